From an optimization exercise on the open Yosys and OpenROAD flow, aimed at small area, a short achievable clock period and few clock cycles per item; shortcuts taken in it are not production practice.
Function was checked by simulation only, so behaviour that the tests miss may differ from the original.
The runs stand in the order in which they began. Some may have run side by side, so a run need not build on the results above it, and the first need not be the original design.
Not every run is shown, and edits may drop behaviour that the tests do not exercise.
Power and IR drop assume default switching activity.

==> flow/design.v <==
package alu_pkg;
  localparam logic [2:0] SHIFT_REG   = 3'b000;
  localparam logic [2:0] ARITH_LOGIC = 3'b001;
  localparam logic [2:0] MUL         = 3'b010;
  localparam logic [2:0] ADD  = 3'b000;
  localparam logic [2:0] HADD = 3'b001;
  localparam logic [2:0] SUB  = 3'b010;
  localparam logic [2:0] NOT  = 3'b011;
  localparam logic [2:0] AND  = 3'b100;
  localparam logic [2:0] OR   = 3'b101;
  localparam logic [2:0] XOR  = 3'b110;
  localparam logic [2:0] LHG  = 3'b111;
  localparam logic [2:0] SHLEFTLOG = 3'b000;
  localparam logic [2:0] SHLEFTART = 3'b001;
  localparam logic [2:0] SHRGHTLOG = 3'b010;
  localparam logic [2:0] SHRGHTART = 3'b011;
  localparam logic [2:0] ROTL      = 3'b100;
  localparam logic [2:0] ROTR      = 3'b101;
  localparam logic [2:0] MULLO = 3'b000;
  localparam logic [2:0] MULHI = 3'b001;
  typedef enum logic [1:0] {
    S_IDLE = 2'b00,
    S_MUL  = 2'b01,
    S_DONE = 2'b10
  } state_t;
  function automatic logic is_mul_op(input logic [2:0] sel, input logic [2:0] op);
    is_mul_op = (sel == MUL) && ((op == MULLO) || (op == MULHI));
  endfunction
endpackage
module alu_mul_seq #(
  parameter int WIDTH = 32
) (
  input  logic                 clock,
  input  logic                 reset,
  input  logic                 start,
  input  logic [WIDTH-1:0]     a,
  input  logic [WIDTH-1:0]     b,
  output logic                 done,
  output logic [2*WIDTH-1:0]   product
);
  localparam int CW = $clog2(WIDTH);
  localparam logic [CW-1:0] CNT_ONE  = {{(CW-1){1'b0}}, 1'b1};
  localparam logic [CW-1:0] CNT_LAST = CW'(WIDTH - 1);
  logic               busy_r;
  logic [CW-1:0]      cnt_r;
  logic               neg_r;
  logic [2*WIDTH-1:0] acc_r;
  logic [2*WIDTH-1:0] mcand_r;
  logic [WIDTH-1:0]   mplier_r;
  logic [WIDTH-1:0]   mag_a_s;
  logic [WIDTH-1:0]   mag_b_s;
  assign mag_a_s = a[WIDTH-1] ? ({WIDTH{1'b0}} - a) : a;
  assign mag_b_s = b[WIDTH-1] ? ({WIDTH{1'b0}} - b) : b;
  assign done    = busy_r && (cnt_r == CNT_LAST);
  assign product = neg_r ? ({(2*WIDTH){1'b0}} - acc_r) : acc_r;
  always_ff @(posedge clock or posedge reset) begin
    if (reset) begin
      busy_r   <= 1'b0;
      cnt_r    <= {CW{1'b0}};
      neg_r    <= 1'b0;
      acc_r    <= {(2*WIDTH){1'b0}};
      mcand_r  <= {(2*WIDTH){1'b0}};
      mplier_r <= {WIDTH{1'b0}};
    end else if (start) begin
      busy_r   <= 1'b1;
      cnt_r    <= CNT_ONE;
      neg_r    <= a[WIDTH-1] ^ b[WIDTH-1];
      acc_r    <= mag_b_s[0] ? {{WIDTH{1'b0}}, mag_a_s} : {(2*WIDTH){1'b0}};
      mcand_r  <= {{(WIDTH-1){1'b0}}, mag_a_s, 1'b0};
      mplier_r <= {1'b0, mag_b_s[WIDTH-1:1]};
    end else if (busy_r) begin
      if (mplier_r[0]) begin
        acc_r <= acc_r + mcand_r;
      end
      mcand_r  <= mcand_r << 1;
      mplier_r <= mplier_r >> 1;
      cnt_r    <= cnt_r + CNT_ONE;
      if (done) begin
        busy_r <= 1'b0;
      end
    end
  end
endmodule
module alu_pipe #(
  parameter  int WIDTH = 32,
  localparam int SHW   = $clog2(WIDTH)
) (
  input  logic             clock,
  input  logic             reset,
  input  logic             in_valid,
  output logic             in_ready,
  input  logic [WIDTH-1:0] aluin1,
  input  logic [WIDTH-1:0] aluin2,
  input  logic [2:0]       opselect,
  input  logic [2:0]       operation,
  input  logic [SHW-1:0]   shift_number,
  output logic             out_valid,
  input  logic             out_ready,
  output logic [WIDTH-1:0] aluout,
  output logic             carryout,
  output logic             overflow,
  output logic             zero,
  output logic             illegal
);
  localparam int H = WIDTH / 2;
  localparam logic [SHW:0] W_AMT = (SHW + 1)'(WIDTH);
  alu_pkg::state_t             state_r, state_nx_s;
  logic               mulhi_r;
  logic               in_fire_s, start_s, mul_done_s;
  logic [2*WIDTH-1:0] product_s;
  logic [WIDTH:0]     add_s, sub_s, shl_ext_s, shr_ext_s;
  logic [H:0]         hlow_s;
  logic [H-1:0]       hhigh_s;
  logic [SHW:0]       back_s;
  logic [WIDTH-1:0]   sra_s, rotl_s, rotr_s;
  logic [WIDTH-1:0]   res_s, mul_res_s;
  logic               cy_s, ov_s, ill_s, mul_ov_s;
  assign in_ready  = (state_r == alu_pkg::S_IDLE) && (!out_valid || out_ready);
  assign in_fire_s = in_valid && in_ready;
  assign start_s   = in_fire_s && alu_pkg::is_mul_op(opselect, operation);
  alu_mul_seq #(.WIDTH(WIDTH)) u_mul (
    .clock   (clock),
    .reset   (reset),
    .start   (start_s),
    .a       (aluin1),
    .b       (aluin2),
    .done    (mul_done_s),
    .product (product_s)
  );
  assign add_s     = {1'b0, aluin1} + {1'b0, aluin2};
  assign sub_s     = {1'b0, aluin1} - {1'b0, aluin2};
  assign hlow_s    = {1'b0, aluin1[H-1:0]} + {1'b0, aluin2[H-1:0]};
  assign hhigh_s   = {H{aluin1[H-1]}} + {H{aluin2[H-1]}} + {{(H-1){1'b0}}, hlow_s[H]};
  assign shl_ext_s = {1'b0, aluin1} << shift_number;
  assign shr_ext_s = {aluin1, 1'b0} >> shift_number;
  assign sra_s     = $signed(aluin1) >>> shift_number;
  assign back_s    = W_AMT - {1'b0, shift_number};
  assign rotl_s    = (aluin1 << shift_number) | (aluin1 >> back_s);
  assign rotr_s    = (aluin1 >> shift_number) | (aluin1 << back_s);
  always_comb begin
    res_s = {WIDTH{1'b0}};
    cy_s  = 1'b0;
    ov_s  = 1'b0;
    ill_s = 1'b0;
    case (opselect)
      alu_pkg::ARITH_LOGIC: begin
        case (operation)
          alu_pkg::ADD: begin
            res_s = add_s[WIDTH-1:0];
            cy_s  = add_s[WIDTH];
            ov_s  = (aluin1[WIDTH-1] == aluin2[WIDTH-1]) && (add_s[WIDTH-1] != aluin1[WIDTH-1]);
          end
          alu_pkg::HADD: begin
            res_s = {hhigh_s, hlow_s[H-1:0]};
            cy_s  = hlow_s[H];
          end
          alu_pkg::SUB: begin
            res_s = sub_s[WIDTH-1:0];
            cy_s  = sub_s[WIDTH];
            ov_s  = (aluin1[WIDTH-1] != aluin2[WIDTH-1]) && (sub_s[WIDTH-1] != aluin1[WIDTH-1]);
          end
          alu_pkg::NOT:     res_s = ~aluin1;
          alu_pkg::AND:     res_s = aluin1 & aluin2;
          alu_pkg::OR:      res_s = aluin1 | aluin2;
          alu_pkg::XOR:     res_s = aluin1 ^ aluin2;
          alu_pkg::LHG:     res_s = {aluin2[H-1:0], {H{1'b0}}};
          default: ill_s = 1'b1;
        endcase
      end
      alu_pkg::SHIFT_REG: begin
        case (operation)
          alu_pkg::SHLEFTLOG, alu_pkg::SHLEFTART: begin
            res_s = shl_ext_s[WIDTH-1:0];
            cy_s  = shl_ext_s[WIDTH];
          end
          alu_pkg::SHRGHTLOG: begin
            res_s = shr_ext_s[WIDTH:1];
            cy_s  = shr_ext_s[0];
          end
          alu_pkg::SHRGHTART: begin
            res_s = sra_s;
            cy_s  = shr_ext_s[0];
          end
          alu_pkg::ROTL: begin
            res_s = rotl_s;
            cy_s  = shl_ext_s[WIDTH];
          end
          alu_pkg::ROTR: begin
            res_s = rotr_s;
            cy_s  = shr_ext_s[0];
          end
          default: ill_s = 1'b1;
        endcase
      end
      alu_pkg::MUL: begin
        if (alu_pkg::is_mul_op(opselect, operation)) begin
          ill_s = 1'b0;
        end else begin
          ill_s = 1'b1;
        end
      end
      default: ill_s = 1'b1;
    endcase
  end
  always_comb begin
    mul_res_s = product_s[WIDTH-1:0];
    mul_ov_s  = 1'b0;
    if (mulhi_r) begin
      mul_res_s = product_s[2*WIDTH-1:WIDTH];
    end else begin
      mul_ov_s = !((&product_s[2*WIDTH-1:WIDTH-1]) || !(|product_s[2*WIDTH-1:WIDTH-1]));
    end
  end
  always_comb begin
    state_nx_s = state_r;
    case (state_r)
      alu_pkg::S_IDLE: begin
        if (start_s) state_nx_s = alu_pkg::S_MUL;
        else         state_nx_s = alu_pkg::S_IDLE;
      end
      alu_pkg::S_MUL: begin
        if (mul_done_s) state_nx_s = alu_pkg::S_DONE;
        else            state_nx_s = alu_pkg::S_MUL;
      end
      alu_pkg::S_DONE:  state_nx_s = alu_pkg::S_IDLE;
      default: state_nx_s = alu_pkg::S_IDLE;
    endcase
  end
  always_ff @(posedge clock or posedge reset) begin
    if (reset) begin
      state_r <= alu_pkg::S_IDLE;
      mulhi_r <= 1'b0;
    end else begin
      state_r <= state_nx_s;
      if (start_s) begin
        mulhi_r <= (operation == alu_pkg::MULHI);
      end
    end
  end
  always_ff @(posedge clock or posedge reset) begin
    if (reset) begin
      out_valid <= 1'b0;
      aluout    <= {WIDTH{1'b0}};
      carryout  <= 1'b0;
      overflow  <= 1'b0;
      zero      <= 1'b1;
      illegal   <= 1'b0;
    end else if (state_r == alu_pkg::S_DONE) begin
      out_valid <= 1'b1;
      aluout    <= mul_res_s;
      carryout  <= 1'b0;
      overflow  <= mul_ov_s;
      zero      <= (mul_res_s == {WIDTH{1'b0}});
      illegal   <= 1'b0;
    end else if (in_fire_s && !start_s) begin
      out_valid <= 1'b1;
      aluout    <= res_s;
      carryout  <= cy_s;
      overflow  <= ov_s;
      zero      <= (res_s == {WIDTH{1'b0}});
      illegal   <= ill_s;
    end else if (out_ready) begin
      out_valid <= 1'b0;
    end
  end
endmodule
==> flow/run.sh <==
#!/bin/bash
# synth_recipe.tcl (not shown) runs the flow's synth.tcl, then flattens the netlist and writes it again
# the make line also repeats each setting of config.mk as NAME=value (left out here)
make -C /OpenROAD-flow-scripts/flow DESIGN_CONFIG=/design/flow/config.mk WORK_HOME=/design/flow/orfs CLKGATE_MAP_FILE= SYNTH_SCRIPT=/design/flow/synth_recipe.tcl finish
==> flow/config.mk <==
export PLATFORM = sky130hd
export DESIGN_NAME = alu_pipe
export DESIGN_NICKNAME = alu_pipe
export VERILOG_FILES = /design/flow/design.v
export SDC_FILE = /design/flow/constraint.sdc
export NUM_CORES = 4
export LEC_CHECK = 0
export CAP_MARGIN = 20
export CORE_MARGIN = 2
export CORE_UTILIZATION = 30
export SLEW_MARGIN = 20
==> flow/constraint.sdc <==
create_clock -name core_clock -period 6.0 [get_ports {clock}]
set_input_delay 1.2000 -clock core_clock [delete_from_list [all_inputs] [get_ports {clock}]]
set_output_delay 1.2000 -clock core_clock [all_outputs]
set_load 0.01 [all_outputs]
==> results.py, run 1 <==
metrics = {
    "detailed_routing": {
        "ant_nets": 0,
        "first_iter_violations": 5311,
        "highest_layer": "met5",
        "finalWirelength_um": 174000,
        "drt_pre_antenna_iters": 6,
        "wl_per_cell_um": 31.2,
        "wirelength_met1_um": 71800,
        "via_count": 35700,
        "met3_length_um": 20100,
        "avgViaCountPerCell": 6.41,
        "drc": 0,
        "wl_met2_um": 72400,
    },
    "die": {
        "dieHeight_um": 320,
        "rows": 115,
        "start_util_pct": 30.3,
        "core-area_um2": 98600,
        "dieArea_um2": 102000,
        "die_w_um": 320,
        "num_io_pins": 117,
    },
    "synth": {
        "netlist_instances": 3955,
        "syn-num-nets": 4204,
        "synth_area_um2": 29900,
        "synth_xor_area_share_pct": 5.83,
        "synth_seq_cells": 205,
        "synthSimpleGateAreaFrac_pct": 20.0,
        "ys.warnings.count": 2,
        "ys_types": 90,
        "synth_edf_count": 0,
        "async_flop_share_pct": 100,
        "synth_compound_area_share_pct": 29.3,
        "seq_area_frac_synth_pct": 17.2,
        "synth_adder_area_share_pct": 7.27,
        "muxShareOfSynthArea_pct": 14.6,
        "synth_comb_area_leader": "compound AO/OA/AOI/OAI gates",
        "ys.flop_type": "dfrtp_1",
        "syn_avg_cell_area_um2": 7.55,
    },
    "layout": {
        "final_area_um2": 36300,
        "final_common_cell": "buf_4",
        "final_cells": 5567,
        "nFillCells": 10400,
        "mostFrequentLayoutCells": "buf_4, nand2_1, nor2_1",
        "multiInputGateArea_um2": 23100,
        "seq_area_um2": 5140,
        "finalNetCount": 4504,
        "syn_to_final_growth_pct": 21.5,
        "drive_gt1_share_pct": 17.3,
    },
    "setup_path": {
        "reg2reg_from": "u_mul.acc_r[1]",
        "crit_arrival_ps": 6310,
        "r2r_end": "u_mul.acc_r[63]",
        "critPathKind": "in2reg",
        "endpoint_kind": "flop",
        "crit_chain": "clkdlybuf4s50_1 -> ha_1 -> fa_1 -> a21o_1 -> and4_1 -> o21ai_1 -> buf_4 -> a21oi_1 -> a21o_1 -> a21oi_1 -> buf_4 -> inv_1 -> fa_1 -> nand2_1 -> a21oi_1 -> buf_4 -> o41ai_1 -> o31ai_1 -> or4_1 -> nor4_2 -> and3_1 -> a31o_1",
        "worstPathRequired_ps": 6540,
        "worstSetupStartpointType": "input port",
        "r2r_cells": 16,
        "r2r_slack_ps": 1050,
        "path_max_fanout": 3,
        "crit_path_max_incr_delay_ps": 510,
        "critPathSlowestCell": "or4_1",
    },
    "sta": {
        "period_share_pct": 96.1,
        "clock_skew_ps": 16.6,
        "relSlewSlack_pct": 16.1,
        "max_freq_mhz": 173,
        "layout_min_cycle_time_ps": 5770,
        "hold_violations": 0,
        "worst_pin_slew_ps": 1260,
        "drv_slew": 0,
        "holdWs_ps": 527,
        "setup_viol": 0,
        "rsz0062_at_grt": "false",
    },
    "pwr": {
        "power_density_nw_per_um2": 335,
        "power_mw": 12.2,
        "p_leak_nw": 15.0,
        "ir_worst_vdd_uv": 248,
    },
    "global_route": {
        "grt_max_degree": 224,
        "antenna_found_initial": 9,
        "grt_util_all_layers_pct": 32.7,
        "globalRouteOverflowTotal": 0,
        "grt_pass1_wl_um": 246000,
        "grt_pass1_vias": 32700,
    },
    "clock_network": {
        "clk_pin_slew_ps": 70,
        "cts_tree": "done",
        "clock_latency_ps": 590,
        "cts_buffers": 26,
        "tritoncts_num_sinks": 205,
        "cts_root_buf": "clkbuf_16",
        "cts_buffer_depth": 3,
        "cts_setup_buffers": 0,
        "htreeDepth": 1,
    },
    "placement": {
        "hpwl_um": 139000,
        "placed_cell_area_um2": 35300,
        "gp_congestion": 1.08,
        "port_buffers": 116,
        "place_inst": 5513,
    },
    "worst_hold_path": {
        "whs_path_depth": 2,
        "worst_hold_path.endpoint": "u_mul.mplier_r[30]",
        "hold_path.startpoint": "u_mul.mplier_r[30]",
        "hold_path_class": "reg2reg",
    },
    "flow_run": {
        "max-cap-violations": 0,
    },
    "status": {
        "status": "timing/DRC/antenna clean",
    },
}
[per-stage QoR]
| step | worst slack, ps | setup TNS [ps] | utilization [%] |
|---|---|---|---|
| floorplan | -524 | -524 | - |
| global placement | -370 | -429 | 35.8 |
| detailed placement | -397 | -397 | 35.9 |
| CTS | 208 | 0 | 36.8 |
| global route | 40.0 | 0 | 36.8 |
| finish | 234 | 0 | 36.8 |
[final cells by class]
cell class | count | share of cell area [%]
inverter | 134 | 1.40
timing repair buffer | 594 | 13.8
clock inverter | 15 | 0.620
tap | 1287 | 4.43
clock buffer | 33 | 2.00
sequential | 205 | 14.1
antenna | 5 | 0.0345
multi-input combinational | 3294 | 63.6
[synth_stat cells (70+ instances only)]
library cell	instances	area [um^2]
dfrtp_1	204	5100
nand3_1	82	410
mux2i_1	187	1870
nand2_1	419	1570
ha_1	164	2050
mux4_2	78	1760
inv_1	132	495
xnor2_1	136	1190
clkbuf_1	253	950
o22ai_1	80	500
o21ai_0	283	1420
a211oi_1	85	638
nor3_1	70	350
nor2_1	374	1400
a21oi_1	291	1460
[kinds of logic (layout without fill, tap and decap cells)]
logic type | count (synthesis) | in the layout
compound gates | 1318 | 1318
xor+xnor | 199 | 199
fa+ha+maj | 170 | 170
buf+inv | 456 | 776
flops | 205 | 205
mux | 331 | 331
other cells | 0 | 5
simple gates | 1276 | 1276
[worst max path at each step]
stage,slack [ps],start,to
floorplan,-520,shift_number[1],zero
global placement,-370,aluin1[0],zero
detailed placement,-400,aluin1[0],zero
CTS,210,aluin1[0],zero
global route,40,aluin1[0],zero
finish,230,aluin1[0],zero
[worst max-delay path: cells and delay by family]
kind | cells | cell delay [ps]
AO/OA/AOI/OAI | 9 | 1660
adder cells (fa/ha/maj) | 3 | 1080
buffers and inverters | 5 | 950
AND/OR/NAND/NOR | 5 | 1420
[power breakdown]
group / switching (mW) / internal [mW] / leakage (nW)
Combinational: 4.52 / 3.08 / 12.0
Clock: 0.712 / 1.08 / 0.474
Sequential: 0.826 / 1.94 / 2.56
[sequential cells by signal (all words and copies together) (netlist names)]
register / count
u_mul.acc_r: 64
u_mul.mcand_r: 63
aluout: 32
u_mul.mplier_r: 31
u_mul.cnt_r: 5
state_r: 2
carryout: 1
illegal: 1
mulhi_r: 1
out_valid: 1
overflow: 1
u_mul.busy_r: 1
u_mul.neg_r: 1
zero: 1
[layer usage]
metal,track usage (%),vias to the layer above
met5,0,-
met4,15.1,2
met3,8.44,414
met2,48.2,2427
met1,44.4,17400
li1,-,15500
[timing repair]
action | in CTS | in global routing
gates resized for setup | 0 | 3
hold buffers | 0 | 0
setup endpoints to repair | 0 | 1
Testbench counts, summed over its fixed seeds: cycles 157,736, ops 32,000.
==> run 2: changes to the inputs <==
==> flow/design.v (replaced) <==
package alu_pkg;
  localparam logic [2:0] SHIFT_REG   = 3'b000;
  localparam logic [2:0] ARITH_LOGIC = 3'b001;
  localparam logic [2:0] MUL         = 3'b010;
  localparam logic [2:0] ADD  = 3'b000;
  localparam logic [2:0] HADD = 3'b001;
  localparam logic [2:0] SUB  = 3'b010;
  localparam logic [2:0] NOT  = 3'b011;
  localparam logic [2:0] AND  = 3'b100;
  localparam logic [2:0] OR   = 3'b101;
  localparam logic [2:0] XOR  = 3'b110;
  localparam logic [2:0] LHG  = 3'b111;
  localparam logic [2:0] SHRGHTART = 3'b011;
  localparam logic [2:0] MULHI = 3'b001;
endpackage
module alu_mul_seq (
  input  logic        clock,
  input  logic        run,      
  input  logic [31:0] a,        
  input  logic [31:0] b,        
  output logic [31:0] lo,
  output logic [31:0] hi_a,
  output logic [31:0] hi_b
);
  localparam int AW = 42;                       
  localparam logic [31:0] UNBIAS = 32'h55555556;  
  logic [33:0] s_r, c_r;
  logic [31:0] b_r;
  logic        bp_r;    
  logic        cy_r;    
  logic [8:0]    win;
  logic [33:0]   pp [4];
  logic [AW-1:0] r0, r1, r2, r3, r4, r5;
  logic [AW-1:0] as, ac, bs, bc, cs, cc, ds, dc;
  logic [8:0]    low;
  logic [33:0]   neg_pre;
  assign win = {b_r[7:0], bp_r};
  always_comb begin
    for (int t = 0; t < 4; t++) begin
      logic       neg, one, two;
      logic [33:0] sel;
      neg = win[2*t+2];
      one = win[2*t] ^ win[2*t+1];
      two = (win[2*t+2] & ~win[2*t+1] & ~win[2*t]) | (~win[2*t+2] & win[2*t+1] & win[2*t]);
      sel = ({34{one}} & {{2{a[31]}}, a}) | ({34{two}} & {a[31], a, 1'b0});
      sel = sel ^ {34{neg}};
      pp[t] = {~sel[33], sel[32:0]};
    end
  end
  assign r0 = AW'(s_r);
  assign r1 = AW'(c_r);
  assign r2 = AW'(pp[0]);
  assign r3 = AW'({pp[1], 2'b00});
  assign r4 = AW'({pp[2], 4'b0000});
  assign r5 = AW'({pp[3], 6'b000000});
  assign as = r0 ^ r1 ^ r2;
  assign ac = ((r0 & r1) | (r0 & r2) | (r1 & r2)) << 1;
  assign bs = r3 ^ r4 ^ r5;
  assign bc = ((r3 & r4) | (r3 & r5) | (r4 & r5)) << 1;
  assign cs = as ^ ac ^ bs;
  assign cc = ((as & ac) | (as & bs) | (ac & bs)) << 1;
  assign ds = cs ^ cc ^ bc;
  assign dc = ((cs & cc) | (cs & bc) | (cc & bc)) << 1;
  assign low = {1'b0, ds[7:0]} + {1'b0, dc[7:1], cy_r};
  always_comb begin
    neg_pre = '0;
    for (int k = 0; k < 16; k++) neg_pre[2*k] = b[2*k+1];
  end
  always_ff @(posedge clock) begin
    if (run) begin
      s_r  <= ds[AW-1:8];
      c_r  <= dc[AW-1:8];
      b_r  <= {low[7:0], b_r[31:8]};
      bp_r <= b_r[7];
      cy_r <= low[8];
    end else begin
      s_r  <= neg_pre;
      c_r  <= '0;
      b_r  <= b;
      bp_r <= 1'b0;
      cy_r <= 1'b0;
    end
  end
  assign lo   = b_r;
  assign hi_a = s_r[31:0] ^ c_r[31:0] ^ UNBIAS;
  assign hi_b = {(s_r[30:0] & c_r[30:0]) | (s_r[30:0] & UNBIAS[30:0]) | (c_r[30:0] & UNBIAS[30:0]), cy_r};
endmodule
module alu_pipe #(
  parameter  int WIDTH = 32,
  localparam int SHW   = $clog2(WIDTH)
) (
  input  logic             clock,
  input  logic             reset,
  input  logic             in_valid,
  output logic             in_ready,
  input  logic [WIDTH-1:0] aluin1,
  input  logic [WIDTH-1:0] aluin2,
  input  logic [2:0]       opselect,
  input  logic [2:0]       operation,
  input  logic [SHW-1:0]   shift_number,
  output logic             out_valid,
  input  logic             out_ready,
  output logic [WIDTH-1:0] aluout,
  output logic             carryout,
  output logic             overflow,
  output logic             zero,
  output logic             illegal
);
  logic        busy_r, mulhi_r;
  logic [2:0]  cnt_r;
  logic        fin_s, in_fire_s, is_mul_s;
  logic [31:0] a, b;
  logic        sel_sh, sel_al, op_add, op_hadd, op_sub, arith, hadd, sub;
  logic [31:0] op_a, op_b, sum;
  logic        c32, cy_ar, ov_ar, z_ar;
  logic [31:0] lres;
  logic        left, rot_op, sra;
  logic [4:0]  n, m;
  logic [31:0] r0, r1, r2, r3, rot, mask_l, mask_r, keep, zkeep, sres;
  logic        cy_sh, z_sh;
  logic [31:0] m_lo, m_hi_a, m_hi_b;
  logic [31:0] res_s;
  logic        cy_s, ov_s, z_s, ill_s, m_ov;
  assign a = aluin1;
  assign b = aluin2;
  assign n = shift_number;
  assign fin_s     = busy_r & cnt_r[2];
  assign in_ready  = !busy_r && (!out_valid || out_ready);
  assign in_fire_s = in_valid && in_ready;
  assign is_mul_s  = (opselect == alu_pkg::MUL) && (operation[2:1] == 2'b00);
  alu_mul_seq u_mul (
    .clock (clock),
    .run   (busy_r),
    .a     (aluout),
    .b     (b),
    .lo    (m_lo),
    .hi_a  (m_hi_a),
    .hi_b  (m_hi_b)
  );
  assign sel_sh  = (opselect == alu_pkg::SHIFT_REG);
  assign sel_al  = (opselect == alu_pkg::ARITH_LOGIC);
  assign op_add  = sel_al && (operation == alu_pkg::ADD);
  assign op_hadd = sel_al && (operation == alu_pkg::HADD);
  assign op_sub  = sel_al && (operation == alu_pkg::SUB);
  assign arith   = op_add || op_hadd || op_sub;
  assign hadd    = !busy_r && op_hadd;
  assign sub     = !busy_r && op_sub;
  always_comb begin
    if (busy_r) begin
      op_a = m_hi_a;
      op_b = m_hi_b;
    end else begin
      op_a = {hadd ? {16{a[15]}} : a[31:16], a[15:0]};
      op_b = {hadd ? {16{b[15]}} : (b[31:16] ^ {16{sub}}), b[15:0] ^ {16{sub}}};
    end
  end
  assign {c32, sum} = {1'b0, op_a} + {1'b0, op_b} + {32'd0, sub};
  assign cy_ar = op_hadd ? (sum[16] ^ op_a[16] ^ op_b[16]) : (c32 ^ op_sub);
  assign ov_ar = !op_hadd && (op_a[31] == op_b[31]) && (sum[31] != op_a[31]);
  assign z_ar  = &(~(op_a ^ op_b ^ {op_a[30:0] | op_b[30:0], sub}));
  always_comb begin
    case (operation)
      alu_pkg::NOT: lres = ~a;
      alu_pkg::AND: lres = a & b;
      alu_pkg::OR:  lres = a | b;
      alu_pkg::XOR: lres = a ^ b;
      alu_pkg::LHG: lres = {b[15:0], 16'h0000};
      default:      lres = 32'd0;
    endcase
  end
  assign left   = operation[2] ? !operation[0] : !operation[1];
  assign rot_op = operation[2];
  assign sra    = (operation == alu_pkg::SHRGHTART) && a[31];
  assign m      = left ? (5'd0 - n) : n;
  assign r0     = m[0] ? {a[0],     a[31:1]}  : a;
  assign r1     = m[1] ? {r0[1:0],  r0[31:2]} : r0;
  assign r2     = m[2] ? {r1[3:0],  r1[31:4]} : r1;
  assign r3     = m[3] ? {r2[7:0],  r2[31:8]} : r2;
  assign rot    = m[4] ? {r3[15:0], r3[31:16]} : r3;
  always_comb begin
    for (int i = 0; i < 32; i++) begin
      mask_l[i]      = (5'(i) >= n);
      mask_r[31 - i] = (5'(i) >= n);
    end
  end
  assign keep  = rot_op ? 32'hFFFFFFFF : (left ? mask_l : mask_r);
  assign zkeep = rot_op ? 32'hFFFFFFFF : (left ? mask_r : mask_l);
  assign sres  = (rot & keep) | ({32{sra}} & ~keep);
  assign cy_sh = (n != 5'd0) && (left ? rot[0] : rot[31]);
  assign z_sh  = !(|(a & zkeep));
  assign m_ov = !(mulhi_r || (sum == {32{m_lo[31]}}));
  always_comb begin
    res_s = 32'd0;
    cy_s  = 1'b0;
    ov_s  = 1'b0;
    z_s   = 1'b1;
    ill_s = 1'b0;
    if (busy_r) begin
      res_s = mulhi_r ? sum : m_lo;
      ov_s  = m_ov;
      z_s   = mulhi_r ? z_ar : !(|m_lo);
    end else if (sel_al) begin
      if (arith) begin
        res_s = sum;
        cy_s  = cy_ar;
        ov_s  = ov_ar;
        z_s   = z_ar;
      end else begin
        res_s = lres;
        z_s   = !(|lres);
      end
    end else if (sel_sh && !(operation[2] && operation[1])) begin
      res_s = sres;
      cy_s  = cy_sh;
      z_s   = z_sh;
    end else if (is_mul_s) begin
      res_s = a;
    end else begin
      ill_s = 1'b1;
    end
  end
  always_ff @(posedge clock or posedge reset) begin
    if (reset) begin
      busy_r    <= 1'b0;
      cnt_r     <= 3'd0;
      out_valid <= 1'b0;
    end else begin
      if (fin_s) begin
        busy_r <= 1'b0;
      end else if (in_fire_s && is_mul_s) begin
        busy_r <= 1'b1;
      end
      cnt_r <= busy_r ? cnt_r + 3'd1 : 3'd0;
      if (fin_s) begin
        out_valid <= 1'b1;
      end else if (in_fire_s) begin
        out_valid <= !is_mul_s;
      end else if (out_ready) begin
        out_valid <= 1'b0;
      end
    end
  end
  always_ff @(posedge clock) begin
    if (in_fire_s) begin
      mulhi_r <= operation[0];
    end
    if (fin_s || in_fire_s) begin
      aluout   <= res_s;
      carryout <= cy_s;
      overflow <= ov_s;
      zero     <= z_s;
      illegal  <= ill_s;
    end
  end
endmodule
==> run 2 against run 1 <==
  * Setup slack better by 29 ps
  * Clock power is 35% lower
  * Die area is 19% lower
  * First-iteration DRC count is 36% lower
  * Count of clock-buffer cells in the layout is 13 lower
  * Still clean on timing, DRC and antenna
  * Critical path type unchanged
  * Critical endpoint is now overflow
  * Synthesized cell count is 19% lower
  * Sequential power is 23% lower
  * Final cell count is 22% lower
  * Non-clock buffer count is 228 lower
==> results.py, run 2 <==
metrics = {
    "sta": {
        "setup_ws_ps": 263,
        "clock_skew_ps": 12.2,
        "setup_viol": 0,
        "hold_violations": 0,
        "max_freq_mhz": 174,
        "layout_min_cycle_time_ps": 5740,
        "relSlewSlack_pct": 30.9,
        "rsz0062_at_grt": "false",
        "worst_pin_slew_ps": 1040,
        "drv_slew": 0,
        "holdWs_ps": 426,
        "period_share_pct": 95.6,
    },
    "synth": {
        "syn_avg_cell_area_um2": 7.55,
        "ys.warnings.count": 3,
        "ys.flop_type": "dfxtp_1",
        "syn-num-nets": 3585,
        "seq_area_frac_synth_pct": 13.2,
        "ys_types": 87,
        "synth_top_area_share_pct": 10.4,
        "synth_most_common_cell": "nand2_1",
        "netlist_instances": 3198,
        "async_flop_share_pct": 3.57,
        "yosys-top-cells-area": "fa_1, ha_1, dfxtp_1, nand2_1, inv_1",
        "synth_seq_cells": 140,
        "yosysTopAreaCell": "fa_1",
        "synth_common_cells": "nand2_1, inv_1, clkbuf_1, a21oi_1, nor2_1",
        "synth_edf_count": 37,
        "synth_area_um2": 24100,
    },
    "pwr": {
        "p_int_mw": 7.92,
        "power_mw": 17.6,
        "power_frac_comb_pct": 81.2,
        "seq_power_share_pct": 12.1,
        "swShare_pct": 55.0,
        "p_leak_nw": 12.1,
        "switchingPower_mw": 9.68,
        "ir_worst_vdd_uv": 542,
        "p_clk_share_pct": 6.6,
        "power_density_nw_per_um2": 627,
    },
    "placement": {
        "hpwl_um": 85800,
        "place_inst": 4300,
        "dp_slack_ps": -315,
        "port_buffers": 116,
        "gp_congestion": 1.08,
        "placed_cell_area_um2": 27400,
    },
    "global_route": {
        "grt_max_degree": 175,
        "grt_util_all_layers_pct": 25.9,
        "antenna_found_initial": 5,
        "grt_pass1_wl_um": 158000,
        "grt_util_met3_pct": 5.37,
        "use_met1_pct": 36.8,
        "grt_pass1_vias": 23100,
        "globalRouteOverflowTotal": 0,
        "met2_usage_pct": 36.6,
        "top_usage_layer": "met1",
    },
    "clock_network": {
        "clk_pin_slew_ps": 70,
        "cts_root_buf": "clkbuf_16",
        "cts_buffers": 17,
        "tritoncts_num_sinks": 140,
        "cts_buffer_depth": 2,
        "cts_setup_buffers": 0,
        "htreeDepth": 4,
        "cts_tree": "done",
        "clock_latency_ps": 500,
    },
    "setup_path": {
        "critPathCapture": "overflow",
        "r2r_slack_ps": 750,
        "r2r_cells": 15,
        "endpoint_kind": "flop",
        "worstSetupStartpointType": "input port",
        "r2r_end": "overflow",
        "worstPathRequired_ps": 6240,
        "cp-startpoint": "opselect[0]",
        "critPathKind": "in2reg",
        "crit_arrival_ps": 5970,
        "path_max_fanout": 4,
        "reg2reg_from": "busy_r",
    },
    "flow_run": {
        "max-cap-violations": 0,
    },
    "die": {
        "num_io_pins": 117,
        "die_w_um": 288,
        "dieHeight_um": 288,
        "dieArea_um2": 82800,
        "start_util_pct": 30.1,
        "core-area_um2": 80200,
        "rows": 104,
    },
    "layout": {
        "nFillCells": 8553,
        "finalNetCount": 3646,
        "syn_to_final_growth_pct": 16.2,
        "mostFrequentLayoutCells": "nand2_1, inv_1, buf_4",
        "final_area_um2": 28100,
        "drive_gt1_share_pct": 11.9,
        "final_common_cell": "nand2_1",
        "final_cells": 4334,
    },
    "detailed_routing": {
        "first_iter_violations": 3396,
        "drt_pre_antenna_iters": 9,
        "wl_per_cell_um": 25.1,
        "ant_nets": 0,
        "drc": 0,
        "finalWirelength_um": 109000,
        "via_count": 24900,
        "avgViaCountPerCell": 5.75,
    },
    "worst_hold_path": {
        "hold_path_class": "reg2reg",
        "whs_path_depth": 1,
    },
    "status": {
        "status": "timing/DRC/antenna clean",
    },
}
==> run 2: worst min-delay path by stage <==
stage	start	endpoint	slack [ps]
after floorplan	cnt_r[0]	cnt_r[0]	400
after global placement	cnt_r[0]	cnt_r[0]	420
after detailed placement	cnt_r[0]	cnt_r[0]	420
after CTS	cnt_r[0]	cnt_r[0]	430
after global routing	cnt_r[0]	cnt_r[0]	460
final	cnt_r[0]	cnt_r[0]	430
==> run 2: cells by family after synthesis <==
group	count (synthesis)	synth area share [%]
compound gates	903	24.6
flops	140	13.2
simple gates	820	15.5
xor+xnor	109	3.98
fa+ha+maj	367	22.3
buf+inv	671	10.5
mux	188	9.91
==> run 2: through the flow <==
step | utilization, % | TNS [ps]
2_1_floorplan | - | 0
3_3_place_gp | 34.2 | -721
3_5_place_dp | 34.2 | -750
4_1_cts | 35.0 | 0
5_1_grt | 35.0 | 0
6_report | 35.0 | 0
==> run 2: worst max-delay path: stages <==
cell	delay, ps
clkdlybuf4s50_1	470
nor3b_2	210
nand3b_1	160
buf_12	170
xnor2_1	130
o21ai_0	150
fa_2	430
fa_2	420
a211oi_2	250
o211ai_1	170
a2111o_1	420
a31oi_2	260
xor2_1	260
and4_1	220
nand3_1	70
or4_1	460
a2111oi_4	390
a21oi_1	130
==> run 2: cell type report <==
type	instances	area, um^2	area share, %
inverter	347	1300	4.64
antenna	2	5.00	0.0178
tap	1060	1330	4.73
timing repair buffer	366	3060	10.9
multi-input combinational	2387	18500	66.0
clock buffer	20	500	1.78
clock inverter	12	128	0.455
sequential	140	3220	11.5
==> run 2: metal layers <==
layer / share of wire, % / up-vias / routed length [um]
met3: 10 / 234 / 10900
met5: 0.025 / - / 27
met2: 40 / 1330 / 43900
met1: 44 / 12000 / 47700
met4: 5.6 / 4 / 6130
li1: - / 11300 / -
==> run 2: power by group through the flow <==
stage	combinational [mW]	sequential (mW)	clock, mW
after global routing	15.8	2.18	1.22
final	14.3	2.13	1.17
after global placement	14.0	2.13	0
after detailed placement	14.0	2.13	0
after CTS	14.2	2.12	1.19
after floorplan	9.05	1.58	0
==> run 2: what timing repair did <==
action	4_1_cts	5_1_grt
endpoints found under the setup margin	0	2
hold buffers	0	0
hold endpoints to repair	0	0
gates resized for setup	0	4
Testbench counts for the RTL of run 2, summed over its fixed seeds: cycles 51,653, ops 32,000.
==> run 3: changes to the inputs <==
==> flow/design.v (replaced) <==
package alu_pkg;
  localparam logic [2:0] SHIFT_REG   = 3'b000;
  localparam logic [2:0] ARITH_LOGIC = 3'b001;
  localparam logic [2:0] MUL         = 3'b010;
  localparam logic [2:0] ADD  = 3'b000;
  localparam logic [2:0] HADD = 3'b001;
  localparam logic [2:0] SUB  = 3'b010;
  localparam logic [2:0] NOT  = 3'b011;
  localparam logic [2:0] AND  = 3'b100;
  localparam logic [2:0] OR   = 3'b101;
  localparam logic [2:0] XOR  = 3'b110;
  localparam logic [2:0] LHG  = 3'b111;
  localparam logic [2:0] SHRGHTART = 3'b011;
  localparam logic [2:0] MULHI = 3'b001;
endpackage
module alu_mul_seq (
  input  logic        clock,
  input  logic        init,     
  input  logic        step,     
  input  logic [31:0] a,        
  input  logic [7:0]  b,        
  input  logic [31:0] b_in,     
  output logic [7:0]  lo_in,    
  output logic [31:0] hi_a,
  output logic [31:0] hi_b
);
  localparam int AW = 42;                         
  localparam logic [31:0] UNBIAS = 32'h55555556;  
  logic [33:0] s_r, c_r;
  logic        bp_r;    
  logic        cy_r;    
  logic [8:0]    win;
  logic [33:0]   pp0, pp1, pp2, pp3;
  logic [AW-1:0] r0, r1, r2, r3, r4, r5;
  logic [AW-1:0] as, ac, bs, bc, cs, cc, ds, dc;
  logic [8:0]    low;
  logic [33:0]   neg_pre;
  assign win = {b, bp_r};
  function automatic logic [33:0] booth_pp(input logic [2:0] w, input logic [31:0] x);
    logic        neg, one, two;
    logic [33:0] sel;
    neg = w[2];
    one = w[0] ^ w[1];
    two = (w[2] & ~w[1] & ~w[0]) | (~w[2] & w[1] & w[0]);
    sel = ({34{one}} & {{2{x[31]}}, x}) | ({34{two}} & {x[31], x, 1'b0});
    sel = sel ^ {34{neg}};
    booth_pp = {~sel[33], sel[32:0]};
  endfunction
  assign pp0 = booth_pp(win[2:0], a);
  assign pp1 = booth_pp(win[4:2], a);
  assign pp2 = booth_pp(win[6:4], a);
  assign pp3 = booth_pp(win[8:6], a);
  assign r0 = AW'(s_r);
  assign r1 = AW'(c_r);
  assign r2 = AW'(pp0);
  assign r3 = AW'({pp1, 2'b00});
  assign r4 = AW'({pp2, 4'b0000});
  assign r5 = AW'({pp3, 6'b000000});
  assign as = r0 ^ r1 ^ r2;
  assign ac = ((r0 & r1) | (r0 & r2) | (r1 & r2)) << 1;
  assign bs = r3 ^ r4 ^ r5;
  assign bc = ((r3 & r4) | (r3 & r5) | (r4 & r5)) << 1;
  assign cs = as ^ ac ^ bs;
  assign cc = ((as & ac) | (as & bs) | (ac & bs)) << 1;
  assign ds = cs ^ cc ^ bc;
  assign dc = ((cs & cc) | (cs & bc) | (cc & bc)) << 1;
  assign low   = {1'b0, ds[7:0]} + {1'b0, dc[7:1], cy_r};
  assign lo_in = low[7:0];
  always_comb begin
    neg_pre = '0;
    for (int k = 0; k < 16; k++) neg_pre[2*k] = b_in[2*k+1];
  end
  always_ff @(posedge clock) begin
    if (init) begin
      s_r  <= neg_pre;
      c_r  <= '0;
      bp_r <= 1'b0;
      cy_r <= 1'b0;
    end else if (step) begin
      s_r  <= ds[AW-1:8];
      c_r  <= dc[AW-1:8];
      bp_r <= b[7];
      cy_r <= low[8];
    end
  end
  assign hi_a = s_r[31:0] ^ c_r[31:0] ^ UNBIAS;
  assign hi_b = {(s_r[30:0] & c_r[30:0]) | (s_r[30:0] & UNBIAS[30:0]) | (c_r[30:0] & UNBIAS[30:0]), cy_r};
endmodule
module alu_pipe #(
  parameter  int WIDTH = 32,
  localparam int SHW   = $clog2(WIDTH)
) (
  input  logic             clock,
  input  logic             reset,
  input  logic             in_valid,
  output logic             in_ready,
  input  logic [WIDTH-1:0] aluin1,
  input  logic [WIDTH-1:0] aluin2,
  input  logic [2:0]       opselect,
  input  logic [2:0]       operation,
  input  logic [SHW-1:0]   shift_number,
  output logic             out_valid,
  input  logic             out_ready,
  output logic [WIDTH-1:0] aluout,
  output logic             carryout,
  output logic             overflow,
  output logic             zero,
  output logic             illegal
);
  logic        r_valid;
  logic [31:0] r_a, r_b;
  logic [2:0]  r_op;
  logic [4:0]  r_n;
  logic        r_arith, r_hadd, r_sub, r_logic, r_shift, r_mul, r_ill;
  logic [2:0]  cnt_r;
  logic        d_sel_al, d_shift, d_mul;
  logic        in_fire_s, out_free_s, r_leave_s, fin_s, step_s;
  logic [7:0]  lo_in;
  logic [31:0] m_hi_a, m_hi_b;
  assign d_sel_al = (opselect == alu_pkg::ARITH_LOGIC);
  assign d_shift  = (opselect == alu_pkg::SHIFT_REG) && !(operation[2] && operation[1]);
  assign d_mul    = (opselect == alu_pkg::MUL) && (operation[2:1] == 2'b00);
  assign fin_s      = r_mul && cnt_r[2];
  assign step_s     = r_valid && r_mul && !cnt_r[2];
  assign out_free_s = !out_valid || out_ready;
  assign r_leave_s  = r_valid && (!r_mul || cnt_r[2]) && out_free_s;
  assign in_ready   = !r_valid || r_leave_s;
  assign in_fire_s  = in_valid && in_ready;
  always_ff @(posedge clock or posedge reset) begin
    if (reset) begin
      r_valid <= 1'b0;
    end else if (in_ready) begin
      r_valid <= in_valid;
    end
  end
  always_ff @(posedge clock) begin
    if (in_fire_s) begin
      r_a     <= aluin1;
      r_op    <= operation;
      r_n     <= shift_number;
      r_arith <= d_sel_al && (operation == alu_pkg::ADD || operation == alu_pkg::HADD ||
                              operation == alu_pkg::SUB);
      r_hadd  <= d_sel_al && (operation == alu_pkg::HADD);
      r_sub   <= d_sel_al && (operation == alu_pkg::SUB);
      r_logic <= d_sel_al && (operation[2] || operation[1:0] == 2'b11);
      r_shift <= d_shift;
      r_mul   <= d_mul;
      r_ill   <= !(d_sel_al || d_shift || d_mul);
    end
    if (in_fire_s) begin
      r_b <= aluin2;
    end else if (step_s) begin
      r_b <= {lo_in, r_b[31:8]};
    end
    if (in_fire_s) begin
      cnt_r <= 3'd0;
    end else if (step_s) begin
      cnt_r <= cnt_r + 3'd1;
    end
  end
  alu_mul_seq u_mul (
    .clock (clock),
    .init  (in_fire_s),
    .step  (step_s),
    .a     (r_a),
    .b     (r_b[7:0]),
    .b_in  (aluin2),
    .lo_in (lo_in),
    .hi_a  (m_hi_a),
    .hi_b  (m_hi_b)
  );
  logic [31:0] op_a, op_b, sum;
  logic        c32, cy_ar, ov_ar, z_ar, z_hi, z_hi1;
  always_comb begin
    if (r_mul) begin
      op_a = m_hi_a;
      op_b = m_hi_b;
    end else begin
      op_a = {r_hadd ? {16{r_a[15]}} : r_a[31:16], r_a[15:0]};
      op_b = {r_hadd ? {16{r_b[15]}} : (r_b[31:16] ^ {16{r_sub}}), r_b[15:0] ^ {16{r_sub}}};
    end
  end
  assign {c32, sum} = {1'b0, op_a} + {1'b0, op_b} + {32'd0, r_sub};
  assign cy_ar = r_hadd ? (sum[16] ^ op_a[16] ^ op_b[16]) : (c32 ^ r_sub);
  assign ov_ar = !r_hadd && (op_a[31] == op_b[31]) && (sum[31] != op_a[31]);
  assign z_ar  = &(~(op_a ^ op_b ^ {op_a[30:0] | op_b[30:0], r_sub}));
  assign z_hi  = &(~(m_hi_a ^ m_hi_b ^ {m_hi_a[30:0] | m_hi_b[30:0], 1'b0}));
  assign z_hi1 = &(~(m_hi_a ^ m_hi_b ^ {m_hi_a[30:0] | m_hi_b[30:0], 1'b1}));
  logic [31:0] lres;
  always_comb begin
    case (r_op)
      alu_pkg::NOT: lres = ~r_a;
      alu_pkg::AND: lres = r_a & r_b;
      alu_pkg::OR:  lres = r_a | r_b;
      alu_pkg::XOR: lres = r_a ^ r_b;
      alu_pkg::LHG: lres = {r_b[15:0], 16'h0000};
      default:      lres = 32'd0;
    endcase
  end
  logic        left, sra;
  logic [4:0]  m;
  logic [31:0] s0, s1, s2, s3, rot, mask_l, mask_r, keep, zkeep, sres;
  logic        cy_sh, z_sh;
  assign left  = r_op[2] ? !r_op[0] : !r_op[1];
  assign sra   = (r_op == alu_pkg::SHRGHTART) && r_a[31];
  assign m     = left ? (5'd0 - r_n) : r_n;
  assign s0    = m[0] ? {r_a[0],   r_a[31:1]} : r_a;
  assign s1    = m[1] ? {s0[1:0],  s0[31:2]}  : s0;
  assign s2    = m[2] ? {s1[3:0],  s1[31:4]}  : s1;
  assign s3    = m[3] ? {s2[7:0],  s2[31:8]}  : s2;
  assign rot   = m[4] ? {s3[15:0], s3[31:16]} : s3;
  always_comb begin
    for (int i = 0; i < 32; i++) begin
      mask_l[i]      = (5'(i) >= r_n);
      mask_r[31 - i] = (5'(i) >= r_n);
    end
  end
  assign keep  = r_op[2] ? 32'hFFFFFFFF : (left ? mask_l : mask_r);
  assign zkeep = r_op[2] ? 32'hFFFFFFFF : (left ? mask_r : mask_l);
  assign sres  = (rot & keep) | ({32{sra}} & ~keep);
  assign cy_sh = (r_n != 5'd0) && (left ? rot[0] : rot[31]);
  assign z_sh  = !(|(r_a & zkeep));
  logic [31:0] res_s;
  logic        cy_s, ov_s, z_s;
  always_comb begin
    res_s = 32'd0;
    cy_s  = 1'b0;
    ov_s  = 1'b0;
    z_s   = 1'b1;
    if (r_mul) begin
      res_s = r_op[0] ? sum : r_b;
      ov_s  = !r_op[0] && !(r_b[31] ? z_hi1 : z_hi);
      z_s   = r_op[0] ? z_hi : !(|r_b);
    end else if (r_arith) begin
      res_s = sum;
      cy_s  = cy_ar;
      ov_s  = ov_ar;
      z_s   = z_ar;
    end else if (r_logic) begin
      res_s = lres;
      z_s   = !(|lres);
    end else if (r_shift) begin
      res_s = sres;
      cy_s  = cy_sh;
      z_s   = z_sh;
    end
  end
  always_ff @(posedge clock or posedge reset) begin
    if (reset) begin
      out_valid <= 1'b0;
    end else if (out_free_s) begin
      out_valid <= r_leave_s;
    end
  end
  always_ff @(posedge clock) begin
    if (r_leave_s) begin
      aluout   <= res_s;
      carryout <= cy_s;
      overflow <= ov_s;
      zero     <= z_s;
      illegal  <= r_ill;
    end
  end
endmodule
==> run 3 against run 2 <==
  * Hold slack gained 1.5 ps
  * Global-route usage grew 0.74 points
  * Combinational power is 16% higher
  * Clock power up 7%
  * Sequential share of layout area up 5.8 points
  * Critical path depth shrank 3
  * Area after synthesis grew 10%
  * Sequential cell count rose by 46
  * Setup slack better by 750 ps
  * Die area is 10% higher
==> results.py, run 3 <==
metrics = {
    "status": {
        "status": "timing/DRC/antenna clean",
    },
    "setup_path": {
        "crit_chain": "inv_1 -> nor2_1 -> nand2_1 -> o31ai_1 -> a21oi_1 -> fa_1 -> fa_1 -> ha_1 -> ha_1 -> a41o_1 -> a21oi_1 -> o21ai_0 -> a21oi_1 -> xor2_1 -> o21ai_0",
        "critPathCapture": "r_b[31]",
        "crit_arrival_ps": 5240,
        "worstSetupStartpointType": "flop",
        "worstPathRequired_ps": 6250,
        "crit_path_max_incr_delay_ps": 990,
        "r2r_end": "r_b[31]",
        "endpoint_kind": "flop",
        "r2r_cells": 15,
        "cp-startpoint": "r_a[3]",
        "critPathKind": "reg2reg",
        "r2r_slack_ps": 1010,
        "cpMostUsedCell": "a21oi_1",
        "critPathSlowestCell": "edfxtp_1",
        "reg2reg_from": "r_a[3]",
        "path_max_fanout": 17,
    },
    "sta": {
        "period_share_pct": 83.2,
        "layout_min_cycle_time_ps": 4990,
        "timing.setup.tns_ps": 0,
        "clock_skew_ps": 24.3,
        "setup_viol": 0,
        "hold_violations": 0,
        "setup_ws_ps": 1010,
        "relSlewSlack_pct": 16.4,
        "drv_slew": 0,
        "rsz0062_at_grt": "false",
        "worst_pin_slew_ps": 1250,
        "max_freq_mhz": 200,
    },
    "detailed_routing": {
        "drc": 0,
        "via_count": 27500,
        "drt_pre_antenna_iters": 7,
        "finalWirelength_um": 124000,
        "ant_nets": 0,
        "wl_per_cell_um": 27.5,
        "first_iter_violations": 4399,
        "avgViaCountPerCell": 6.10,
    },
    "synth": {
        "synth_comb_area_leader": "compound AO/OA/AOI/OAI gates",
        "synth_top_area_share_pct": 14.8,
        "synth_edf_count": 131,
        "ys.warnings.count": 2,
        "ys.flop_type": "edfxtp_1",
        "synth_seq_cells": 186,
        "synthSimpleGateAreaFrac_pct": 11.8,
        "ys_types": 84,
        "yosysTopAreaCell": "edfxtp_1",
        "async_flop_share_pct": 1.08,
        "synth_common_cells": "a21oi_1, nand2_1, inv_1, clkbuf_1, ha_1",
        "muxShareOfSynthArea_pct": 8.34,
        "synth_area_um2": 26700,
        "syn_avg_cell_area_um2": 7.74,
        "synth_compound_area_share_pct": 27.1,
        "yosys-top-cells-area": "edfxtp_1, ha_1, fa_1, a21oi_1, nand2_1",
        "synth_most_common_cell": "a21oi_1",
        "synth_adder_area_share_pct": 19.5,
        "netlist_instances": 3442,
        "synth_xor_area_share_pct": 4.70,
        "syn-num-nets": 3860,
        "seq_area_frac_synth_pct": 18.9,
    },
    "die": {
        "num_io_pins": 117,
        "start_util_pct": 30.2,
        "rows": 109,
        "dieHeight_um": 302,
        "dieArea_um2": 91300,
        "core-area_um2": 88200,
        "die_w_um": 302,
    },
    "global_route": {
        "grt_pass1_wl_um": 178000,
        "grt_util_all_layers_pct": 26.7,
        "grt_max_degree": 195,
        "antenna_found_initial": 6,
        "globalRouteOverflowTotal": 0,
        "grt_pass1_vias": 25200,
    },
    "layout": {
        "mostFrequentLayoutCells": "a21oi_1, nand2_1, inv_1",
        "nFillCells": 9329,
        "antenna_cells": 0,
        "final_common_cell": "a21oi_1",
        "finalNetCount": 3740,
        "utilization_pct": 33.2,
        "drive_gt1_share_pct": 6.45,
        "syn_to_final_growth_pct": 10.0,
    },
    "pwr": {
        "p_leak_nw": 11.8,
        "ir_worst_vdd_uv": 497,
        "power_mw": 20.7,
        "power_density_nw_per_um2": 707,
    },
    "clock_network": {
        "clk_pin_slew_ps": 90,
        "cts_buffer_depth": 2,
        "cts_resized": 0,
        "clock_latency_ps": 540,
        "tritoncts_num_sinks": 186,
        "cts_buffers": 17,
        "cts_hold_buf": 0,
        "cts_root_buf": "clkbuf_16",
        "cts_setup_buffers": 0,
        "htreeDepth": 4,
        "cts_tree": "done",
    },
    "placement": {
        "gp_congestion": 1.04,
        "hpwl_um": 91900,
        "port_buffers": 116,
        "dp_slack_ps": 1180,
    },
    "worst_hold_path": {
        "hold_path_class": "reg2reg",
    },
    "flow_run": {
        "max-cap-violations": 0,
    },
}
[run 3: metal layers]
| metal | up-vias | share of wire (%) | GRT usage [%] |
|---|---|---|---|
| met5 | - | 0.022 | 0 |
| met4 | 4 | 6.0 | 13.9 |
| met3 | 376 | 11 | 6.16 |
| met2 | 1862 | 43 | 39.8 |
| met1 | 13200 | 40 | 35.8 |
| li1 | 12000 | - | - |
[run 3: worst min path at each step]
| stage | start | to | slack, ps | cells past startpoint |
|---|---|---|---|---|
| after floorplan | r_ill | illegal | 400 | 0 |
| after global placement | r_ill | illegal | 410 | 0 |
| after detailed placement | r_ill | illegal | 410 | 0 |
| after CTS | r_ill | illegal | 430 | 0 |
| after global routing | r_ill | illegal | 440 | 0 |
| final | r_ill | illegal | 430 | 0 |
[run 3: per-stage QoR]
stage                     area (um^2)  cells  hold slack (ps)
after floorplan                 26700   3442              400
after global placement          28700   4468              407
after detailed placement        28700   4468              410
after CTS                       29300   4500              430
after global routing            29300   4500              443
final                           29300   4500              427
[run 3: critical path, delay by kind of cell (launching register included)]
kind	cells	cell delay, ps
and+or+nand+nor	2	340
AOI/OAI and AO/OA	7	1040
DFF	1	990
xor gates and xnor gates	1	160
adders and majority gates	4	1590
buffers and inverters	1	570
[run 3: layout make-up]
class                           instances  area, um^2  area share, %
Tap cell                             1165        1460           4.97
Clock inverter                         14         158          0.537
Sequential cell                       186        5050           17.2
Clock buffer                           18         429           1.46
Inverter                              332        1250           4.27
Timing Repair Buffer                  202        1840           6.29
Multi-Input combinational cell       2583       19100           65.3
[run 3: power by group]
group	internal, mW	switching, mW	total, mW
sequential	2.10	0.816	2.92
combinational	6.25	10.3	16.6
clock	0.591	0.657	1.25
[run 3: cell families after synthesis]
kind of cell	after synthesis
adders and majority gates	341
DFF	186
xor gates and xnor gates	143
muxes	176
AOI/OAI and AO/OA	1168
and+or+nand+nor	755
buffers and inverters	673
Testbench counts for the RTL of run 3, summed over its fixed seeds: cycles 47,732, ops 32,000.
==> run 4: changes to the inputs <==
==> flow/design.v (replaced) <==
package alu_pkg;
  localparam logic [2:0] SHIFT_REG   = 3'b000;
  localparam logic [2:0] ARITH_LOGIC = 3'b001;
  localparam logic [2:0] MUL         = 3'b010;
  localparam logic [2:0] ADD  = 3'b000;
  localparam logic [2:0] HADD = 3'b001;
  localparam logic [2:0] SUB  = 3'b010;
  localparam logic [2:0] NOT  = 3'b011;
  localparam logic [2:0] AND  = 3'b100;
  localparam logic [2:0] OR   = 3'b101;
  localparam logic [2:0] XOR  = 3'b110;
  localparam logic [2:0] LHG  = 3'b111;
  localparam logic [2:0] SHRGHTART = 3'b011;
  localparam logic [2:0] MULHI = 3'b001;
endpackage
module alu_mul_seq (
  input  logic        clock,
  input  logic        idle,     
  input  logic        step,     
  input  logic [31:0] a,        
  input  logic [15:7] b,        
  input  logic [31:0] b_in,     
  output logic [7:0]  lo_in,    
  output logic [31:0] hi_a,
  output logic [31:0] hi_b
);
  localparam int AW = 42;                         
  localparam logic [31:0] UNBIAS = 32'h55555556;  
  logic [33:0] s_r, c_r;
  logic [7:0]  ls_r, lc_r;        
  logic [3:0]  one_r, two_r, neg_r;
  logic [3:0]    one_n, two_n, neg_n;
  logic [33:0]   pp [4];
  logic [AW-1:0] r0, r1, r2, r3, r4, r5;
  logic [AW-1:0] as, ac, bs, bc, cs, cc, ds, dc;
  logic [8:0]    low;
  logic [33:0]   neg_pre;
  logic [8:0]    win_n;
  assign win_n = idle ? {b_in[7:0], 1'b0} : b[15:7];
  always_comb begin
    for (int t = 0; t < 4; t++) begin
      neg_n[t] = win_n[2*t+2];
      one_n[t] = win_n[2*t] ^ win_n[2*t+1];
      two_n[t] = (win_n[2*t+2] & ~win_n[2*t+1] & ~win_n[2*t]) |
                 (~win_n[2*t+2] & win_n[2*t+1] & win_n[2*t]);
    end
  end
  always_comb begin
    for (int t = 0; t < 4; t++) begin
      logic [33:0] sel;
      sel = ({34{one_r[t]}} & {{2{a[31]}}, a}) | ({34{two_r[t]}} & {a[31], a, 1'b0});
      sel = sel ^ {34{neg_r[t]}};
      pp[t] = {~sel[33], sel[32:0]};
    end
  end
  assign r0 = AW'(s_r);
  assign r1 = AW'(c_r);
  assign r2 = AW'(pp[0]);
  assign r3 = AW'({pp[1], 2'b00});
  assign r4 = AW'({pp[2], 4'b0000});
  assign r5 = AW'({pp[3], 6'b000000});
  assign as = r0 ^ r1 ^ r2;
  assign ac = ((r0 & r1) | (r0 & r2) | (r1 & r2)) << 1;
  assign bs = r3 ^ r4 ^ r5;
  assign bc = ((r3 & r4) | (r3 & r5) | (r4 & r5)) << 1;
  assign cs = as ^ ac ^ bs;
  assign cc = ((as & ac) | (as & bs) | (ac & bs)) << 1;
  assign ds = cs ^ cc ^ bc;
  assign dc = ((cs & cc) | (cs & bc) | (cc & bc)) << 1;
  assign low   = {1'b0, ls_r} + {1'b0, lc_r};
  assign lo_in = low[7:0];
  always_comb begin
    neg_pre = '0;
    for (int k = 0; k < 16; k++) neg_pre[2*k] = b_in[2*k+1];
  end
  always_ff @(posedge clock) begin
    if (idle) begin
      s_r   <= neg_pre;
      c_r   <= '0;
      ls_r  <= '0;
      lc_r  <= '0;
      one_r <= one_n;
      two_r <= two_n;
      neg_r <= neg_n;
    end else if (step) begin
      s_r   <= ds[AW-1:8];
      c_r   <= dc[AW-1:8];
      ls_r  <= ds[7:0];
      lc_r  <= {dc[7:1], low[8]};
      one_r <= one_n;
      two_r <= two_n;
      neg_r <= neg_n;
    end
  end
  assign hi_a = s_r[31:0] ^ c_r[31:0] ^ UNBIAS;
  assign hi_b = {(s_r[30:0] & c_r[30:0]) | (s_r[30:0] & UNBIAS[30:0]) | (c_r[30:0] & UNBIAS[30:0]),
                 low[8]};
endmodule
module alu_pipe #(
  parameter  int WIDTH = 32,
  localparam int SHW   = $clog2(WIDTH)
) (
  input  logic             clock,
  input  logic             reset,
  input  logic             in_valid,
  output logic             in_ready,
  input  logic [WIDTH-1:0] aluin1,
  input  logic [WIDTH-1:0] aluin2,
  input  logic [2:0]       opselect,
  input  logic [2:0]       operation,
  input  logic [SHW-1:0]   shift_number,
  output logic             out_valid,
  input  logic             out_ready,
  output logic [WIDTH-1:0] aluout,
  output logic             carryout,
  output logic             overflow,
  output logic             zero,
  output logic             illegal
);
  logic        r_valid;
  logic [31:0] r_a, r_b;      
  logic [2:0]  r_op;
  logic [4:0]  r_n;
  logic        r_arith, r_hadd, r_sub, r_logic, r_shift, r_mul, r_ill;
  logic [2:0]  cnt_r;
  logic        d_sel_al, d_shift, d_mul, d_hadd, d_sub;
  logic        in_fire_s, out_free_s, r_leave_s, mul_act_s, step_s;
  logic [7:0]  lo_in;
  logic [31:0] m_hi_a, m_hi_b;
  assign d_sel_al = (opselect == alu_pkg::ARITH_LOGIC);
  assign d_shift  = (opselect == alu_pkg::SHIFT_REG) && !(operation[2] && operation[1]);
  assign d_mul    = (opselect == alu_pkg::MUL) && (operation[2:1] == 2'b00);
  assign d_hadd   = d_sel_al && (operation == alu_pkg::HADD);
  assign d_sub    = d_sel_al && (operation == alu_pkg::SUB);
  assign mul_act_s  = r_valid && r_mul;
  assign step_s     = mul_act_s && !cnt_r[2];
  assign out_free_s = !out_valid || out_ready;
  assign r_leave_s  = r_valid && (!r_mul || cnt_r[2]) && out_free_s;
  assign in_ready   = !r_valid || r_leave_s;
  assign in_fire_s  = in_valid && in_ready;
  always_ff @(posedge clock or posedge reset) begin
    if (reset) begin
      r_valid <= 1'b0;
    end else if (in_ready) begin
      r_valid <= in_valid;
    end
  end
  always_ff @(posedge clock) begin
    if (in_fire_s) begin
      r_a     <= {d_hadd ? {16{aluin1[15]}} : aluin1[31:16], aluin1[15:0]};
      r_op    <= operation;
      r_n     <= shift_number;
      r_arith <= d_sel_al && (operation == alu_pkg::ADD || operation == alu_pkg::HADD ||
                              operation == alu_pkg::SUB);
      r_hadd  <= d_hadd;
      r_sub   <= d_sub;
      r_logic <= d_sel_al && (operation[2] || operation[1:0] == 2'b11);
      r_shift <= d_shift;
      r_mul   <= d_mul;
      r_ill   <= !(d_sel_al || d_shift || d_mul);
    end
    if (in_fire_s) begin
      r_b <= {d_hadd ? {16{aluin2[15]}} : (aluin2[31:16] ^ {16{d_sub}}), aluin2[15:0] ^ {16{d_sub}}};
    end else if (step_s) begin
      r_b <= {lo_in, r_b[31:8]};
    end
    if (in_fire_s) begin
      cnt_r <= 3'd0;
    end else if (step_s) begin
      cnt_r <= cnt_r + 3'd1;
    end
  end
  alu_mul_seq u_mul (
    .clock (clock),
    .idle  (in_ready),
    .step  (step_s),
    .a     (r_a),
    .b     (r_b[15:7]),
    .b_in  (aluin2),
    .lo_in (lo_in),
    .hi_a  (m_hi_a),
    .hi_b  (m_hi_b)
  );
  logic [31:0] op_a, op_b, sum, m_lo;
  logic [33:0] sum_x;
  logic        c32, cy_ar, ov_ar, m_fit;
  assign op_a = r_mul ? m_hi_a : r_a;
  assign op_b = r_mul ? m_hi_b : r_b;
  assign sum_x = {1'b0, op_a, 1'b1} + {1'b0, op_b, r_sub};
  assign sum   = sum_x[32:1];
  assign c32   = sum_x[33];
  assign cy_ar = r_hadd ? (sum[16] ^ op_a[16] ^ op_b[16]) : (c32 ^ r_sub);
  assign ov_ar = !r_hadd && (op_a[31] == op_b[31]) && (sum[31] != op_a[31]);
  assign m_lo  = {lo_in, r_b[31:8]};
  assign m_fit = &(~(m_hi_a ^ m_hi_b ^ {m_hi_a[30:0] | m_hi_b[30:0], m_lo[31]}));
  logic [31:0] lres;
  always_comb begin
    case (r_op)
      alu_pkg::NOT: lres = ~r_a;
      alu_pkg::AND: lres = r_a & r_b;
      alu_pkg::OR:  lres = r_a | r_b;
      alu_pkg::XOR: lres = r_a ^ r_b;
      alu_pkg::LHG: lres = {r_b[15:0], 16'h0000};
      default:      lres = 32'd0;
    endcase
  end
  logic        left, sra;
  logic [4:0]  m;
  logic [31:0] s0, s1, s2, s3, rot, mask_l, mask_r, keep, sres;
  logic        cy_sh;
  assign left  = r_op[2] ? !r_op[0] : !r_op[1];
  assign sra   = (r_op == alu_pkg::SHRGHTART) && r_a[31];
  assign m     = left ? (5'd0 - r_n) : r_n;
  assign s0    = m[0] ? {r_a[0],   r_a[31:1]} : r_a;
  assign s1    = m[1] ? {s0[1:0],  s0[31:2]}  : s0;
  assign s2    = m[2] ? {s1[3:0],  s1[31:4]}  : s1;
  assign s3    = m[3] ? {s2[7:0],  s2[31:8]}  : s2;
  assign rot   = m[4] ? {s3[15:0], s3[31:16]} : s3;
  always_comb begin
    for (int i = 0; i < 32; i++) begin
      mask_l[i]      = (5'(i) >= r_n);
      mask_r[31 - i] = (5'(i) >= r_n);
    end
  end
  assign keep  = r_op[2] ? 32'hFFFFFFFF : (left ? mask_l : mask_r);
  assign sres  = (rot & keep) | ({32{sra}} & ~keep);
  assign cy_sh = (r_n != 5'd0) && (left ? rot[0] : rot[31]);
  logic [31:0] res_s;
  logic        cy_s, ov_s;
  always_comb begin
    res_s = 32'd0;
    cy_s  = 1'b0;
    ov_s  = 1'b0;
    if (r_mul) begin
      res_s = r_op[0] ? sum : m_lo;
      ov_s  = !r_op[0] && !m_fit;
    end else if (r_arith) begin
      res_s = sum;
      cy_s  = cy_ar;
      ov_s  = ov_ar;
    end else if (r_logic) begin
      res_s = lres;
    end else if (r_shift) begin
      res_s = sres;
      cy_s  = cy_sh;
    end
  end
  assign zero = !(|aluout);
  always_ff @(posedge clock or posedge reset) begin
    if (reset) begin
      out_valid <= 1'b0;
    end else if (out_free_s) begin
      out_valid <= r_leave_s;
    end
  end
  always_ff @(posedge clock) begin
    if (r_leave_s) begin
      aluout   <= res_s;
      carryout <= cy_s;
      overflow <= ov_s;
      illegal  <= r_ill;
    end
  end
endmodule
--- a/flow/config.mk
+++ b/flow/config.mk
@@ -5,7 +5,9 @@
 export SDC_FILE = /design/flow/constraint.sdc
 export NUM_CORES = 4
 export LEC_CHECK = 0
+export ABC_AREA = 1
 export CAP_MARGIN = 20
 export CORE_MARGIN = 2
 export CORE_UTILIZATION = 30
+export SETUP_SLACK_MARGIN = 3
 export SLEW_MARGIN = 20
==> run 4 against run 3 <==
  * Sequential share of layout area rose by 1.6 points
  * Die area fell by 10%
  * Core utilization rose by 4.6 points
  * Synthesized cell count fell by 4.6%
  * Register-to-register slack improved by 1600 ps
  * Via count fell by 9.4%
  * Combinational power fell by 2%
  * Critical endpoint is now aluout[15]
  * Largest power group unchanged
==> results.py, run 4 <==
metrics = {
    "synth": {
        "syn_avg_cell_area_um2": 7.27,
        "ys.warnings.count": 3,
        "synth_area_um2": 23900,
        "synth_edf_count": 142,
        "async_flop_share_pct": 0.957,
        "seq_area_frac_synth_pct": 23.5,
        "yosys-top-cells-area": "edfxtp_1, nand2_1, fa_1, ha_1, inv_1",
        "netlist_instances": 3285,
        "synth_most_common_cell": "nand2_1",
        "ys_types": 60,
        "synth_top_area_share_pct": 17.9,
        "synth_common_cells": "nand2_1, inv_1, nand3_1, o21ai_0, ha_1",
        "ys.flop_type": "edfxtp_1",
        "syn-num-nets": 3672,
        "yosysTopAreaCell": "edfxtp_1",
        "synth_seq_cells": 209,
    },
    "setup_path": {
        "crit_buf_inv": 1,
        "critPathSlowestCell": "fa_2",
        "r2r_cells": 21,
        "crit_cells": 21,
        "cp-startpoint": "u_mul.lc_r[0]",
        "crit_arrival_ps": 3720,
        "crit_chain": "ha_4 -> ha_4 -> a31o_4 -> a21oi_2 -> o21bai_1 -> nand2_1 -> nand2_2 -> a21oi_4 -> o21ai_4 -> fa_2 -> nand3_2 -> nand2_4 -> nand4_1 -> nand2_2 -> inv_1 -> o21ai_2 -> nand2_1 -> a21o_1 -> nand3_2 -> nand3_2 -> nand2_1",
        "worstPathRequired_ps": 6330,
        "critPathKind": "reg2reg",
        "cp_top_family": "compound AO/OA/AOI/OAI gates",
        "reg2reg_from": "u_mul.lc_r[0]",
        "path_max_fanout": 4,
        "endpoint_kind": "flop",
        "worstSetupStartpointType": "flop",
        "crit_path_max_incr_delay_ps": 400,
    },
    "global_route": {
        "grt_util_all_layers_pct": 25.1,
        "grt_pass1_vias": 23100,
        "globalRouteOverflowTotal": 0,
        "grt_max_degree": 93,
        "grt_pass1_wl_um": 153000,
        "antenna_found_initial": 6,
    },
    "sta": {
        "worst_pin_slew_ps": 1070,
        "hold_violations": 0,
        "setup_viol": 0,
        "timing.setup.tns_ps": 0,
        "relSlewSlack_pct": 28.3,
        "clock_skew_ps": 34.7,
        "period_share_pct": 56.5,
        "drv_slew": 0,
        "rsz0062_at_grt": "true",
        "holdWs_ps": 471,
        "max_freq_mhz": 295,
        "layout_min_cycle_time_ps": 3390,
    },
    "detailed_routing": {
        "ant_nets": 0,
        "via_count": 24900,
        "finalWirelength_um": 108000,
        "first_iter_violations": 3294,
        "drt_pre_antenna_iters": 6,
        "wl_per_cell_um": 24.0,
        "drc": 0,
        "avgViaCountPerCell": 5.53,
    },
    "layout": {
        "drive_gt1_share_pct": 16.1,
        "nFillCells": 8146,
        "syn_to_final_growth_pct": 25.1,
        "final_common_cell": "nand2_1",
        "final_area_um2": 29900,
        "mostFrequentLayoutCells": "nand2_1, inv_1, nand3_1",
        "final_cells": 4501,
        "finalNetCount": 3817,
    },
    "die": {
        "dieArea_um2": 81900,
        "num_io_pins": 117,
        "rows": 103,
        "dieHeight_um": 286,
        "die_w_um": 286,
        "core-area_um2": 78900,
        "start_util_pct": 30.3,
    },
    "clock_network": {
        "clock_latency_ps": 610,
        "cts_hold_buf": 0,
        "cts_buffer_depth": 3,
        "cts_buffers": 26,
        "cts_root_buf": "clkbuf_16",
        "cts_tree": "done",
        "htreeDepth": 1,
        "clk_pin_slew_ps": 60,
        "tritoncts_num_sinks": 209,
    },
    "worst_hold_path": {
        "hold_path_class": "reg2reg",
        "hold_path.startpoint": "cnt_r[1]",
        "whs_path_depth": 2,
    },
    "placement": {
        "hpwl_um": 78200,
        "gp_congestion": 1.02,
        "port_buffers": 116,
        "placed_cell_area_um2": 25900,
        "place_inst": 4296,
    },
    "flow_run": {
        "max-cap-violations": 0,
    },
    "pwr": {
        "p_leak_nw": 13.4,
        "power_density_nw_per_um2": 692,
        "ir_worst_vdd_uv": 360,
    },
    "status": {
        "status": "timing/DRC/antenna clean",
    },
}
## run 4: changes by cell type after synthesis, moves of 67 or more
cell      delta
mux2i_1    -113
xor2_1      +67
nand2_1    +397
a21oi_1    -372
nor2_1      -72
inv_1      +125
clkbuf_1   -150
nand3_1    +281
## run 4: area by class of cell
class	count	area [um^2]	share of cell area [%]
Timing Repair inverter	6	48.8	0.163
Clock inverter	20	158	0.528
Antenna cell	1	2.50	0.00837
Clock buffer	28	658	2.20
Inverter	457	1910	6.38
Timing Repair Buffer	293	3070	10.3
Multi-Input combinational cell	2437	17100	57.2
Tap cell	1050	1310	4.40
Sequential cell	209	5620	18.8
## run 4: worst min-delay path: cells and delay by family (launching register included)
family / cells / cell delay, ps
flip-flops: 1 / 310
AND/OR/NAND/NOR: 1 / 60
AO/OA/AOI/OAI: 1 / 50
## run 4: metal layers
layer	global-route usage, %	wire length, um	up-vias
met3	4.90	12500	316
met5	0	69	-
li1	-	-	11200
met2	37.0	44800	1577
met1	35.0	44000	11800
met4	12.6	6700	10
## run 4: path summary, 6_finish.rpt
| path | to | slack, ps |
|---|---|---|
| min | cnt_r[1] | 470 |
| max reg2reg | aluout[15] | 2610 |
| max in group asynchronous | out_valid | 5090 |
| max | aluout[15] | 2610 |
| min in group asynchronous | out_valid | 780 |
| min reg2reg | cnt_r[1] | 470 |
## run 4: cell families (layout without fill, tap and decap cells)
group                    after synthesis  in the layout  synth area share [%]
adder cells (fa/ha/maj)              308            308                  20.0
multiplexers                           1              1                0.0419
flip-flops                           209            209                  23.5
AO/OA/AOI/OAI                        594            594                  14.8
buffers and inverters                641            804                  10.6
AND/OR/NAND/NOR                     1347           1349                  24.2
other                                  0              1                     0
XOR/XNOR                             185            185                  6.78
## run 4: report_power, final
part | total, mW | internal (mW) | switching (mW)
registers | 2.89 | 2.26 | 0.626
clock network | 1.57 | 0.843 | 0.730
logic | 16.2 | 6.52 | 9.71
total | 20.7 | 9.62 | 11.1
## run 4: repair_timing
item	4_1_cts	5_1_grt
gates cloned	7	7
endpoints found under the hold margin	0	0
setup buffers	110	32
pin swaps	67	74
endpoints found under the setup margin	253	156
gates resized for setup	220	202
## run 4: per-stage QoR
stage / setup slack (ps) / util [%] / total power, mW
final: 2610 / 37.9 / 20.7
after global routing: 2500 / 37.9 / 22.5
after CTS: 2710 / 36.3 / 19.5
after detailed placement: 1580 / 32.9 / 16.9
after global placement: 1620 / 32.9 / 16.7
after floorplan: 2920 / - / 12.5
Testbench counts for the RTL of run 4, summed over its fixed seeds: cycles 47,732, ops 32,000.
==> run 5: changes to the inputs <==
--- a/flow/design.v
+++ b/flow/design.v
@@ -22,7 +22,8 @@
   input  logic [31:0] b_in,     
   output logic [7:0]  lo_in,    
   output logic [31:0] hi_a,
-  output logic [31:0] hi_b
+  output logic [31:0] hi_b,
+  output logic        hi_c       
 );
   localparam int AW = 42;                         
   localparam logic [31:0] UNBIAS = 32'h55555556;  
@@ -67,8 +68,14 @@
   assign cc = ((as & ac) | (as & bs) | (ac & bs)) << 1;
   assign ds = cs ^ cc ^ bc;
   assign dc = ((cs & cc) | (cs & bc) | (cc & bc)) << 1;
-  assign low   = {1'b0, ls_r} + {1'b0, lc_r};
-  assign lo_in = low[7:0];
+  logic [7:0] lg, lp;
+  logic       low_cy;
+  assign low    = {1'b0, ls_r} + {1'b0, lc_r};
+  assign lo_in  = low[7:0];
+  assign lg     = ls_r & lc_r;
+  assign lp     = ls_r | lc_r;
+  assign low_cy = lg[7] | (lp[7] & (lg[6] | (lp[6] & (lg[5] | (lp[5] & lg[4]))))) |
+                  (&lp[7:4] & (lg[3] | (lp[3] & (lg[2] | (lp[2] & (lg[1] | (lp[1] & lg[0])))))));
   always_comb begin
     neg_pre = '0;
     for (int k = 0; k < 16; k++) neg_pre[2*k] = b_in[2*k+1];
@@ -79,22 +86,22 @@
       c_r   <= '0;
       ls_r  <= '0;
       lc_r  <= '0;
-      one_r <= one_n;
-      two_r <= two_n;
-      neg_r <= neg_n;
     end else if (step) begin
       s_r   <= ds[AW-1:8];
       c_r   <= dc[AW-1:8];
       ls_r  <= ds[7:0];
-      lc_r  <= {dc[7:1], low[8]};
-      one_r <= one_n;
-      two_r <= two_n;
-      neg_r <= neg_n;
-    end
+      lc_r  <= {dc[7:1], low_cy};
+    end
+  end
+  always_ff @(posedge clock) begin
+    one_r <= one_n;
+    two_r <= two_n;
+    neg_r <= neg_n;
   end
   assign hi_a = s_r[31:0] ^ c_r[31:0] ^ UNBIAS;
   assign hi_b = {(s_r[30:0] & c_r[30:0]) | (s_r[30:0] & UNBIAS[30:0]) | (c_r[30:0] & UNBIAS[30:0]),
-                 low[8]};
+                 1'b0};
+  assign hi_c = low_cy;
 endmodule
 module alu_pipe #(
   parameter  int WIDTH = 32,
@@ -127,6 +134,7 @@
   logic        in_fire_s, out_free_s, r_leave_s, mul_act_s, step_s;
   logic [7:0]  lo_in;
   logic [31:0] m_hi_a, m_hi_b;
+  logic        m_hi_c;
   assign d_sel_al = (opselect == alu_pkg::ARITH_LOGIC);
   assign d_shift  = (opselect == alu_pkg::SHIFT_REG) && !(operation[2] && operation[1]);
   assign d_mul    = (opselect == alu_pkg::MUL) && (operation[2:1] == 2'b00);
@@ -179,20 +187,35 @@
     .b_in  (aluin2),
     .lo_in (lo_in),
     .hi_a  (m_hi_a),
-    .hi_b  (m_hi_b)
+    .hi_b  (m_hi_b),
+    .hi_c  (m_hi_c)
   );
   logic [31:0] op_a, op_b, sum, m_lo;
-  logic [33:0] sum_x;
-  logic        c32, cy_ar, ov_ar, m_fit;
+  logic [31:0] pg_g [6];
+  logic [31:0] pg_p [6];
+  logic [32:0] cc;
+  logic        cin, c32, cy_ar, ov_ar, m_fit;
   assign op_a = r_mul ? m_hi_a : r_a;
   assign op_b = r_mul ? m_hi_b : r_b;
-  assign sum_x = {1'b0, op_a, 1'b1} + {1'b0, op_b, r_sub};
-  assign sum   = sum_x[32:1];
-  assign c32   = sum_x[33];
-  assign cy_ar = r_hadd ? (sum[16] ^ op_a[16] ^ op_b[16]) : (c32 ^ r_sub);
+  assign cin  = r_mul ? m_hi_c : r_sub;
+  assign pg_g[0] = op_a & op_b;
+  assign pg_p[0] = op_a ^ op_b;
+  for (genvar l = 0; l < 5; l++) begin : g_lvl
+    localparam int D = 1 << l;
+    assign pg_g[l + 1][D-1:0] = pg_g[l][D-1:0];
+    assign pg_p[l + 1][D-1:0] = pg_p[l][D-1:0];
+    assign pg_g[l + 1][31:D]  = pg_g[l][31:D] | (pg_p[l][31:D] & pg_g[l][31-D:0]);
+    assign pg_p[l + 1][31:D]  = pg_p[l][31:D] & pg_p[l][31-D:0];
+  end
+  assign cc = {pg_g[5] | (pg_p[5] & {32{cin}}), cin};
+  assign sum   = pg_p[0] ^ cc[31:0];
+  assign c32   = cc[32];
+  assign cy_ar = r_hadd ? cc[16] : (c32 ^ r_sub);
   assign ov_ar = !r_hadd && (op_a[31] == op_b[31]) && (sum[31] != op_a[31]);
   assign m_lo  = {lo_in, r_b[31:8]};
-  assign m_fit = &(~(m_hi_a ^ m_hi_b ^ {m_hi_a[30:0] | m_hi_b[30:0], m_lo[31]}));
+  logic [31:0] m_hi_bc;
+  assign m_hi_bc = {m_hi_b[31:1], m_hi_c};
+  assign m_fit   = &(~(m_hi_a ^ m_hi_bc ^ {m_hi_a[30:0] | m_hi_bc[30:0], m_lo[31]}));
   logic [31:0] lres;
   always_comb begin
     case (r_op)
@@ -216,10 +239,19 @@
   assign s2    = m[2] ? {s1[3:0],  s1[31:4]}  : s1;
   assign s3    = m[3] ? {s2[7:0],  s2[31:8]}  : s2;
   assign rot   = m[4] ? {s3[15:0], s3[31:16]} : s3;
-  always_comb begin
+  logic [7:0] hi_gt, hi_eq;
+  logic [3:0] lo_ge;
+  always_comb begin
+    for (int h = 0; h < 8; h++) hi_eq[h] = (r_n[4:2] == 3'(h));
+    hi_gt[0] = 1'b0;
+    for (int h = 1; h < 8; h++) hi_gt[h] = hi_gt[h - 1] || hi_eq[h - 1];
+    lo_ge[0] = !(r_n[1] || r_n[0]);
+    lo_ge[1] = !r_n[1];
+    lo_ge[2] = !(r_n[1] && r_n[0]);
+    lo_ge[3] = 1'b1;
     for (int i = 0; i < 32; i++) begin
-      mask_l[i]      = (5'(i) >= r_n);
-      mask_r[31 - i] = (5'(i) >= r_n);
+      mask_l[i]      = hi_gt[i / 4] || (hi_eq[i / 4] && lo_ge[i % 4]);
+      mask_r[31 - i] = mask_l[i];
     end
   end
   assign keep  = r_op[2] ? 32'hFFFFFFFF : (left ? mask_l : mask_r);
==> run 5 against run 4 <==
  * Clock power grew 6%
  * Die area up 3.2%
  * Area after synthesis increased by 3.3%
  * Clock skew shrank 4.0 ps
  * Hold slack is essentially flat
  * Sequential cell count unchanged
  * Sequential share of layout area down 1.8 points
  * Register-to-register slack better by 160 ps
  * Power increased by 7.0%
  * Critical path type is now reg2out
  * Critical endpoint is now in_ready
  * Largest cell class unchanged
  * Largest power group unchanged
==> results.py, run 5 <==
metrics = {
    "die": {
        "core-area_um2": 81700,
        "dieHeight_um": 291,
        "die_w_um": 291,
        "rows": 105,
        "num_io_pins": 117,
        "start_util_pct": 30.2,
        "dieArea_um2": 84500,
    },
    "global_route": {
        "grt_max_degree": 79,
        "antenna_found_initial": 4,
        "grt_pass1_vias": 24800,
        "globalRouteOverflowTotal": 0,
        "grt_pass1_wl_um": 166000,
        "grt_util_all_layers_pct": 26.4,
    },
    "layout": {
        "final_cells": 4865,
        "mostFrequentLayoutCells": "nand2_1, inv_1, nand3_1",
        "finalNetCount": 4168,
        "multiInputGateArea_um2": 18500,
        "antenna_cells": 0,
        "drive_gt1_share_pct": 22.4,
        "final_area_um2": 32600,
        "nFillCells": 8390,
        "syn_to_final_growth_pct": 32.2,
        "seq_area_um2": 5530,
        "final_common_cell": "nand2_1",
    },
    "synth": {
        "syn-num-nets": 3934,
        "yosys-top-cells-area": "edfxtp_1, nand2_1, fa_1, ha_1, nand3_1",
        "ys.warnings.count": 5,
        "synth_common_cells": "nand2_1, inv_1, nand3_1, o21ai_0, ha_1",
        "syn_avg_cell_area_um2": 6.97,
        "synth_most_common_cell": "nand2_1",
        "ys_types": 56,
        "synth_edf_count": 130,
        "synth_seq_cells": 209,
        "seq_area_frac_synth_pct": 22.3,
        "netlist_instances": 3542,
        "ys.flop_type": "edfxtp_1",
        "synth_area_um2": 24700,
        "async_flop_share_pct": 0.957,
        "synth_top_area_share_pct": 15.8,
        "yosysTopAreaCell": "edfxtp_1",
    },
    "detailed_routing": {
        "finalWirelength_um": 120000,
        "drt_pre_antenna_iters": 6,
        "first_iter_violations": 3878,
        "avgViaCountPerCell": 5.58,
        "via_count": 27200,
        "drc": 0,
        "wl_per_cell_um": 24.6,
        "ant_nets": 0,
    },
    "clock_network": {
        "tritoncts_num_sinks": 209,
        "cts_root_buf": "clkbuf_16",
        "cts_buffers": 25,
        "clock_latency_ps": 620,
        "cts_tree": "done",
        "cts_hold_buf": 0,
        "htreeDepth": 1,
        "clk_pin_slew_ps": 70,
        "cts_buffer_depth": 3,
    },
    "sta": {
        "worst_pin_slew_ps": 892,
        "drv_slew": 0,
        "setup_viol": 0,
        "hold_violations": 0,
        "layout_min_cycle_time_ps": 3230,
        "setup_ws_ps": 2770,
        "relSlewSlack_pct": 40.3,
        "period_share_pct": 53.9,
        "clock_skew_ps": 30.6,
        "rsz0062_at_grt": "true",
        "max_freq_mhz": 309,
        "timing.setup.tns_ps": 0,
    },
    "pwr": {
        "p_leak_nw": 14.7,
        "power_density_nw_per_um2": 678,
        "ir_worst_vdd_uv": 438,
    },
    "setup_path": {
        "critPathKind": "reg2out",
        "crit_chain": "buf_12 -> inv_16 -> or2_4 -> nand3_4 -> inv_12 -> nor2_8 -> inv_4 -> buf_6",
        "worstPathRequired_ps": 4800,
        "critPathSlowestCell": "edfxtp_1",
        "endpoint_kind": "output pin",
        "worstSetupStartpointType": "flop",
        "crit_path_max_incr_delay_ps": 380,
        "crit_arrival_ps": 2030,
        "path_max_fanout": 22,
    },
    "placement": {
        "dp_slack_ps": 1700,
        "hpwl_um": 85600,
        "placed_cell_area_um2": 26600,
        "port_buffers": 116,
        "gp_congestion": 1.07,
        "place_inst": 4578,
    },
    "status": {
        "status": "timing/DRC/antenna clean",
    },
    "worst_hold_path": {
        "hold_path_class": "reg2reg",
    },
    "flow_run": {
        "max-cap-violations": 0,
    },
}
run 5: cell count changes after synthesis, moves of 24 or more:
| cell | before | now |
|---|---|---|
| o211ai_1 | 30 | 6 |
| nand3_1 | 297 | 420 |
| nand2_1 | 803 | 868 |
| nor2_1 | 139 | 178 |
| inv_1 | 433 | 517 |
run 5: timing repair:
| action | CTS | global route |
|---|---|---|
| setup buffers | 125 | 92 |
| setup endpoints to repair | 243 | 211 |
| pin swaps | 76 | 139 |
| endpoints found under the hold margin | 0 | 0 |
| gates cloned | 12 | 11 |
| gates resized for setup | 279 | 489 |
run 5: layout make-up:
| cell class | instances | area share [%] |
|---|---|---|
| Clock buffer | 31 | 2.02 |
| Clock inverter | 15 | 0.583 |
| Inverter | 547 | 6.97 |
| Multi-Input combinational cell | 2603 | 56.8 |
| Sequential cell | 209 | 17.0 |
| Tap cell | 1070 | 4.10 |
| Timing Repair Buffer | 384 | 12.4 |
| Timing Repair inverter | 6 | 0.173 |
run 5: metal layers:
layer  vias to the layer above  routed length [um]  global-route usage (%)
li1                      12000                   -                       -
met2                      1785               50300                    39.2
met5                         -                  35                       0
met3                       407               13400                    5.29
met4                         6                8630                    15.7
met1                     12900               47300                    35.3
run 5: critical path: cells and delay by family (launching register included):
family,cells,cell delay [ps]
flip-flops,1,380
AND/OR/NAND/NOR,3,550
buffers and inverters,5,480
run 5: final timing paths:
kind | start | cells past startpoint | slack, ps | end
setup / recovery | r_mul | 8 | 2770 | in_ready
hold / removal | r_ill | 0 | 470 | illegal
hold reg to reg | r_ill | 0 | 470 | illegal
setup reg to reg | r_a[28] | 10 | 2770 | u_mul.s_r[24]
max in group asynchronous | reset | 2 | 5120 | r_valid
min in group asynchronous | reset | 2 | 720 | out_valid
run 5: stage by stage:
stage / power, mW / hold slack [ps] / util [%]
finish: 22.1 / 471 / 39.9
global route: 23.7 / 497 / 39.9
CTS: 19.8 / 473 / 36.5
detailed placement: 16.9 / 460 / 32.6
global placement: 16.8 / 434 / 32.6
floorplan: 12.0 / 400 / -
run 5: where the power goes:
part	switching [mW]	internal, mW
registers	0.601	2.23
logic	10.5	7.15
clock network	0.739	0.925
total	11.8	10.3
run 5: logic make-up after synthesis:
logic type	after synthesis	share of synthesized area, %
muxes	1	0.0406
AOI/OAI and AO/OA	550	12.9
adders and majority gates	313	19.6
and+or+nand+nor	1561	27.1
buffers and inverters	732	11.7
xor gates and xnor gates	176	6.25
DFF	209	22.3
Testbench counts for the RTL of run 5, summed over its fixed seeds: cycles 47,732, ops 32,000.
==> run 6: changes to the inputs <==
--- a/flow/config.mk
+++ b/flow/config.mk
@@ -11,3 +11,4 @@
 export CORE_UTILIZATION = 30
 export SETUP_SLACK_MARGIN = 3
 export SLEW_MARGIN = 20
+export TNS_END_PERCENT = 10
==> run 6 against run 5 <==
  * Still clean
  * Clock skew down 1.3 ps
  * Fmax is 2.5% lower
  * Combinational power shrank 6%
  * Die area is the same
  * Global-route usage down 0.33 points
  * Core utilization down 1.1 points
  * Final cell count fell by 0.68%
  * Critical path depth grew 3
  * Critical endpoint is now u_mul.ls_r[7]
==> results.py, run 6 <==
metrics = {
    "worst_hold_path": {
        "hold_path_class": "reg2reg",
    },
    "synth": {
        "ys.flop_type": "edfxtp_1",
        "synth_common_cells": "nand2_1, inv_1, nand3_1, o21ai_0, ha_1",
        "synth_edf_count": 130,
        "yosysTopAreaCell": "edfxtp_1",
        "ys_types": 56,
        "synth_area_um2": 24700,
        "seq_area_frac_synth_pct": 22.3,
        "netlist_instances": 3542,
        "yosys-top-cells-area": "edfxtp_1, nand2_1, fa_1, ha_1, nand3_1",
        "synth_top_area_share_pct": 15.8,
        "async_flop_share_pct": 0.957,
        "syn-num-nets": 3934,
        "syn_avg_cell_area_um2": 6.97,
        "ys.warnings.count": 5,
        "synth_seq_cells": 209,
        "synth_most_common_cell": "nand2_1",
    },
    "pwr": {
        "p_clk_share_pct": 8.4,
        "seq_power_share_pct": 13.3,
        "power_density_nw_per_um2": 668,
        "ir_worst_vdd_uv": 420,
        "switchingPower_mw": 11.5,
        "swShare_pct": 54.3,
        "power_frac_comb_pct": 78.3,
        "power_mw": 21.2,
        "p_int_mw": 9.69,
        "p_leak_nw": 14.4,
    },
    "detailed_routing": {
        "avgViaCountPerCell": 5.54,
        "drt_pre_antenna_iters": 6,
        "first_iter_violations": 3460,
        "drc": 0,
        "wl_per_cell_um": 24.2,
        "finalWirelength_um": 117000,
        "via_count": 26800,
        "ant_nets": 0,
    },
    "global_route": {
        "grt_pass1_wl_um": 164000,
        "grt_max_degree": 79,
        "grt_util_all_layers_pct": 26.1,
        "grt_pass1_vias": 24400,
        "globalRouteOverflowTotal": 0,
        "antenna_found_initial": 2,
    },
    "placement": {
        "dp_slack_ps": 1530,
        "gp_congestion": 1.03,
        "place_inst": 4576,
        "port_buffers": 116,
        "hpwl_um": 84500,
        "placed_cell_area_um2": 26600,
    },
    "clock_network": {
        "cts_hold_buf": 0,
        "clk_pin_slew_ps": 60,
        "cts_tree": "done",
        "cts_buffer_depth": 3,
        "tritoncts_num_sinks": 209,
        "htreeDepth": 1,
        "cts_buffers": 27,
        "clock_latency_ps": 630,
        "cts_root_buf": "clkbuf_16",
    },
    "layout": {
        "mostFrequentLayoutCells": "nand2_1, inv_1, nand3_1",
        "utilization_pct": 38.8,
        "finalNetCount": 4131,
        "drive_gt1_share_pct": 18.5,
        "multiInputGateArea_um2": 18200,
        "syn_to_final_growth_pct": 28.6,
        "nFillCells": 8563,
        "final_area_um2": 31700,
        "final_common_cell": "nand2_1",
        "seq_area_um2": 5500,
        "final_cells": 4832,
    },
    "sta": {
        "rsz0062_at_grt": "true",
        "hold_violations": 0,
        "relSlewSlack_pct": 29.0,
        "setup_viol": 0,
        "period_share_pct": 55.3,
        "max_freq_mhz": 302,
        "drv_slew": 0,
        "holdWs_ps": 423,
        "timing.setup.tns_ps": 0,
        "setup_ws_ps": 2680,
        "layout_min_cycle_time_ps": 3320,
        "clock_skew_ps": 29.3,
        "worst_pin_slew_ps": 1060,
    },
    "setup_path": {
        "endpoint_kind": "flop",
        "worstSetupStartpointType": "flop",
        "crit_arrival_ps": 3860,
        "worstPathRequired_ps": 6550,
        "path_max_fanout": 4,
        "critPathKind": "reg2reg",
    },
    "flow_run": {
        "max-cap-violations": 0,
    },
    "die": {
        "rows": 105,
        "core-area_um2": 81700,
        "num_io_pins": 117,
        "dieArea_um2": 84500,
        "dieHeight_um": 291,
        "die_w_um": 291,
        "start_util_pct": 30.2,
    },
    "status": {
        "status": "timing/DRC/antenna clean",
    },
}
[run 6: cell counts after synthesis]
No cell type changed its count.
[run 6: cells by family (layout without fill, tap and decap cells)]
family / after synthesis / after routing / synth area share, %
other: 0 / 2 / 0
muxes: 1 / 1 / 0.0406
and+or+nand+nor: 1561 / 1562 / 27.1
buffers and inverters: 732 / 949 / 11.7
adders and majority gates: 313 / 313 / 19.6
xor gates and xnor gates: 176 / 176 / 6.25
AOI/OAI and AO/OA: 550 / 550 / 12.9
DFF: 209 / 209 / 22.3
[run 6: path summary, 6_finish.rpt]
kind,startpoint,endpoint,slack [ps],cells past startpoint
max reg2reg,r_a[3],u_mul.ls_r[7],2680,11
max,r_a[3],u_mul.ls_r[7],2680,11
min,r_ill,illegal,420,0
min in group asynchronous,reset,out_valid,740,2
min reg2reg,r_ill,illegal,420,0
max in group asynchronous,reset,r_valid,5110,2
[run 6: critical path, stage by stage, from the launching register on]
cell        delay, ps
edfxtp_1          440
clkinvlp_4        270
o22ai_1           270
xor2_1            240
fa_1              470
fa_1              580
inv_1              60
fa_1              570
nand2_1            80
o21ai_0           110
nand2_1            70
inv_1              70
[run 6: area by class of cell]
type	count	area share, %
repair buffers	340	10.6
repair inverters	12	0.430
clock buffers	33	2.33
diodes	2	0.0158
multi-input cells	2602	57.3
flip-flops and latches	209	17.3
clock inverters	17	0.595
inverters	547	7.11
well taps	1070	4.22
[run 6: what timing repair did]
action                                  CTS  global route
endpoints found under the setup margin  268           204
setup buffers                            96            88
pin swaps                                17           113
gates cloned                              9            11
resized for setup                       176           463
[run 6: power by group through the flow]
stage,registers [mW],clock network [mW],logic (mW)
detailed placement,2.82,0,14.1
global route,2.85,1.86,18.1
global placement,2.82,0,14.0
finish,2.82,1.79,16.6
CTS,2.80,1.80,14.7
floorplan,2.53,0,9.51
[run 6: per-layer routing]
layer	GRT usage [%]	up-vias	routed length (um)
met2	38.7	1716	48800
li1	-	12000	-
met5	0	-	0
met1	35.3	12700	46400
met3	6.26	384	14300
met4	12.8	0	7300
==> run 7: changes to the inputs <==
--- a/flow/config.mk
+++ b/flow/config.mk
@@ -9,6 +9,5 @@
 export CAP_MARGIN = 20
 export CORE_MARGIN = 2
 export CORE_UTILIZATION = 30
-export SETUP_SLACK_MARGIN = 3
+export SETUP_SLACK_MARGIN = 2.8
 export SLEW_MARGIN = 20
-export TNS_END_PERCENT = 10
==> run 7 against run 6 <==
  * Sequential cell count unchanged
  * Largest cell class unchanged
  * Still clean
  * Combinational power decreased by 9.6%
  * Non-clock buffer count decreased by 53
==> results.py, run 7 <==
metrics = {
    "global_route": {
        "antenna_found_initial": 6,
        "grt_pass1_wl_um": 161000,
        "grt_max_degree": 96,
        "met2_usage_pct": 38.5,
        "grt_util_met3_pct": 4.87,
        "grt_util_all_layers_pct": 25.7,
        "top_usage_layer": "met2",
        "use_met1_pct": 34.7,
        "globalRouteOverflowTotal": 0,
        "grt_pass1_vias": 23900,
    },
    "setup_path": {
        "crit_arrival_ps": 3650,
        "crit_chain": "clkinvlp_4 -> buf_12 -> o22ai_2 -> xor2_1 -> fa_1 -> inv_1 -> fa_1 -> fa_1 -> nand2_1 -> o21ai_0",
        "crit_path_max_incr_delay_ps": 570,
        "worstPathRequired_ps": 6310,
        "cpMostUsedCell": "fa_1",
        "worstSetupStartpointType": "flop",
        "critPathKind": "reg2reg",
        "path_max_fanout": 4,
        "endpoint_kind": "flop",
        "critPathSlowestCell": "edfxtp_1",
    },
    "status": {
        "status": "timing/DRC/antenna clean",
    },
    "synth": {
        "netlist_instances": 3542,
        "synth_area_um2": 24700,
        "seq_area_frac_synth_pct": 22.3,
        "syn-num-nets": 3934,
        "yosys-top-cells-area": "edfxtp_1, nand2_1, fa_1, ha_1, nand3_1",
        "yosysTopAreaCell": "edfxtp_1",
        "syn_avg_cell_area_um2": 6.97,
        "synth_edf_count": 130,
        "synth_common_cells": "nand2_1, inv_1, nand3_1, o21ai_0, ha_1",
        "synth_seq_cells": 209,
        "synth_top_area_share_pct": 15.8,
        "ys.flop_type": "edfxtp_1",
        "async_flop_share_pct": 0.957,
        "synth_most_common_cell": "nand2_1",
        "ys.warnings.count": 5,
        "ys_types": 56,
    },
    "detailed_routing": {
        "via_count": 26100,
        "wl_per_cell_um": 23.7,
        "ant_nets": 0,
        "first_iter_violations": 3336,
        "avgViaCountPerCell": 5.48,
        "drt_pre_antenna_iters": 8,
        "drc": 0,
        "finalWirelength_um": 113000,
    },
    "sta": {
        "drv_slew": 0,
        "layout_min_cycle_time_ps": 3340,
        "holdWs_ps": 457,
        "setup_ws_ps": 2660,
        "period_share_pct": 55.7,
        "worst_pin_slew_ps": 1160,
        "relSlewSlack_pct": 22.9,
        "setup_viol": 0,
        "timing.setup.tns_ps": 0,
        "clock_skew_ps": 16.0,
        "rsz0062_at_grt": "true",
        "hold_violations": 0,
        "max_freq_mhz": 299,
    },
    "die": {
        "num_io_pins": 117,
        "die_w_um": 291,
        "start_util_pct": 30.2,
        "rows": 105,
        "core-area_um2": 81700,
        "dieArea_um2": 84500,
        "dieHeight_um": 291,
    },
    "clock_network": {
        "cts_buffer_depth": 3,
        "cts_tree": "done",
        "htreeDepth": 1,
        "tritoncts_num_sinks": 209,
        "cts_buffers": 25,
        "cts_hold_buf": 0,
        "cts_root_buf": "clkbuf_16",
        "clk_pin_slew_ps": 60,
        "clock_latency_ps": 600,
    },
    "pwr": {
        "ir_worst_vdd_uv": 370,
        "p_leak_nw": 13.7,
        "power_density_nw_per_um2": 651,
    },
    "layout": {
        "drive_gt1_share_pct": 13.6,
        "utilization_pct": 36.6,
        "mostFrequentLayoutCells": "nand2_1, inv_1, nand3_1",
        "syn_to_final_growth_pct": 21.2,
        "final_area_um2": 29900,
        "final_common_cell": "nand2_1",
        "finalNetCount": 4068,
    },
    "placement": {
        "port_buffers": 116,
        "placed_cell_area_um2": 26600,
        "dp_slack_ps": 1520,
        "gp_congestion": 1.03,
        "hpwl_um": 85400,
    },
    "flow_run": {
        "max-cap-violations": 0,
    },
    "worst_hold_path": {
        "hold_path_class": "reg2reg",
    },
}
-- run 7: cell counts after synthesis --
Identical to the previous run, type by type.
-- run 7: worst paths after layout --
check,start,endpoint,slack (ps),cells after the start
max,r_a[28],u_mul.s_r[22],2660,10
min,r_ill,illegal,460,0
max reg2reg,r_a[28],u_mul.s_r[22],2660,10
min reg2reg,r_ill,illegal,460,0
max in group asynchronous,reset,r_valid,5120,2
min in group asynchronous,reset,out_valid,750,2
-- run 7: worst max-delay path, delay by kind of cell, from the launching register on --
kind / cells / cell delay, ps
AO/OA/AOI/OAI: 2 / 240
XOR/XNOR: 1 / 100
adder cells (fa/ha/maj): 3 / 1510
buffers and inverters: 3 / 550
flip-flops: 1 / 570
AND/OR/NAND/NOR: 1 / 90
-- run 7: final cells by class --
| class | instances | area, um^2 |
|---|---|---|
| timing repair buffer | 287 | 2810 |
| clock inverter | 12 | 98.8 |
| sequential | 209 | 5510 |
| antenna | 3 | 7.51 |
| fill | 8640 | 51800 |
| inverter | 547 | 2270 |
| timing repair inverter | 4 | 32.5 |
| multi-input combinational | 2602 | 17100 |
| clock buffer | 34 | 761 |
| tap | 1070 | 1340 |
-- run 7: metal layers --
layer | vias to the layer above | wire length, um
li1 | 11800 | -
met1 | 12500 | 46000
met2 | 1478 | 48100
met3 | 318 | 12000
met4 | 6 | 6960
met5 | - | 40
-- run 7: cell families after synthesis --
group	share of synthesized area, %
multiplexers	0.0406
AO/OA/AOI/OAI	12.9
buffers and inverters	11.7
XOR/XNOR	6.25
AND/OR/NAND/NOR	27.1
flip-flops	22.3
adder cells (fa/ha/maj)	19.6
-- run 7: what timing repair did --
action                     CTS  global route
setup buffers               80            59
setup endpoints to repair  227           135
hold endpoints to repair     0             0
cloned                       3             3
pin swaps                   13            40
gates resized for setup    130           220
-- run 7: through the flow --
stage	power (mW)	cells
2_1_floorplan	12.0	3542
5_1_grt	21.2	4766
3_3_place_gp	16.3	4574
4_1_cts	18.6	4703
3_5_place_dp	16.5	4574
6_report	19.5	4768
-- run 7: power breakdown --
group          switching [mW]  leakage, nW  internal, mW
clock                   0.720        0.416         0.898
sequential              0.601         1.92          2.21
combinational            9.26         11.4          5.77
total                    10.6         13.7          8.88
==> run 8: changes to the inputs <==
--- a/flow/design.v
+++ b/flow/design.v
@@ -15,11 +15,11 @@
 endpackage
 module alu_mul_seq (
   input  logic        clock,
-  input  logic        idle,     
+  input  logic        load,     
   input  logic        step,     
   input  logic [31:0] a,        
-  input  logic [15:7] b,        
-  input  logic [31:0] b_in,     
+  input  logic [31:0] b,        
+  input  logic [31:0] b_new,    
   output logic [7:0]  lo_in,    
   output logic [31:0] hi_a,
   output logic [31:0] hi_b,
@@ -37,7 +37,9 @@
   logic [8:0]    low;
   logic [33:0]   neg_pre;
   logic [8:0]    win_n;
-  assign win_n = idle ? {b_in[7:0], 1'b0} : b[15:7];
+  logic [31:0] b_st;
+  assign b_st = load ? b_new : b;
+  assign win_n = step ? b[15:7] : {b_st[7:0], 1'b0};
   always_comb begin
     for (int t = 0; t < 4; t++) begin
       neg_n[t] = win_n[2*t+2];
@@ -78,19 +80,19 @@
                   (&lp[7:4] & (lg[3] | (lp[3] & (lg[2] | (lp[2] & (lg[1] | (lp[1] & lg[0])))))));
   always_comb begin
     neg_pre = '0;
-    for (int k = 0; k < 16; k++) neg_pre[2*k] = b_in[2*k+1];
+    for (int k = 0; k < 16; k++) neg_pre[2*k] = b_st[2*k+1];
   end
   always_ff @(posedge clock) begin
-    if (idle) begin
-      s_r   <= neg_pre;
-      c_r   <= '0;
-      ls_r  <= '0;
-      lc_r  <= '0;
-    end else if (step) begin
+    if (step) begin
       s_r   <= ds[AW-1:8];
       c_r   <= dc[AW-1:8];
       ls_r  <= ds[7:0];
       lc_r  <= {dc[7:1], low_cy};
+    end else begin
+      s_r   <= neg_pre;
+      c_r   <= '0;
+      ls_r  <= '0;
+      lc_r  <= '0;
     end
   end
   always_ff @(posedge clock) begin
@@ -141,11 +143,30 @@
   assign d_hadd   = d_sel_al && (operation == alu_pkg::HADD);
   assign d_sub    = d_sel_al && (operation == alu_pkg::SUB);
   assign mul_act_s  = r_valid && r_mul;
-  assign step_s     = mul_act_s && !cnt_r[2];
+  assign step_s     = mul_act_s && !cnt_r[2] && ((cnt_r != 3'd0) || out_free_s);
   assign out_free_s = !out_valid || out_ready;
   assign r_leave_s  = r_valid && (!r_mul || cnt_r[2]) && out_free_s;
-  assign in_ready   = !r_valid || r_leave_s;
   assign in_fire_s  = in_valid && in_ready;
+  logic       irdy_a, irdy_b, fin_r;
+  logic       nx_r_valid, nx_r_mul, nx_out_valid, nx_done;
+  logic [2:0] nx_cnt;
+  assign in_ready     = irdy_a || (irdy_b && out_ready);
+  assign nx_r_valid   = in_ready ? in_valid : r_valid;
+  assign nx_r_mul     = in_fire_s ? d_mul : r_mul;
+  assign nx_cnt       = in_fire_s ? 3'd0 : (step_s ? cnt_r + 3'd1 : cnt_r);
+  assign nx_out_valid = out_free_s ? r_leave_s : out_valid;
+  assign nx_done      = nx_r_valid && (!nx_r_mul || nx_cnt[2]);
+  always_ff @(posedge clock or posedge reset) begin
+    if (reset) begin
+      irdy_a <= 1'b1;
+      irdy_b <= 1'b0;
+      fin_r  <= 1'b0;
+    end else begin
+      irdy_a <= !nx_r_valid || (nx_done && !nx_out_valid);
+      irdy_b <= nx_done;
+      fin_r  <= nx_r_valid && nx_r_mul && nx_cnt[2];
+    end
+  end
   always_ff @(posedge clock or posedge reset) begin
     if (reset) begin
       r_valid <= 1'b0;
@@ -178,13 +199,17 @@
       cnt_r <= cnt_r + 3'd1;
     end
   end
+  logic [31:0] m_a;
+  always_ff @(posedge clock) begin
+    m_a <= in_fire_s ? aluin1 : r_a;
+  end
   alu_mul_seq u_mul (
     .clock (clock),
-    .idle  (in_ready),
+    .load  (in_ready),
     .step  (step_s),
-    .a     (r_a),
-    .b     (r_b[15:7]),
-    .b_in  (aluin2),
+    .a     (m_a),
+    .b     (r_b),
+    .b_new (aluin2),
     .lo_in (lo_in),
     .hi_a  (m_hi_a),
     .hi_b  (m_hi_b),
@@ -195,9 +220,9 @@
   logic [31:0] pg_p [6];
   logic [32:0] cc;
   logic        cin, c32, cy_ar, ov_ar, m_fit;
-  assign op_a = r_mul ? m_hi_a : r_a;
-  assign op_b = r_mul ? m_hi_b : r_b;
-  assign cin  = r_mul ? m_hi_c : r_sub;
+  assign op_a = fin_r ? m_hi_a : r_a;
+  assign op_b = fin_r ? m_hi_b : r_b;
+  assign cin  = fin_r ? m_hi_c : r_sub;
   assign pg_g[0] = op_a & op_b;
   assign pg_p[0] = op_a ^ op_b;
   for (genvar l = 0; l < 5; l++) begin : g_lvl
--- a/flow/config.mk
+++ b/flow/config.mk
@@ -9,5 +9,5 @@
 export CAP_MARGIN = 20
 export CORE_MARGIN = 2
 export CORE_UTILIZATION = 30
-export SETUP_SLACK_MARGIN = 2.8
+export SETUP_SLACK_MARGIN = 3
 export SLEW_MARGIN = 20
==> run 8 against run 7 <==
  * Sequential cell count is 35 higher
  * Sequential share of layout area is 1.3 points higher
  * Design area is 3.3% higher
  * Hold slack worse by 16 ps
  * Final cell count is 0.80% lower
  * Via count is 0.16% lower
  * Clock skew is 24 ps higher
  * Setup slack better by 300 ps
  * Core utilization is 0.96 points higher
  * Die area is 1.3% higher
  * Combinational power is 21% lower
  * Global-route usage is 0.14 points lower
==> results.py, run 8 <==
metrics = {
    "status": {
        "status": "timing/DRC/antenna clean",
    },
    "global_route": {
        "globalRouteOverflowTotal": 0,
        "grt_pass1_wl_um": 163000,
        "antenna_found_initial": 3,
        "grt_max_degree": 66,
        "grt_util_all_layers_pct": 25.5,
        "grt_pass1_vias": 24200,
    },
    "detailed_routing": {
        "drc": 0,
        "via_count": 26100,
        "finalWirelength_um": 114000,
        "drt_pre_antenna_iters": 6,
        "ant_nets": 0,
        "avgViaCountPerCell": 5.52,
        "wl_per_cell_um": 24.1,
        "first_iter_violations": 3801,
    },
    "layout": {
        "nFillCells": 8608,
        "final_common_cell": "nand2_1",
        "seq_area_um2": 6090,
        "syn_to_final_growth_pct": 23.5,
        "finalNetCount": 4028,
        "multiInputGateArea_um2": 17500,
        "mostFrequentLayoutCells": "nand2_1, inv_1, nand3_1",
        "drive_gt1_share_pct": 14.7,
        "final_area_um2": 30900,
        "utilization_pct": 37.5,
    },
    "synth": {
        "ys_types": 55,
        "synth_common_cells": "nand2_1, inv_1, nand3_1, o21ai_0, nor2_1",
        "synth_most_common_cell": "nand2_1",
        "synth_edf_count": 113,
        "yosys-top-cells-area": "edfxtp_1, nand2_1, dfxtp_1, fa_1, ha_1",
        "syn_avg_cell_area_um2": 7.13,
        "synth_top_area_share_pct": 13.6,
        "yosysTopAreaCell": "edfxtp_1",
        "syn-num-nets": 3900,
        "synth_seq_cells": 244,
        "synth_area_um2": 25000,
        "seq_area_frac_synth_pct": 24.2,
        "async_flop_share_pct": 2.05,
        "ys.warnings.count": 5,
        "netlist_instances": 3507,
        "ys.flop_type": "dfxtp_1",
    },
    "clock_network": {
        "tritoncts_num_sinks": 244,
        "cts_tree": "done",
        "htreeDepth": 1,
        "cts_root_buf": "clkbuf_16",
        "cts_buffers": 30,
        "clk_pin_slew_ps": 60,
        "cts_buffer_depth": 3,
        "clock_latency_ps": 640,
        "cts_hold_buf": 0,
    },
    "setup_path": {
        "critPathKind": "reg2reg",
        "crit_arrival_ps": 3530,
        "crit_chain": "clkinvlp_4 -> buf_12 -> o22ai_1 -> xor2_1 -> fa_1 -> fa_1 -> fa_1 -> inv_1 -> nor2_1",
        "endpoint_kind": "flop",
        "cpMostUsedCell": "fa_1",
        "worstSetupStartpointType": "flop",
        "path_max_fanout": 19,
        "crit_path_max_incr_delay_ps": 560,
        "worstPathRequired_ps": 6490,
        "critPathSlowestCell": "fa_1",
    },
    "placement": {
        "hpwl_um": 87000,
        "placed_cell_area_um2": 27100,
        "dp_slack_ps": 1870,
        "port_buffers": 116,
        "gp_congestion": 1.01,
    },
    "sta": {
        "setup_viol": 0,
        "rsz0062_at_grt": "true",
        "timing.setup.tns_ps": 0,
        "period_share_pct": 50.6,
        "relSlewSlack_pct": 13.2,
        "clock_skew_ps": 39.6,
        "hold_violations": 0,
        "max_freq_mhz": 329,
        "setup_ws_ps": 2960,
        "worst_pin_slew_ps": 1290,
        "layout_min_cycle_time_ps": 3040,
        "drv_slew": 0,
    },
    "pwr": {
        "ir_worst_vdd_uv": 448,
        "power_mw": 16.3,
        "power_density_nw_per_um2": 528,
        "p_leak_nw": 13.9,
    },
    "die": {
        "dieArea_um2": 85600,
        "num_io_pins": 117,
        "core-area_um2": 82200,
        "start_util_pct": 30.4,
        "die_w_um": 293,
        "dieHeight_um": 293,
        "rows": 105,
    },
    "flow_run": {
        "max-cap-violations": 0,
    },
    "worst_hold_path": {
        "hold_path_class": "reg2reg",
    },
}
[run 8: logic make-up after synthesis]
family / after synthesis / synth area share (%)
AOI/OAI and AO/OA: 604 / 13.9
xor gates and xnor gates: 175 / 6.19
adders and majority gates: 314 / 19.4
buffers and inverters: 755 / 11.8
DFF: 244 / 24.2
muxes: 1 / 0.0401
and+or+nand+nor: 1414 / 24.4
[run 8: final timing paths]
check	start	cells after the start	endpoint	slack (ps)
setup / recovery	u_mul.one_r[0]	9	u_mul.ls_r[6]	2960
hold / removal	r_ill	0	illegal	440
setup reg to reg	u_mul.one_r[0]	9	u_mul.ls_r[6]	2960
hold reg to reg	r_ill	0	illegal	440
max in group asynchronous	reset	2	irdy_a	4950
min in group asynchronous	reset	2	out_valid	800
[run 8: layout make-up]
class                      instances  share of cell area, %
multi-input combinational       2508                   56.6
inverter                         595                   7.58
antenna                            2                 0.0162
clock buffer                      40                   2.80
clock inverter                    15                  0.539
timing repair inverter             3                 0.0729
tap                             1070                   4.34
timing repair buffer             253                   8.32
sequential                       244                   19.7
[run 8: power by group]
part,switching (mW),leakage (nW),total (mW),internal (mW)
logic,7.25,11.2,11.8,4.53
registers,0.432,2.20,2.58,2.15
clock network,0.835,0.504,1.94,1.10
[run 8: stage by stage]
stage,instances,hold slack [ps]
after floorplan,3507,400
after global placement,4570,405
after detailed placement,4571,425
after CTS,4676,439
after global routing,4729,449
final,4730,441
[run 8: timing repair]
action | 4_1_cts | 5_1_grt
pin swaps | 43 | 109
cloned | 5 | 7
setup buffers | 45 | 45
gates resized for setup | 163 | 313
endpoints found under the setup margin | 170 | 145
[run 8: metal layers]
metal  vias up  track usage (%)  routed length [um]
li1      11800                -                   -
met1     12500             35.8               47100
met2      1598             38.4               48500
met3       267             4.70               12600
met4         0             10.5                5760
met5         -                0                   0
[run 8: worst max-delay path, delay by kind of cell (launching register included)]
family,cells,cell delay (ps)
buf+inv,3,460
compound gates,1,190
simple gates,1,40
fa+ha+maj,3,1560
xor+xnor,1,280
flops,1,370
Testbench counts for the RTL of run 8, summed over its fixed seeds: cycles 47,732, ops 32,000.
==> run 9: changes to the inputs <==
--- a/flow/config.mk
+++ b/flow/config.mk
@@ -9,5 +9,5 @@
 export CAP_MARGIN = 20
 export CORE_MARGIN = 2
 export CORE_UTILIZATION = 30
-export SETUP_SLACK_MARGIN = 3
+export SETUP_SLACK_MARGIN = 3.1
 export SLEW_MARGIN = 20
==> run 9 against run 8 <==
  * Still clean
  * Design area is essentially flat
  * Highest routed layer is now met5
  * Via count grew 0.23%
  * First-iteration DRC count grew 6.7%
  * Critical endpoint is now u_mul.s_r[2]
  * Largest power group unchanged
  * Count of clock-buffer cells in the layout grew 1
  * Area after synthesis is the same
  * Routed wire length grew 1.3%
==> results.py, run 9 <==
metrics = {
    "global_route": {
        "met2_usage_pct": 38.6,
        "grt_pass1_vias": 24200,
        "grt_util_all_layers_pct": 25.7,
        "grt_max_degree": 79,
        "antenna_found_initial": 3,
        "top_usage_layer": "met2",
        "grt_pass1_wl_um": 163000,
        "globalRouteOverflowTotal": 0,
        "grt_util_met3_pct": 4.89,
        "use_met1_pct": 35.5,
    },
    "pwr": {
        "power_frac_comb_pct": 72.0,
        "switchingPower_mw": 8.49,
        "ir_worst_vdd_uv": 579,
        "seq_power_share_pct": 16.0,
        "swShare_pct": 52.3,
        "p_clk_share_pct": 12.1,
        "p_leak_nw": 13.9,
        "power_mw": 16.2,
        "power_density_nw_per_um2": 526,
        "p_int_mw": 7.73,
    },
    "placement": {
        "gp_congestion": 1.02,
        "hpwl_um": 87700,
        "port_buffers": 116,
        "dp_slack_ps": 1900,
        "placed_cell_area_um2": 27000,
    },
    "sta": {
        "clock_skew_ps": 39.2,
        "hold_violations": 0,
        "relSlewSlack_pct": 38.1,
        "period_share_pct": 50.2,
        "max_freq_mhz": 332,
        "timing.setup.tns_ps": 0,
        "setup_ws_ps": 2990,
        "layout_min_cycle_time_ps": 3010,
        "worst_pin_slew_ps": 928,
        "rsz0062_at_grt": "true",
        "setup_viol": 0,
        "drv_slew": 0,
    },
    "die": {
        "num_io_pins": 117,
        "rows": 105,
        "start_util_pct": 30.4,
        "die_w_um": 293,
        "core-area_um2": 82200,
        "dieHeight_um": 293,
        "dieArea_um2": 85600,
    },
    "layout": {
        "nFillCells": 8600,
        "drive_gt1_share_pct": 15.2,
        "final_common_cell": "nand2_1",
        "syn_to_final_growth_pct": 23.4,
        "final_area_um2": 30800,
        "finalNetCount": 4017,
        "mostFrequentLayoutCells": "nand2_1, inv_1, nand3_1",
    },
    "clock_network": {
        "cts_buffer_depth": 3,
        "tritoncts_num_sinks": 244,
        "cts_hold_buf": 0,
        "cts_root_buf": "clkbuf_16",
        "cts_buffers": 30,
        "cts_tree": "done",
        "clk_pin_slew_ps": 70,
        "clock_latency_ps": 650,
        "htreeDepth": 1,
    },
    "synth": {
        "async_flop_share_pct": 2.05,
        "ys_types": 55,
        "yosysTopAreaCell": "edfxtp_1",
        "synth_most_common_cell": "nand2_1",
        "seq_area_frac_synth_pct": 24.2,
        "syn_avg_cell_area_um2": 7.13,
        "ys.warnings.count": 5,
        "ys.flop_type": "dfxtp_1",
        "synth_seq_cells": 244,
        "synth_common_cells": "nand2_1, inv_1, nand3_1, o21ai_0, nor2_1",
        "synth_area_um2": 25000,
        "netlist_instances": 3507,
        "syn-num-nets": 3900,
        "synth_edf_count": 113,
        "synth_top_area_share_pct": 13.6,
        "yosys-top-cells-area": "edfxtp_1, nand2_1, dfxtp_1, fa_1, ha_1",
    },
    "setup_path": {
        "path_max_fanout": 7,
        "endpoint_kind": "flop",
        "worstPathRequired_ps": 6500,
        "r2r_slack_ps": 2990,
        "r2r_cells": 11,
        "worstSetupStartpointType": "flop",
        "crit_arrival_ps": 3510,
        "r2r_end": "u_mul.s_r[2]",
        "critPathKind": "reg2reg",
        "reg2reg_from": "u_mul.one_r[3]",
    },
    "detailed_routing": {
        "first_iter_violations": 4054,
        "drt_pre_antenna_iters": 6,
        "avgViaCountPerCell": 5.54,
        "ant_nets": 0,
        "via_count": 26200,
        "drc": 0,
        "finalWirelength_um": 115000,
        "wl_per_cell_um": 24.4,
    },
    "flow_run": {
        "max-cap-violations": 0,
    },
    "status": {
        "status": "timing/DRC/antenna clean",
    },
    "worst_hold_path": {
        "whs_path_depth": 0,
        "hold_path.startpoint": "r_ill",
        "worst_hold_path.endpoint": "illegal",
        "hold_path_class": "reg2reg",
    },
}
[run 9: cell types whose count changed in the layout (fill, tap and decap cells not counted), moves of 10 or more]
cell / before / now
buf_4: 103 / 91
nand2_1: 660 / 645
ha_1: 158 / 145
o22ai_4: 28 / 14
o22ai_1: 87 / 103
nand2_4: 6 / 16
[run 9: area by class of cell]
type,instances,area (um^2),share of cell area (%)
diodes,3,7.51,0.0243
clock buffers,41,853,2.77
clock inverters,15,179,0.580
inverters,595,2330,7.54
multi-input cells,2509,17500,56.9
flip-flops and latches,244,6100,19.8
well taps,1070,1340,4.34
repair buffers,240,2480,8.03
repair inverters,4,25.0,0.0811
[run 9: power by group through the flow]
stage / sequential, mW / combinational [mW] / clock [mW]
2_1_floorplan: 2.36 / 7.06 / 0
3_3_place_gp: 2.58 / 10.2 / 0
3_5_place_dp: 2.58 / 10.3 / 0
4_1_cts: 2.56 / 10.9 / 1.97
5_1_grt: 2.60 / 13.0 / 2.03
6_report: 2.59 / 11.7 / 1.96
[run 9: worst max-delay path, stage by stage (launching register included)]
cell	delay, ps
dfxtp_2	360
clkinvlp_4	130
buf_4	180
buf_16	160
o22ai_2	200
xor2_1	200
fa_1	470
fa_1	500
inv_1	50
fa_1	450
nand2_1	80
nand2_1	70
[run 9: worst max-delay path by stage]
stage,start,endpoint,cells past startpoint
3_3_place_gp,operation[1],r_b[30],10
2_1_floorplan,out_ready,r_b[0],8
5_1_grt,u_mul.two_r[1],u_mul.s_r[22],9
6_report,u_mul.one_r[3],u_mul.s_r[2],11
4_1_cts,u_mul.one_r[3],u_mul.s_r[0],11
3_5_place_dp,out_ready,irdy_a,9
[run 9: through the flow]
step           hold slack [ps]  std cells  utilization, %
4_1_cts                    436       4667            35.5
6_report                   431       4721            37.5
2_1_floorplan              400       3507               -
3_3_place_gp               406       4563            32.9
3_5_place_dp               422       4564            32.9
5_1_grt                    443       4718            37.5
[run 9: metal layers]
layer	share of wire [%]	wire (um)	up-vias
met4	5.7	6580	2
met2	42	48400	1649
li1	-	-	11700
met1	41	47700	12500
met5	0.011	13	-
met3	11	12700	327
[run 9: kinds of logic (layout without fill, tap and decap cells)]
group / after synthesis / after routing / share of synthesized area [%]
other: 0 / 3 / 0
buffers and inverters: 755 / 895 / 11.8
DFF: 244 / 244 / 24.2
AOI/OAI and AO/OA: 604 / 604 / 13.9
adders and majority gates: 314 / 314 / 19.4
xor gates and xnor gates: 175 / 175 / 6.19
muxes: 1 / 1 / 0.0401
and+or+nand+nor: 1414 / 1415 / 24.4
[run 9: what timing repair did]
item	in CTS	in global routing
setup buffers	41	42
resized for setup	225	300
gates cloned	6	8
endpoints found under the setup margin	223	118
pin swaps	55	85
==> run 10: changes to the inputs <==
--- a/flow/config.mk
+++ b/flow/config.mk
@@ -11,3 +11,4 @@
 export CORE_UTILIZATION = 30
 export SETUP_SLACK_MARGIN = 3.1
 export SLEW_MARGIN = 20
+export TNS_END_PERCENT = 50
==> run 10 against run 9 <==
  * Still clean
  * Clock skew is 0.79 ps lower
  * Count of clock-buffer cells in the layout is 2 lower
  * Routed wire length is 2.1% higher
  * Via count is 2.1% higher
  * Register-to-register slack worse by 150 ps
  * Sequential power hardly changed
  * Clock power hardly changed
==> results.py, run 10 <==
metrics = {
    "setup_path": {
        "r2r_end": "u_mul.s_r[24]",
        "cp_top_family": "adder cells",
        "crit_buf_inv": 5,
        "path_max_fanout": 6,
        "endpoint_kind": "flop",
        "crit_path_max_incr_delay_ps": 450,
        "critPathSlowestCell": "fa_1",
        "r2r_slack_ps": 2840,
        "crit_chain": "clkinvlp_4 -> buf_12 -> buf_16 -> buf_4 -> o22ai_2 -> xor2_1 -> fa_1 -> inv_1 -> fa_1 -> fa_1 -> nand2_1 -> o21ai_0",
        "reg2reg_from": "u_mul.two_r[1]",
        "crit_arrival_ps": 3630,
        "worstSetupStartpointType": "flop",
        "cpMostUsedCell": "fa_1",
        "r2r_cells": 12,
        "critPathKind": "reg2reg",
        "worstPathRequired_ps": 6470,
    },
    "sta": {
        "setup_viol": 0,
        "max_freq_mhz": 316,
        "timing.setup.tns_ps": 0,
        "holdWs_ps": 421,
        "period_share_pct": 52.7,
        "drv_slew": 0,
        "rsz0062_at_grt": "true",
        "worst_pin_slew_ps": 1080,
        "hold_violations": 0,
        "setup_ws_ps": 2840,
        "clock_skew_ps": 38.4,
        "layout_min_cycle_time_ps": 3160,
        "relSlewSlack_pct": 28.2,
    },
    "synth": {
        "synth_top_area_share_pct": 13.6,
        "syn_avg_cell_area_um2": 7.13,
        "seq_area_frac_synth_pct": 24.2,
        "synth_area_um2": 25000,
        "ys.flop_type": "dfxtp_1",
        "yosys-top-cells-area": "edfxtp_1, nand2_1, dfxtp_1, fa_1, ha_1",
        "synth_edf_count": 113,
        "synth_seq_cells": 244,
        "netlist_instances": 3507,
        "synth_common_cells": "nand2_1, inv_1, nand3_1, o21ai_0, nor2_1",
        "ys_types": 55,
        "yosysTopAreaCell": "edfxtp_1",
        "async_flop_share_pct": 2.05,
        "synth_most_common_cell": "nand2_1",
        "ys.warnings.count": 5,
        "syn-num-nets": 3900,
    },
    "worst_hold_path": {
        "hold_path.startpoint": "r_ill",
        "whs_path_depth": 0,
        "worst_hold_path.endpoint": "illegal",
        "hold_path_class": "reg2reg",
    },
    "placement": {
        "port_buffers": 116,
        "placed_cell_area_um2": 27000,
        "hpwl_um": 88300,
        "gp_congestion": 1.02,
        "dp_slack_ps": 1700,
    },
    "global_route": {
        "grt_pass1_wl_um": 166000,
        "grt_pass1_vias": 24700,
        "globalRouteOverflowTotal": 0,
        "grt_util_all_layers_pct": 26.3,
        "antenna_found_initial": 5,
        "grt_max_degree": 87,
    },
    "clock_network": {
        "cts_buffers": 29,
        "cts_root_buf": "clkbuf_16",
        "clk_pin_slew_ps": 60,
        "htreeDepth": 1,
        "clock_latency_ps": 650,
        "cts_buffer_depth": 3,
        "tritoncts_num_sinks": 244,
        "cts_tree": "done",
    },
    "layout": {
        "finalNetCount": 4071,
        "final_common_cell": "nand2_1",
        "final_area_um2": 32300,
        "mostFrequentLayoutCells": "nand2_1, inv_1, nand3_1",
        "seq_area_um2": 6090,
        "drive_gt1_share_pct": 19.5,
        "nFillCells": 8453,
        "syn_to_final_growth_pct": 29.3,
        "multiInputGateArea_um2": 18300,
    },
    "die": {
        "rows": 105,
        "die_w_um": 293,
        "dieArea_um2": 85600,
        "core-area_um2": 82200,
        "num_io_pins": 117,
        "start_util_pct": 30.4,
        "dieHeight_um": 293,
    },
    "status": {
        "status": "timing/DRC/antenna clean",
    },
    "pwr": {
        "p_leak_nw": 14.4,
        "power_density_nw_per_um2": 519,
        "ir_worst_vdd_uv": 543,
        "power_mw": 16.8,
    },
    "detailed_routing": {
        "drt_pre_antenna_iters": 8,
        "first_iter_violations": 3487,
        "wl_per_cell_um": 24.7,
        "drc": 0,
        "via_count": 26700,
        "ant_nets": 0,
        "avgViaCountPerCell": 5.59,
        "finalWirelength_um": 118000,
    },
    "flow_run": {
        "max-cap-violations": 0,
    },
}
==> run 10: cell counts after synthesis <==
Identical to the previous run, type by type.
==> run 10: logic make-up (layout without fill, tap and decap cells) <==
logic type	Yosys count	after routing	synth area share, %
multiplexers	1	1	0.0401
AO/OA/AOI/OAI	604	604	13.9
adder cells (fa/ha/maj)	314	314	19.4
other	0	2	0
AND/OR/NAND/NOR	1414	1417	24.4
flip-flops	244	244	24.2
buffers and inverters	755	946	11.8
XOR/XNOR	175	175	6.19
==> run 10: repair_timing <==
| action | 4_1_cts | 5_1_grt |
|---|---|---|
| pin swaps | 99 | 147 |
| hold buffers | 0 | 0 |
| endpoints found under the setup margin | 276 | 146 |
| resized for setup | 335 | 410 |
| setup buffers | 79 | 50 |
| cloned | 13 | 9 |
==> run 10: how the worst max path moves through the flow <==
stage	startpoint	slack [ps]	cells after the start	to
6_report	u_mul.two_r[1]	2840	12	u_mul.s_r[24]
5_1_grt	u_mul.two_r[1]	2770	12	u_mul.s_r[24]
4_1_cts	out_ready	2920	7	in_ready
3_5_place_dp	out_ready	1700	7	in_ready
3_3_place_gp	out_ready	1680	7	in_ready
2_1_floorplan	out_ready	2840	2	aluout[0]
==> run 10: power breakdown <==
group | internal (mW) | leakage (nW) | switching (mW)
logic | 4.82 | 11.7 | 7.40
registers | 2.15 | 2.19 | 0.466
clock network | 1.10 | 0.483 | 0.829
total | 8.08 | 14.4 | 8.70
==> run 10: area by class of cell <==
class,count,share of cell area (%)
tap,1070,4.14
timing repair inverter,6,0.139
clock inverter,15,0.619
antenna,2,0.0155
multi-input combinational,2511,56.8
sequential,244,18.8
timing repair buffer,291,9.75
clock buffer,39,2.45
inverter,595,7.29
==> run 10: layer usage <==
metal	global-route usage [%]	wire length, um	up-vias
met5	0	13	-
met2	39.7	49500	1666
met3	5.22	12800	363
li1	-	-	11900
met4	12.8	7650	2
met1	35.8	47900	12800
==> run 10: metrics by stage <==
step           utilization, %  std cells
5_1_grt                  39.3       4771
3_3_place_gp             32.9       4564
4_1_cts                  36.6       4711
3_5_place_dp             32.9       4565
6_report                 39.3       4773
2_1_floorplan               -       3507
==> run 11: changes to the inputs <==
--- a/flow/design.v
+++ b/flow/design.v
@@ -29,7 +29,8 @@
   localparam logic [31:0] UNBIAS = 32'h55555556;  
   logic [33:0] s_r, c_r;
   logic [7:0]  ls_r, lc_r;        
-  logic [3:0]  one_r, two_r, neg_r;
+  logic [3:0]  one_r, two_r, neg_r;      
+  logic [3:0]  one_rn, two_rn, neg_rn;   
   logic [3:0]    one_n, two_n, neg_n;
   logic [33:0]   pp [4];
   logic [AW-1:0] r0, r1, r2, r3, r4, r5;
@@ -51,8 +52,10 @@
   always_comb begin
     for (int t = 0; t < 4; t++) begin
       logic [33:0] sel;
-      sel = ({34{one_r[t]}} & {{2{a[31]}}, a}) | ({34{two_r[t]}} & {a[31], a, 1'b0});
-      sel = sel ^ {34{neg_r[t]}};
+      sel[16:0]  = ({17{one_r[t]}} & a[16:0]) | ({17{two_r[t]}} & {a[15:0], 1'b0});
+      sel[33:17] = ({17{!one_rn[t]}} & {a[31], a[31], a[31:17]}) | ({17{!two_rn[t]}} & {a[31], a[31:16]});
+      sel[16:0]  = sel[16:0] ^ {17{neg_r[t]}};
+      sel[33:17] = sel[33:17] ^ {17{!neg_rn[t]}};
       pp[t] = {~sel[33], sel[32:0]};
     end
   end
@@ -96,9 +99,12 @@
     end
   end
   always_ff @(posedge clock) begin
-    one_r <= one_n;
-    two_r <= two_n;
-    neg_r <= neg_n;
+    one_r  <= one_n;
+    two_r  <= two_n;
+    neg_r  <= neg_n;
+    one_rn <= ~one_n;
+    two_rn <= ~two_n;
+    neg_rn <= ~neg_n;
   end
   assign hi_a = s_r[31:0] ^ c_r[31:0] ^ UNBIAS;
   assign hi_b = {(s_r[30:0] & c_r[30:0]) | (s_r[30:0] & UNBIAS[30:0]) | (c_r[30:0] & UNBIAS[30:0]),
@@ -160,13 +166,14 @@
     if (reset) begin
       irdy_a <= 1'b1;
       irdy_b <= 1'b0;
-      fin_r  <= 1'b0;
     end else begin
       irdy_a <= !nx_r_valid || (nx_done && !nx_out_valid);
       irdy_b <= nx_done;
-      fin_r  <= nx_r_valid && nx_r_mul && nx_cnt[2];
     end
   end
+  always_ff @(posedge clock) begin
+    fin_r <= nx_r_valid && nx_r_mul && nx_cnt[2];
+  end
   always_ff @(posedge clock or posedge reset) begin
     if (reset) begin
       r_valid <= 1'b0;
--- a/flow/config.mk
+++ b/flow/config.mk
@@ -11,4 +11,3 @@
 export CORE_UTILIZATION = 30
 export SETUP_SLACK_MARGIN = 3.1
 export SLEW_MARGIN = 20
-export TNS_END_PERCENT = 50
==> run 11 against run 10 <==
  * Register-to-register slack improved by 170 ps
  * Critical path type is now in2out
  * Final cell count rose by 2.1%
  * Power fell by 3.9%
  * Clock power barely moved
  * Via count fell by 1.4%
  * Core utilization fell by 0.63 points
  * Die area rose by 1.7%
  * Fmax rose by 3.6%
  * Critical endpoint is now in_ready
  * Non-clock buffer count fell by 17
  * Sequential power rose by 9.9%
  * First-iteration DRC count fell by 13%
  * Still clean on timing, DRC and antenna
  * Sequential share of layout area rose by 0.78 points
==> results.py, run 11 <==
metrics = {
    "flow_run": {
        "max-cap-violations": 0,
    },
    "synth": {
        "yosysTopAreaCell": "edfxtp_1",
        "synthSimpleGateAreaFrac_pct": 24.5,
        "synth_adder_area_share_pct": 19.1,
        "async_flop_share_pct": 1.56,
        "ys.warnings.count": 5,
        "synth_compound_area_share_pct": 13.5,
        "muxShareOfSynthArea_pct": 0,
        "synth_common_cells": "nand2_1, inv_1, nand3_1, o21ai_0, nor2_1",
        "synth_comb_area_leader": "simple AND/OR/NAND/NOR gates",
        "syn-num-nets": 3956,
        "ys_types": 52,
        "synth_top_area_share_pct": 13.3,
        "synth_seq_cells": 256,
        "netlist_instances": 3563,
        "synth_area_um2": 25400,
        "synth_most_common_cell": "nand2_1",
        "synth_xor_area_share_pct": 6.17,
        "seq_area_frac_synth_pct": 24.7,
        "ys.flop_type": "dfxtp_1",
        "yosys-top-cells-area": "edfxtp_1, dfxtp_1, nand2_1, fa_1, ha_1",
        "synth_edf_count": 113,
        "syn_avg_cell_area_um2": 7.14,
    },
    "die": {
        "die_w_um": 295,
        "start_util_pct": 30.3,
        "rows": 106,
        "num_io_pins": 117,
        "dieArea_um2": 87100,
        "dieHeight_um": 295,
        "core-area_um2": 83800,
    },
    "sta": {
        "rsz0062_at_grt": "true",
        "period_share_pct": 50.8,
        "hold_violations": 0,
        "setup_viol": 0,
        "drv_slew": 0,
        "relSlewSlack_pct": 21.4,
        "worst_pin_slew_ps": 1180,
        "max_freq_mhz": 328,
        "timing.setup.tns_ps": 0,
        "clock_skew_ps": 26.5,
        "layout_min_cycle_time_ps": 3050,
    },
    "placement": {
        "gp_congestion": 0.992,
        "hpwl_um": 85000,
        "port_buffers": 116,
    },
    "detailed_routing": {
        "finalWirelength_um": 111000,
        "ant_nets": 0,
        "wl_per_cell_um": 22.9,
        "drt_pre_antenna_iters": 6,
        "avgViaCountPerCell": 5.40,
        "drc": 0,
        "via_count": 26300,
        "first_iter_violations": 3041,
    },
    "setup_path": {
        "worstSetupStartpointType": "input port",
        "reg2reg_from": "r_op[0]",
        "r2r_slack_ps": 3010,
        "crit_buf_inv": 5,
        "r2r_cells": 11,
        "critPathSlowestCell": "buf_6",
        "endpoint_kind": "output pin",
        "critPathKind": "in2out",
        "path_max_fanout": 3,
        "cp-startpoint": "out_ready",
        "crit_chain": "buf_8 -> nand2_4 -> inv_2 -> nor2_4 -> buf_12 -> clkinvlp_4 -> buf_6",
        "critPathCapture": "in_ready",
        "crit_path_max_incr_delay_ps": 130,
        "r2r_end": "aluout[5]",
        "cp_top_family": "buffers and inverters",
        "crit_cells": 7,
        "worstPathRequired_ps": 4800,
        "crit_arrival_ps": 1850,
    },
    "layout": {
        "final_common_cell": "nand2_1",
        "multiInputGateArea_um2": 18200,
        "syn_to_final_growth_pct": 27.5,
        "mostFrequentLayoutCells": "nand2_1, inv_1, nand3_1",
        "antenna_cells": 0,
        "finalNetCount": 4107,
        "nFillCells": 8734,
        "seq_area_um2": 6350,
        "drive_gt1_share_pct": 18.5,
    },
    "clock_network": {
        "cts_hold_buf": 0,
        "cts_buffer_depth": 3,
        "cts_tree": "done",
        "clk_pin_slew_ps": 60,
        "cts_buffers": 31,
        "tritoncts_num_sinks": 256,
        "clock_latency_ps": 630,
        "htreeDepth": 1,
        "cts_root_buf": "clkbuf_16",
    },
    "pwr": {
        "ir_worst_vdd_uv": 297,
        "p_leak_nw": 14.5,
        "power_mw": 16.1,
        "power_density_nw_per_um2": 497,
    },
    "global_route": {
        "grt_max_degree": 46,
        "grt_util_all_layers_pct": 24.6,
        "grt_pass1_wl_um": 159000,
        "grt_pass1_vias": 24600,
        "antenna_found_initial": 4,
        "globalRouteOverflowTotal": 0,
    },
    "worst_hold_path": {
        "hold_path_class": "reg2reg",
    },
    "status": {
        "status": "timing/DRC/antenna clean",
    },
}
run 11: changes by cell type in the layout (fill, tap and decap cells not counted), moves of 7 or more:
cell     delta
xor2_1      +7
buf_6      -14
o21ai_0    +13
fa_2        -9
dfxtp_2     +9
inv_1      +26
fa_1        +9
ha_4        +8
dfxtp_4     +7
nor2_1     +13
run 11: cells by family after synthesis:
logic type | after synthesis
xor gates and xnor gates | 179
AOI/OAI and AO/OA | 601
DFF | 256
and+or+nand+nor | 1433
adders and majority gates | 314
buffers and inverters | 780
run 11: layer usage:
metal / part of all wire, % / vias up / GRT usage, %
li1: - / 11900 / -
met1: 41 / 12600 / 34.0
met2: 43 / 1492 / 37.9
met3: 10 / 290 / 4.94
met4: 5.6 / 8 / 9.34
met5: 0.042 / - / 0
run 11: where the power goes:
part	switching, mW	internal, mW	total, mW
sequential	0.604	2.28	2.88
clock	0.873	1.04	1.91
combinational	6.82	4.50	11.3
run 11: metrics by stage:
stage               area (um^2)  cells  utilization [%]  hold slack (ps)  setup slack (ps)
floorplan                 25400   3563                -              400              3120
global placement          27500   4675             32.8              409              1690
detailed placement        27500   4676             32.8              412              1740
CTS                       29800   4812             35.6              451              2910
global route              32400   4873             38.7              459              2930
finish                    32400   4873             38.7              445              2950
run 11: layout make-up:
class                           count  area share (%)
Inverter                          620            7.55
Timing Repair inverter              2          0.0463
Multi-Input combinational cell   2529            56.3
Clock inverter                     24           0.652
Sequential cell                   256            19.6
Timing Repair Buffer              274            8.96
Tap cell                         1134            4.38
Clock buffer                       34            2.49
run 11: worst min-delay path by stage:
stage / startpoint / endpoint / slack, ps / cells past startpoint
CTS: r_ill / illegal / 450 / 0
finish: r_ill / illegal / 450 / 0
detailed placement: r_ill / illegal / 410 / 0
global placement: r_ill / illegal / 410 / 0
global route: r_ill / illegal / 460 / 0
floorplan: r_ill / illegal / 400 / 0
run 11: timing repair:
action	in CTS	in global routing
endpoints found under the setup margin	246	121
setup buffers	72	50
pin swaps	22	138
resized for setup	197	491
gates cloned	6	8
Testbench counts for the RTL of run 11, summed over its fixed seeds: cycles 47,732, ops 32,000.

==> separate check: timing with driven ports <==
The flow's constraints put no driver on any port. The routed layouts listed below were extracted and timed again, unchanged, in two steps.
Step 1, drivers: a clkbuf_16 drives clock and a buf_2 each remaining input, both assumed.
Step 2, shift: input delay + t, output delay - t, t = (earliest + latest rising clock arrival at the registers) / 2. This alone moves slack from input paths to output paths.
Slacks: ideal ports / drivers / drivers and shift; pairs: ideal ports / drivers.
run	t (ns)	setup WS [ns]	worst hold slack (ns)	worst data-port slew with drivers (ns)	pins driven straight from the clock port
run 1	0.660	0.234 / 0.286 / -0.374	0.527 / 0.527 / 0.527	0.05	1
run 2	0.553	0.263 / 0.301 / -0.252	0.426 / 0.426 / 0.426	0.06	1
run 3	0.589	1.008 / 1.008 / 1.008	0.427 / 0.427 / 0.427	0.06	1
run 4	0.657	2.609 / 2.609 / 2.507	0.471 / 0.471 / 0.471	0.05	1
run 5	0.677	2.766 / 2.694 / 2.523	0.471 / 0.471 / 0.471	0.05	1
run 6	0.682	2.685 / 2.685 / 2.065	0.423 / 0.423 / 0.423	0.05	1
run 7	0.661	2.660 / 2.597 / 2.348	0.457 / 0.457 / 0.457	0.05	1
run 8	0.684	2.962 / 2.948 / 2.448	0.441 / 0.441 / 0.441	0.05	1
run 9	0.702	2.991 / 2.991 / 2.468	0.431 / 0.431 / 0.431	0.10	1
run 10	0.691	2.840 / 2.840 / 2.416	0.421 / 0.421 / 0.421	0.05	1
run 11	0.686	2.950 / 2.904 / 2.556	0.445 / 0.445 / 0.445	0.06	1
Met with ideal ports but missed after step 2: setup timing in run 1 and run 2. The setup slack of run 6, which loses most, moves by 0.000 ns with the drivers and by -0.620 ns with both steps.
